Background: an optimization exercise with open tools, aiming at small area. Do not read the settings as production practice.
Function was checked by simulation only, so behaviour that the tests miss may differ from the original.
Runs are listed by start time; runs that overlapped did not see each other's results, and the first one shown may already differ from the original design.
Some runs may be left out. An edit can pass the tests and still lose a function that they never use.
Power figures rest on the tool's default switching activity, not on a simulated workload. The flow treats the clock pin as an ideal source, which a real chip does not have.

File: flow/config.mk
export PLATFORM = sky130hd
export DESIGN_NAME = fft_buf_top
export DESIGN_NICKNAME = fft_buf_top
export VERILOG_FILES = /design/flow/design.v
export SDC_FILE = /design/flow/constraint.sdc
export NUM_CORES = 4
export LEC_CHECK = 0
export CAP_MARGIN = 20
export CORE_MARGIN = 2
export CORE_UTILIZATION = 40
export SLEW_MARGIN = 20
File: flow/constraint.sdc
create_clock -name core_clock -period 6.0 [get_ports {clk}]
set_input_delay 1.2000 -clock core_clock [delete_from_list [all_inputs] [get_ports {clk}]]
set_output_delay 1.2000 -clock core_clock [all_outputs]
set_load 0.01 [all_outputs]
File: flow/design.v
package buf_ctrl_pkg;
   typedef enum logic [1:0] {
      PHASE_0 = 2'd0,
      PHASE_1 = 2'd1,
      PHASE_2 = 2'd2
   } tribuf_phase_t;
   typedef enum logic [1:0] {
      IBUF_IDLE   = 2'd0,
      IBUF_STREAM = 2'd1,
      IBUF_FULL   = 2'd2
   } ibuf_state_t;
endpackage
package sample_pkg;
   parameter int BFP_W = 6;
   typedef logic [BFP_W-1:0] sample_bw_t;
endpackage
module sample_bank #(
   parameter int DEPTH = 8,
   parameter int DW = 16,
   localparam int AW = (DEPTH > 1) ? $clog2(DEPTH) : 1
) (
   input  logic          clk,
   input  logic          wact,
   input  logic [AW-1:0] wa,
   input  logic [2*DW-1:0] wdw,
   input  logic          ract,
   input  logic [AW-1:0] ra,
   output logic [2*DW-1:0] rdr
);
   logic [2*DW-1:0] mem [DEPTH];
   always_ff @(posedge clk) begin
      if (wact) begin
         mem[wa] <= wdw;
      end
   end
   always_ff @(posedge clk) begin
      if (ract) begin
         rdr <= mem[ra];
      end
   end
endmodule
module istream_writer #(
   parameter int FRAME_LEN = 16,
   localparam int AW = $clog2(FRAME_LEN)
) (
   input  logic          clk,
   input  logic          rst,
   input  logic          run,
   input  logic          sact_istream,
   output logic          wr_act,
   output logic [AW-1:0] wr_addr,
   output buf_ctrl_pkg::ibuf_state_t input_buffer_status
);
   buf_ctrl_pkg::ibuf_state_t state;
   buf_ctrl_pkg::ibuf_state_t state_n;
   logic [AW-1:0] cnt;
   logic last_sample;
   assign input_buffer_status = state;
   assign wr_act = sact_istream && (state == buf_ctrl_pkg::IBUF_STREAM);
   assign last_sample = (cnt == AW'(FRAME_LEN - 1));
   always_comb begin
      state_n = state;
      case (state)
         buf_ctrl_pkg::IBUF_IDLE: state_n = buf_ctrl_pkg::IBUF_STREAM;
         buf_ctrl_pkg::IBUF_STREAM: begin
            if (!run && wr_act && last_sample) begin
               state_n = buf_ctrl_pkg::IBUF_FULL;
            end
         end
         buf_ctrl_pkg::IBUF_FULL: begin
            if (run) begin
               state_n = buf_ctrl_pkg::IBUF_STREAM;
            end
         end
         default: state_n = buf_ctrl_pkg::IBUF_IDLE;
      endcase
   end
   always_ff @(posedge clk) begin
      if (rst) begin
         state <= buf_ctrl_pkg::IBUF_IDLE;
      end else begin
         state <= state_n;
      end
   end
   always_ff @(posedge clk) begin
      if (rst) begin
         cnt <= '0;
      end else if (run || state != buf_ctrl_pkg::IBUF_STREAM) begin
         cnt <= '0;
      end else if (wr_act) begin
         cnt <= cnt + 1'b1;
      end
   end
   always_comb begin
      for (int i = 0; i < AW; i++) begin
         wr_addr[i] = cnt[AW-1-i];
      end
   end
endmodule
module bfp_frame_scale #(
   parameter int DW = 16
) (
   input  logic                 clk,
   input  logic                 rst,
   input  logic                 run,
   input  logic                 sample_act,
   input  logic signed [DW-1:0] sample_real,
   input  logic signed [DW-1:0] sample_imag,
   output sample_pkg::sample_bw_t frame_bw
);
   localparam int BW = sample_pkg::BFP_W;
   sample_pkg::sample_bw_t bw_real;
   sample_pkg::sample_bw_t bw_imag;
   sample_pkg::sample_bw_t sample_bw;
   sample_pkg::sample_bw_t run_max;
   sample_pkg::sample_bw_t run_max_n;
   function automatic logic [sample_pkg::BFP_W-1:0] bit_width(input logic signed [DW-1:0] v);
      logic [DW-1:0] m;
      sample_pkg::sample_bw_t n;
      m = v[DW-1] ? ~v : v;
      n = BW'(1);
      for (int i = 0; i < DW - 1; i++) begin
         if (m[i]) begin
            n = BW'(i + 2);
         end
      end
      bit_width = n;
   endfunction
   assign bw_real = bit_width(sample_real);
   assign bw_imag = bit_width(sample_imag);
   assign sample_bw = (bw_real > bw_imag) ? bw_real : bw_imag;
   assign run_max_n = (sample_act && sample_bw > run_max) ? sample_bw : run_max;
   always_ff @(posedge clk) begin
      if (rst) begin
         run_max <= BW'(1);
         frame_bw <= BW'(1);
      end else if (run) begin
         run_max <= BW'(1);
         frame_bw <= run_max_n;
      end else begin
         run_max <= run_max_n;
      end
   end
endmodule
module tribuf_arbiter #(
   parameter int FRAME_LEN = 16,
   parameter int DW = 16,
   localparam int AW = $clog2(FRAME_LEN)
) (
   input  logic                 clk,
   input  logic                 rst,
   input  logic                 run,
   input  logic                 wr_act,
   input  logic [AW-1:0]        wr_addr,
   input  logic signed [DW-1:0] wr_real,
   input  logic signed [DW-1:0] wr_imag,
   input  logic                 dmaact,
   input  logic [AW-1:0]        dmaa,
   output logic signed [DW-1:0] dmadr_real,
   output logic signed [DW-1:0] dmadr_imag
);
   buf_ctrl_pkg::tribuf_phase_t phase;
   logic [1:0] wr_bank;
   logic [1:0] dma_bank;
   logic [1:0] dma_bank_q;
   logic dma_lsb_q;
   logic dma_seen;
   logic [2*DW-1:0] wdw;
   logic [2*DW-1:0] rd_word;
   logic [2*DW-1:0] rdr [3][2];
   always_ff @(posedge clk) begin
      if (rst) begin
         phase <= buf_ctrl_pkg::PHASE_0;
      end else if (run) begin
         case (phase)
            buf_ctrl_pkg::PHASE_0: phase <= buf_ctrl_pkg::PHASE_1;
            buf_ctrl_pkg::PHASE_1: phase <= buf_ctrl_pkg::PHASE_2;
            default: phase <= buf_ctrl_pkg::PHASE_0;
         endcase
      end
   end
   assign wr_bank = 2'(phase);
   always_comb begin
      case (phase)
         buf_ctrl_pkg::PHASE_0: dma_bank = 2'd1;
         buf_ctrl_pkg::PHASE_1: dma_bank = 2'd2;
         default: dma_bank = 2'd0;
      endcase
   end
   assign wdw = {wr_imag, wr_real};
   for (genvar b = 0; b < 3; b++) begin : g_bank
      for (genvar h = 0; h < 2; h++) begin : g_half
         sample_bank #(
            .DEPTH (FRAME_LEN / 2),
            .DW    (DW)
         ) u_bank (
            .clk  (clk),
            .wact (wr_act && wr_bank == 2'(b) && wr_addr[0] == 1'(h)),
            .wa   (wr_addr[AW-1:1]),
            .wdw  (wdw),
            .ract (dmaact && dma_bank == 2'(b) && dmaa[0] == 1'(h)),
            .ra   (dmaa[AW-1:1]),
            .rdr  (rdr[b][h])
         );
      end
   end
   always_ff @(posedge clk) begin
      if (rst) begin
         dma_seen <= 1'b0;
         dma_bank_q <= 2'd0;
         dma_lsb_q <= 1'b0;
      end else if (dmaact) begin
         dma_seen <= 1'b1;
         dma_bank_q <= dma_bank;
         dma_lsb_q <= dmaa[0];
      end
   end
   always_comb begin
      rd_word = '0;
      if (dma_seen) begin
         rd_word = rdr[dma_bank_q][dma_lsb_q];
      end
   end
   assign {dmadr_imag, dmadr_real} = rd_word;
endmodule
module fft_buf_top #(
   parameter int FRAME_LEN = 16,
   parameter int DW = 16,
   localparam int AW = $clog2(FRAME_LEN)
) (
   input  logic                 clk,
   input  logic                 rst,
   input  logic                 run,
   input  logic                 sact_istream,
   input  logic signed [DW-1:0] sdw_istream_real,
   input  logic signed [DW-1:0] sdw_istream_imag,
   input  logic                 dmaact,
   input  logic [AW-1:0]        dmaa,
   output logic signed [DW-1:0] dmadr_real,
   output logic signed [DW-1:0] dmadr_imag,
   output logic [1:0]           input_buffer_status,
   output logic [5:0]           frame_bw
);
   logic wr_act;
   logic [AW-1:0] wr_addr;
   istream_writer #(
      .FRAME_LEN (FRAME_LEN)
   ) u_writer (
      .clk                 (clk),
      .rst                 (rst),
      .run                 (run),
      .sact_istream        (sact_istream),
      .wr_act              (wr_act),
      .wr_addr             (wr_addr),
      .input_buffer_status (input_buffer_status)
   );
   bfp_frame_scale #(
      .DW (DW)
   ) u_scale (
      .clk         (clk),
      .rst         (rst),
      .run         (run),
      .sample_act  (wr_act),
      .sample_real (sdw_istream_real),
      .sample_imag (sdw_istream_imag),
      .frame_bw    (frame_bw)
   );
   tribuf_arbiter #(
      .FRAME_LEN (FRAME_LEN),
      .DW        (DW)
   ) u_arbiter (
      .clk        (clk),
      .rst        (rst),
      .run        (run),
      .wr_act     (wr_act),
      .wr_addr    (wr_addr),
      .wr_real    (sdw_istream_real),
      .wr_imag    (sdw_istream_imag),
      .dmaact     (dmaact),
      .dmaa       (dmaa),
      .dmadr_real (dmadr_real),
      .dmadr_imag (dmadr_imag)
   );
endmodule
File: flow/run.sh
#!/bin/bash
# synth_recipe.tcl (not shown) runs the flow's synth.tcl, then flattens the netlist and writes it again
# the make line also repeats each setting of config.mk as NAME=value (left out here)
make -C /OpenROAD-flow-scripts/flow DESIGN_CONFIG=/design/flow/config.mk WORK_HOME=/design/flow/orfs CLKGATE_MAP_FILE= SYNTH_SCRIPT=/design/flow/synth_recipe.tcl finish
==> results.json, run 1 <==
{
  "outcome": "timing/DRC/antenna clean",
  "nets": 3300,
  "final_hold_viol_count": 0,
  "start_util_pct": 40.2,
  "yosys_warnings": 5,
  "fp.coreArea_sq_um": 167000,
  "synth-seq-cells": 1752,
  "timing_max_transition_violations_final": 0,
  "critPathLaunch": "u_arbiter.dma_bank_q[1]$_SDFFE_PP0P_",
  "postRouteAntennaNets": 0,
  "postCtsHoldBufs": 0,
  "clock_tree.buffer_depth": 3,
  "gp_routability_congestion": 0.836,
  "remaining_drc_errors": 0,
  "worstSetupStartpointType": "register",
  "rsz0062_at_grt": "no",
  "crit_fanout": 39,
  "min_period_over_period_pct": 90.0,
  "synth_top_cell_area_share_pct": 77.4,
  "postSynth.asyncResetShare_pct": 0,
  "critical_path.reg2reg.startpoint": "u_writer.state[1]$_SDFFE_PP0P_",
  "gr-total-overflow": 0,
  "grt_max_degree": 86,
  "powerDensity_nw_per_um2": 332,
  "cts.sink_count": 1752,
  "tritoncts": "built",
  "postSynth.topFlopCell": "edfxtp_1",
  "io_pins": 81,
  "grt_antenna_before_repair": 23,
  "hold_class": "register to register",
  "finalSetupViolations": 0,
  "relSlewSlack_pct": 32.5,
  "rows": 150,
  "floorplan.die.width_um": 413,
  "final_layout_size_suffix_gt1_share_pct": 31.7,
  "synth_enable_flop_cells": 1728,
  "cts_post_setup_buffers_inserted": 0,
  "nets_in_the_synthesized_netlist": 3059,
  "yosys.cell_types.count": 58,
  "routed_wirelength_um": 176000,
  "post_cts.resized_instances": 0,
  "track_usage_pct": 20.8,
  "whs_path_depth": 1,
  "fill_cells": 13573,
  "cts_inserted_buffers": 170,
  "worst_ir_drop_vdd_uv": 300,
  "number_of_search_and_repair_iterations_in_the_first_detailed_routing_pass": 6,
  "synth_area_leaders": "edfxtp_1 (77%), mux4_2 (13%), mux2_2 (3.2%), dfxtp_1 (0.72%), nor2_1 (0.59%)",
  "min-delay-start": "u_scale.run_max[5]$_SDFF_PP0_",
  "critical_path_rt_ns": 4.80,
  "clk_transition_reported_paths_ns": 0.06,
  "flow.area_growth_from_synthesis_pct": 15.3,
  "worstMarginPinSlew_ns": 1.01,
  "ranking_of_synthesized_cells_by_instance_count": "edfxtp_1 (1,728), mux4_2 (384), mux2_2 (193)",
  "fin_tns_setup_ns": 0,
  "critical_path_arrival_ns": 4.20,
  "worst_setup_path_end_kind": "output port",
  "skew_ns": 0.0300,
  "cap_viol_max_count": 0,
  "final_util_pct": 46.4,
  "grt_first_pass_wirelength_um": 248000,
  "fin_crit_ns": 5.40,
  "worstSkewPairLatency_ns": 0.80,
  "grt_pass1_vias": 32222,
  "drt_first_iter_violations": 3997,
  "yosysTopAreaCell": "edfxtp_1",
  "wire_per_inst_um": 31.5,
  "syn_inst": 3002,
  "clockRootBuffer": "clkbuf_16",
  "hpwlAfterDp_um": 99600,
  "synth_sequential_area_ratio_pct": 78.1,
  "maxClockFrequency_mhz": 185,
  "reg2regPathDepth": 6,
  "vias_per_cell": 5.74,
  "static_leakage_nw": 24.0,
  "synthMostInstantiatedCell": "edfxtp_1",
  "die-height_um": 413,
  "ctsHtreeMaxLevel": 4,
  "port-buffer-count": 80,
  "synth_area_per_cell_sq_um": 22.3,
  "via_count": 32130,
  "post_synth_instance_area_sq_um": 67100,
  "criticalPathCategory": "register to output port",
  "die_area_sq_um": 171000
}
sequential cells by signal, indices dropped and copies added, names as in the netlist:
signal	cells
u_arbiter.g_bank.g_half.u_bank.mem	1536
u_arbiter.g_bank.g_half.u_bank.rdr	192
u_scale.frame_bw	6
u_scale.run_max	6
u_writer.cnt	4
u_arbiter.dma_bank_q	2
u_arbiter.phase	2
u_writer.state	2
u_arbiter.dma_lsb_q	1
u_arbiter.dma_seen	1
power by group:
part           total (mW)  switching [mW]  internal [mW]
combinational        1.37           0.844          0.526
sequential           13.6          0.0325           13.5
clock                10.7            4.55           6.17
per-stage QoR:
step	total power, mW	hold slack (ns)	setup WS, ns	std cells	cell area (sq um)
after floorplan	14.5	0.467	1.09	3002	67100
after global placement	15.2	0.515	0.377	5275	71800
after detailed placement	15.2	0.517	0.391	5275	71800
after CTS	25.8	0.531	0.570	5589	77300
after global routing	26.4	0.561	0.506	5590	77400
final	25.6	0.534	0.601	5594	77400
metal layers:
metal	GRT usage [%]	up-vias	wire length [um]
li1	-	13136	-
met1	29.2	17271	73200
met2	32.5	1458	83100
met3	5.17	259	15300
met4	5.75	6	4800
met5	0	-	32
final timing paths:
| kind | to | slack [ns] |
|---|---|---|
| setup reg to reg | u_arbiter.g_bank[2].g_half[0].u_bank.mem[0][4]$_DFFE_PP_ | 2.82 |
| hold reg to reg | u_scale.run_max[5]$_SDFF_PP0_ | 0.53 |
| hold / removal | u_scale.run_max[5]$_SDFF_PP0_ | 0.53 |
| setup / recovery | dmadr_imag[9] | 0.60 |
kinds of logic (layout without fill, tap and decap cells):
family	after synthesis	count (layout)	synth area share (%)
DFF	1752	1752	78.1
muxes	603	603	16.5
AOI/OAI and AO/OA	234	234	2.51
and+or+nand+nor	214	214	1.44
buffers and inverters	178	561	1.09
adders and majority gates	16	16	0.298
xor gates and xnor gates	5	5	0.0653
other	0	5	0
critical path, cell delays in order (launching register included):
cell and delay [ns]:
dfxtp_4 0.73, buf_4 0.71, nor3_1 0.17, a21oi_4 0.15, buf_4 0.56, o221a_2 0.41, clkdlybuf4s50_1 0.62
layout make-up:
type | instances | area, sq um | area share [%]
inverters | 25 | 95.1 | 0.123
clock inverters | 105 | 1080 | 1.40
flip-flops and latches | 1752 | 52400 | 67.7
clock buffers | 209 | 4440 | 5.74
multi-input cells | 1072 | 14400 | 18.6
well taps | 2204 | 2760 | 3.56
repair buffers | 222 | 2210 | 2.86
diodes | 5 | 12.5 | 0.0162
cell usage in the layout, fill, tap and decap left out, types with 4 or more instances in the layout:
cell,netlist,final
edfxtp_1,1728,1728
mux4_2,384,384
mux2_2,193,193
clkbuf_16,0,172
buf_4,0,103
nor2_1,105,53
nor2_4,0,52
a21oi_1,51,50
clkdlybuf4s50_1,0,45
buf_12,0,39
clkinv_1,1,37
clkbuf_1,95,37
nand2_1,35,35
o22ai_1,34,34
clkinv_2,0,34
buf_2,42,32
mux2i_1,26,26
o21ai_0,25,25
inv_1,23,22
nor2b_1,22,22
dfxtp_1,24,22
bufinv_16,0,21
a221oi_1,17,17
o211a_1,17,17
o21a_1,16,16
o221a_2,16,16
ha_1,16,16
o22a_1,15,15
nor3_1,16,14
nand3_1,9,9
inv_6,0,8
nand2b_1,7,7
a31oi_1,6,6
a211oi_1,6,6
diode_2,0,5
and2_1,5,5
o211ai_1,4,4
or3_1,4,4
nand4_1,4,4
a21o_1,4,4
==> run 2, diff against run 1 <==
--- a/flow/design.v
+++ b/flow/design.v
@@ -14,31 +14,6 @@
    parameter int BFP_W = 6;
    typedef logic [BFP_W-1:0] sample_bw_t;
 endpackage
-module sample_bank #(
-   parameter int DEPTH = 8,
-   parameter int DW = 16,
-   localparam int AW = (DEPTH > 1) ? $clog2(DEPTH) : 1
-) (
-   input  logic          clk,
-   input  logic          wact,
-   input  logic [AW-1:0] wa,
-   input  logic [2*DW-1:0] wdw,
-   input  logic          ract,
-   input  logic [AW-1:0] ra,
-   output logic [2*DW-1:0] rdr
-);
-   logic [2*DW-1:0] mem [DEPTH];
-   always_ff @(posedge clk) begin
-      if (wact) begin
-         mem[wa] <= wdw;
-      end
-   end
-   always_ff @(posedge clk) begin
-      if (ract) begin
-         rdr <= mem[ra];
-      end
-   end
-endmodule
 module istream_writer #(
    parameter int FRAME_LEN = 16,
    localparam int AW = $clog2(FRAME_LEN)
@@ -159,69 +134,51 @@
    output logic signed [DW-1:0] dmadr_real,
    output logic signed [DW-1:0] dmadr_imag
 );
-   buf_ctrl_pkg::tribuf_phase_t phase;
-   logic [1:0] wr_bank;
-   logic [1:0] dma_bank;
-   logic [1:0] dma_bank_q;
-   logic dma_lsb_q;
-   logic dma_seen;
+   localparam int NW = 3 * FRAME_LEN;
+   logic [2:0] phase;
+   logic [2:0] dma_bank;
    logic [2*DW-1:0] wdw;
+   logic [2*DW-1:0] mem [NW];
+   logic [NW-1:0] wsel;
+   logic [NW-1:0] rsel;
    logic [2*DW-1:0] rd_word;
-   logic [2*DW-1:0] rdr [3][2];
-   always_ff @(posedge clk) begin
-      if (rst) begin
-         phase <= buf_ctrl_pkg::PHASE_0;
+   logic [2*DW-1:0] rd_q;
+   always_ff @(posedge clk) begin
+      if (rst) begin
+         phase <= 3'b001;
       end else if (run) begin
-         case (phase)
-            buf_ctrl_pkg::PHASE_0: phase <= buf_ctrl_pkg::PHASE_1;
-            buf_ctrl_pkg::PHASE_1: phase <= buf_ctrl_pkg::PHASE_2;
-            default: phase <= buf_ctrl_pkg::PHASE_0;
-         endcase
-      end
-   end
-   assign wr_bank = 2'(phase);
-   always_comb begin
-      case (phase)
-         buf_ctrl_pkg::PHASE_0: dma_bank = 2'd1;
-         buf_ctrl_pkg::PHASE_1: dma_bank = 2'd2;
-         default: dma_bank = 2'd0;
-      endcase
-   end
+         phase <= {phase[1:0], phase[2]};
+      end
+   end
+   assign dma_bank = {phase[1:0], phase[2]};
    assign wdw = {wr_imag, wr_real};
-   for (genvar b = 0; b < 3; b++) begin : g_bank
-      for (genvar h = 0; h < 2; h++) begin : g_half
-         sample_bank #(
-            .DEPTH (FRAME_LEN / 2),
-            .DW    (DW)
-         ) u_bank (
-            .clk  (clk),
-            .wact (wr_act && wr_bank == 2'(b) && wr_addr[0] == 1'(h)),
-            .wa   (wr_addr[AW-1:1]),
-            .wdw  (wdw),
-            .ract (dmaact && dma_bank == 2'(b) && dmaa[0] == 1'(h)),
-            .ra   (dmaa[AW-1:1]),
-            .rdr  (rdr[b][h])
-         );
-      end
-   end
-   always_ff @(posedge clk) begin
-      if (rst) begin
-         dma_seen <= 1'b0;
-         dma_bank_q <= 2'd0;
-         dma_lsb_q <= 1'b0;
-      end else if (dmaact) begin
-         dma_seen <= 1'b1;
-         dma_bank_q <= dma_bank;
-         dma_lsb_q <= dmaa[0];
+   always_comb begin
+      for (int b = 0; b < 3; b++) begin
+         for (int i = 0; i < FRAME_LEN; i++) begin
+            wsel[b*FRAME_LEN+i] = wr_act && phase[b] && (wr_addr == AW'(i));
+            rsel[b*FRAME_LEN+i] = !rst && dma_bank[b] && (dmaa == AW'(i));
+         end
+      end
+   end
+   for (genvar w = 0; w < NW; w++) begin : g_word
+      always_ff @(posedge clk) begin
+         if (wsel[w]) begin
+            mem[w] <= wdw;
+         end
       end
    end
    always_comb begin
       rd_word = '0;
-      if (dma_seen) begin
-         rd_word = rdr[dma_bank_q][dma_lsb_q];
-      end
-   end
-   assign {dmadr_imag, dmadr_real} = rd_word;
+      for (int w = 0; w < NW; w++) begin
+         rd_word = rd_word | (mem[w] & {(2*DW){rsel[w]}});
+      end
+   end
+   always_ff @(posedge clk) begin
+      if (rst || dmaact) begin
+         rd_q <= rd_word;
+      end
+   end
+   assign {dmadr_imag, dmadr_real} = rd_q;
 endmodule
 module fft_buf_top #(
    parameter int FRAME_LEN = 16,
==> results.json, run 2 <==
{
  "yosys_warnings": 4,
  "wire_per_inst_um": 38.8,
  "fp.coreArea_sq_um": 144000,
  "final_util_pct": 47.4,
  "static_leakage_nw": 22.1,
  "final_common_cell": "edfxtp_1",
  "die-height_um": 385,
  "drt_first_iter_violations": 7489,
  "post_layout_nonfiller_instances": 5681,
  "sw_power_mw": 4.78,
  "worstSetupStartpointType": "input pin",
  "rsz0062_at_grt": "no",
  "yosysTopAreaCell": "edfxtp_1",
  "worstSkewPairLatency_ns": 0.81,
  "port-buffer-count": 80,
  "reg.largest.list": "u_arbiter.mem: 1536 flops, u_arbiter.rd_q: 32 flops",
  "hold_worst_slack_ns": 0.499,
  "placedCellCount": 5390,
  "via_count": 36885,
  "reg2regPathDepth": 7,
  "outcome": "timing/DRC/antenna clean",
  "cap_viol_max_count": 0,
  "routed_wirelength_um": 220000,
  "hpwlAfterDp_um": 128000,
  "grt_max_degree": 50,
  "grt_pass1_vias": 33924,
  "whs_path_depth": 2,
  "synth-seq-cells": 1589,
  "postCtsHoldBufs": 0,
  "power.combinational.fraction_pct": 3.3,
  "worstMarginPinSlew_ns": 1.23,
  "clockRootBuffer": "clkbuf_16",
  "min_period_over_period_pct": 88.6,
  "die_area_sq_um": 148000,
  "synthMostInstantiatedCell": "edfxtp_1",
  "vias_per_cell": 6.49,
  "registers.top_by_ff_count": "u_arbiter.mem",
  "largest_register_ffs": 1536,
  "crit_fanout": 14,
  "number_of_search_and_repair_iterations_in_the_first_detailed_routing_pass": 6,
  "ranking_of_synthesized_cells_by_instance_count": "edfxtp_1 (1,568), a22oi_1 (768), nand2_1 (323)",
  "remaining_drc_errors": 0,
  "final_hold_viol_count": 0,
  "flow.area_growth_from_synthesis_pct": 17.4,
  "postSynth.asyncResetShare_pct": 0,
  "cts_post_setup_buffers_inserted": 0,
  "fin_crit_ns": 5.32,
  "gp_routability_congestion": 0.885,
  "critical_path_arrival_ns": 5.96,
  "rows": 139,
  "start_util_pct": 40.4,
  "worst_ir_drop_vdd_uv": 282,
  "worst-r2r-setup-slack_ns": 2.46,
  "synth_top_cell_area_share_pct": 81.0,
  "nets": 3701,
  "tritoncts": "built",
  "track_usage_pct": 29.3,
  "power_switching_share_pct": 21.3,
  "intPower_mw": 17.6,
  "cts.sink_count": 1589,
  "worst_setup_path_end_kind": "register",
  "hold_class": "register to register",
  "critPathMostFrequentCell": "inv_1",
  "worst_hold_path.endpoint": "u_scale.frame_bw[5]$_SDFFE_PP0P_",
  "grt_use_met3_pct": 7.31,
  "cp_cell_sequence": "clkdlybuf4s50_1 > or4_1 > o221ai_1 > a21o_1 > inv_1 > ha_1 > o21ai_0 > a21oi_1 > or3_1 > and2_1 > mux2_4 > inv_1 > ha_1 > and3_1 > and3_1 > a2111oi_2 > buf_4 > inv_1 > a211oi_1 > o32ai_1",
  "gr-total-overflow": 0,
  "largest_delay_share_family_worst_path": "simple AND/OR/NAND/NOR gates",
  "synth_area_per_cell_sq_um": 17.4,
  "crit-reg2reg-capture": "u_arbiter.rd_q[29]$_DFFE_PP_",
  "post_synth_instance_area_sq_um": 58200,
  "powerDensity_nw_per_um2": 329,
  "grt_first_pass_wirelength_um": 292000,
  "ctsHtreeMaxLevel": 4,
  "worst-path-buf-inv": 5,
  "synth_enable_flop_cells": 1568,
  "postRouteAntennaNets": 0,
  "relSlewSlack_pct": 17.9,
  "maxClockFrequency_mhz": 188,
  "min-delay-start": "u_scale.frame_bw[5]$_SDFFE_PP0P_",
  "crit_path_top_delay_cell": "clkdlybuf4s50_1",
  "syn_inst": 3349,
  "globalRouteMet1Util_pct": 40.4,
  "critical_path_rt_ns": 6.65,
  "final_layout_size_suffix_gt1_share_pct": 15.0,
  "layout.cells.most_common_list": "edfxtp_1 (1,568), a22oi_1 (768), nand2_1 (323)",
  "criticalPathCategory": "input pin to register",
  "clockPowerShare_pct": 41.9,
  "floorplan.die.width_um": 385,
  "synth_sequential_area_ratio_pct": 81.7,
  "grt_antenna_before_repair": 14,
  "critPathMaxStageDelay_ns": 0.58,
  "p_seq_share_pct": 54.7,
  "finalSetupViolations": 0,
  "clk_transition_reported_paths_ns": 0.05,
  "busiest_layer": "met2",
  "grt_util_met2_pct": 44.4,
  "io_pins": 81,
  "cts_inserted_buffers": 156,
  "yosys.cell_types.count": 63,
  "synth_area_leaders": "edfxtp_1 (81%), a22oi_1 (9.9%), nand2_1 (2.1%), nor2_1 (0.86%), dfxtp_1 (0.72%)",
  "nets_in_the_synthesized_netlist": 3404,
  "timing_max_transition_violations_final": 0,
  "postSynth.topFlopCell": "edfxtp_1",
  "post_cts.resized_instances": 0,
  "clock_tree.buffer_depth": 3,
  "skew_ns": 0.0297,
  "critical_path.reg2reg.startpoint": "u_arbiter.phase[1]$_SDFFE_PP0P_"
}
-- run 2: layer usage --
metal / share of wire, % / wire (um)
met5: 0.059 / 130
met4: 4.7 / 10400
met3: 14 / 30900
met2: 45 / 98100
met1: 37 / 80700
-- run 2: worst max-delay path by stage --
stage / startpoint / endpoint / slack, ns / cells past startpoint
CTS: sdw_istream_real[5] / u_scale.frame_bw[0]$_SDFFE_PP1P_ / 0.80 / 20
global placement: sdw_istream_real[5] / u_scale.frame_bw[3]$_SDFFE_PP0P_ / -0.07 / 20
global route: sdw_istream_real[5] / u_scale.frame_bw[0]$_SDFFE_PP1P_ / 0.45 / 20
finish: sdw_istream_real[5] / u_scale.frame_bw[3]$_SDFFE_PP0P_ / 0.68 / 20
floorplan: sdw_istream_imag[9] / u_scale.frame_bw[0]$_SDFFE_PP1P_ / 0.75 / 19
detailed placement: sdw_istream_real[5] / u_scale.frame_bw[3]$_SDFFE_PP0P_ / -0.002 / 20
-- run 2: tightest hold or removal path: stages (launching register included) --
cell and delay [ns]:
dfxtp_1 0.33, mux2i_1 0.07, nor2_1 0.07
-- run 2: final cells by class --
type,instances,area [sq um]
multi-input cells,1571,10600
repair buffers,306,2930
diodes,7,17.5
flip-flops and latches,1589,47500
fillers,12141,75700
well taps,1903,2380
clock buffers,198,4080
inverters,22,82.6
clock inverters,85,694
-- run 2: through the flow --
step / setup TNS [ns] / worst slack, ns / cell area [sq um] / power [mW]
6_report: 0 / 0.683 / 68300 / 22.4
5_1_grt: 0 / 0.451 / 68200 / 22.9
4_1_cts: 0 / 0.798 / 68200 / 22.4
3_5_place_dp: -0.00199 / -0.00199 / 63400 / 13.2
3_3_place_gp: -0.201 / -0.0711 / 63400 / 13.2
2_1_floorplan: 0 / 0.749 / 58200 / 12.8
-- run 2: kinds of logic after synthesis --
group,count (synthesis),synth area share [%]
flops,1589,81.7
fa+ha+maj,14,0.301
mux,7,0.129
compound gates,838,10.8
simple gates,707,5.64
buf+inv,189,1.38
xor+xnor,5,0.0753
-- run 2: power by group through the flow --
stage	logic (mW)	clock network, mW	registers, mW
after CTS	0.736	9.42	12.3
final	0.749	9.40	12.3
after global placement	0.729	0	12.5
after detailed placement	0.732	0	12.5
after floorplan	0.224	0	12.5
after global routing	0.789	9.86	12.3
==> run 3, diff against run 2 <==
--- a/flow/design.v
+++ b/flow/design.v
@@ -84,38 +84,38 @@
    output sample_pkg::sample_bw_t frame_bw
 );
    localparam int BW = sample_pkg::BFP_W;
-   sample_pkg::sample_bw_t bw_real;
-   sample_pkg::sample_bw_t bw_imag;
-   sample_pkg::sample_bw_t sample_bw;
-   sample_pkg::sample_bw_t run_max;
-   sample_pkg::sample_bw_t run_max_n;
-   function automatic logic [sample_pkg::BFP_W-1:0] bit_width(input logic signed [DW-1:0] v);
-      logic [DW-1:0] m;
-      sample_pkg::sample_bw_t n;
-      m = v[DW-1] ? ~v : v;
-      n = BW'(1);
+   logic [DW-2:0] sig_real;
+   logic [DW-2:0] sig_imag;
+   logic [DW-2:0] acc;
+   logic [DW-2:0] acc_n;
+   logic [BW-2:0] bw_q;
+   logic [BW-2:0] bw_n;
+   assign sig_real = sample_real[DW-2:0] ^ {(DW-1){sample_real[DW-1]}};
+   assign sig_imag = sample_imag[DW-2:0] ^ {(DW-1){sample_imag[DW-1]}};
+   assign acc_n = acc | ({(DW-1){sample_act}} & (sig_real | sig_imag));
+   always_comb begin
+      bw_n = (BW-1)'(1);
       for (int i = 0; i < DW - 1; i++) begin
-         if (m[i]) begin
-            n = BW'(i + 2);
-         end
-      end
-      bit_width = n;
-   endfunction
-   assign bw_real = bit_width(sample_real);
-   assign bw_imag = bit_width(sample_imag);
-   assign sample_bw = (bw_real > bw_imag) ? bw_real : bw_imag;
-   assign run_max_n = (sample_act && sample_bw > run_max) ? sample_bw : run_max;
-   always_ff @(posedge clk) begin
-      if (rst) begin
-         run_max <= BW'(1);
-         frame_bw <= BW'(1);
+         if (acc_n[i]) begin
+            bw_n = (BW-1)'(i + 2);
+         end
+      end
+   end
+   always_ff @(posedge clk) begin
+      if (rst || run) begin
+         acc <= '0;
+      end else begin
+         acc <= acc_n;
+      end
+   end
+   always_ff @(posedge clk) begin
+      if (rst) begin
+         bw_q <= (BW-1)'(1);
       end else if (run) begin
-         run_max <= BW'(1);
-         frame_bw <= run_max_n;
-      end else begin
-         run_max <= run_max_n;
-      end
-   end
+         bw_q <= bw_n;
+      end
+   end
+   assign frame_bw = {1'b0, bw_q};
 endmodule
 module tribuf_arbiter #(
    parameter int FRAME_LEN = 16,
@@ -167,11 +167,26 @@
          end
       end
    end
-   always_comb begin
-      rd_word = '0;
-      for (int w = 0; w < NW; w++) begin
-         rd_word = rd_word | (mem[w] & {(2*DW){rsel[w]}});
-      end
+   logic [2*DW-1:0] term_n [NW/3];
+   for (genvar g = 0; g < NW / 3; g++) begin : g_term
+      for (genvar k = 0; k < 2 * DW; k++) begin : g_bit
+         rd_term3 u_term (
+            .s0 (rsel[3*g]),
+            .s1 (rsel[3*g+1]),
+            .s2 (rsel[3*g+2]),
+            .d0 (mem[3*g][k]),
+            .d1 (mem[3*g+1][k]),
+            .d2 (mem[3*g+2][k]),
+            .y_n (term_n[g][k])
+         );
+      end
+   end
+   always_comb begin
+      rd_word = '1;
+      for (int g = 0; g < NW / 3; g++) begin
+         rd_word = rd_word & term_n[g];
+      end
+      rd_word = ~rd_word;
    end
    always_ff @(posedge clk) begin
       if (rst || dmaact) begin
@@ -179,6 +194,17 @@
       end
    end
    assign {dmadr_imag, dmadr_real} = rd_q;
+endmodule
+module rd_term3 (
+   input  logic s0,
+   input  logic s1,
+   input  logic s2,
+   input  logic d0,
+   input  logic d1,
+   input  logic d2,
+   output logic y_n
+);
+   assign y_n = ~((s0 & d0) | (s1 & d1) | (s2 & d2));
 endmodule
 module fft_buf_top #(
    parameter int FRAME_LEN = 16,
--- a/flow/config.mk
+++ b/flow/config.mk
@@ -9,3 +9,5 @@
 export CORE_MARGIN = 2
 export CORE_UTILIZATION = 40
 export SLEW_MARGIN = 20
+export SYNTH_HIERARCHICAL = 1
+export SYNTH_MINIMUM_KEEP_SIZE = 0
==> results.json, run 3 <==
{
  "outcome": "timing/DRC/antenna clean",
  "hold_worst_slack_ns": 0.479,
  "pre_cts_slack_ns": 0.688,
  "reg2regPathDepth": 6,
  "reg.largest.list": "u_arbiter.mem: 1536 flops, u_arbiter.rd_q: 32 flops, u_scale.acc: 15 flops",
  "gp_routability_congestion": 0.865,
  "grt_first_pass_wirelength_um": 231000,
  "clock_tree.buffer_depth": 3,
  "fin_crit_ns": 4.52,
  "crit_fanout": 18,
  "largest_register_ffs": 1536,
  "yosysTopAreaCell": "edfxtp_1",
  "worstSetupStartpointType": "input pin",
  "post_synth_instance_area_sq_um": 55600,
  "routed_wirelength_um": 167000,
  "vias_per_cell": 6.52,
  "min_period_over_period_pct": 75.4,
  "grt_antenna_before_repair": 21,
  "rsz0062_at_grt": "no",
  "power_switching_share_pct": 20.7,
  "yosys.cell_types.count": 53,
  "wl_met1_um": 62900,
  "number_of_search_and_repair_iterations_in_the_first_detailed_routing_pass": 9,
  "wire_per_inst_um": 34.4,
  "remaining_drc_errors": 0,
  "registers.top_by_ff_count": "u_arbiter.mem",
  "p_seq_share_pct": 54.5,
  "synth_sequential_area_ratio_pct": 85.7,
  "synth_top_cell_area_share_pct": 84.6,
  "grt_max_degree": 50,
  "tritoncts": "built",
  "drt_first_iter_violations": 6537,
  "worstMarginPinSlew_ns": 1.20,
  "nets": 2964,
  "postCtsHoldBufs": 0,
  "cts_inserted_buffers": 161,
  "cts_post_setup_buffers_inserted": 0,
  "yosys_warnings": 12,
  "critical_path_rt_ns": 6.53,
  "fin_tns_setup_ns": 0,
  "sw_power_mw": 4.70,
  "fp.coreArea_sq_um": 138000,
  "postSynth.asyncResetShare_pct": 0,
  "gr-total-overflow": 0,
  "power.combinational.fraction_pct": 2.9,
  "synth_area_leaders": "edfxtp_1 (85%), a222oi_1 (9.2%), nand4_1 (1.5%), dfxtp_1 (1.0%), nor2_1 (0.77%)",
  "finalSetupViolations": 0,
  "die_area_sq_um": 142000,
  "synthMostInstantiatedCell": "edfxtp_1",
  "post_cts.resized_instances": 0,
  "cts.sink_count": 1597,
  "final_hold_viol_count": 0,
  "hold_class": "register to register",
  "clockPowerShare_pct": 42.6,
  "postSynth.topFlopCell": "edfxtp_1",
  "syn_inst": 2573,
  "worst_slack_ns": 1.48,
  "postRouteAntennaNets": 0,
  "worstSkewPairLatency_ns": 0.79,
  "port-buffer-count": 79,
  "synth-seq-cells": 1597,
  "worst_ir_drop_vdd_uv": 244,
  "maxClockFrequency_mhz": 221,
  "rows": 136,
  "final_layout_size_suffix_gt1_share_pct": 16.0,
  "via_count": 31612,
  "ctsHtreeMaxLevel": 4,
  "floorplan.die.width_um": 377,
  "synth_area_per_cell_sq_um": 21.6,
  "whs_path_depth": 2,
  "powerDensity_nw_per_um2": 348,
  "synth_enable_flop_cells": 1568,
  "grt_pass1_vias": 30103,
  "route.top_layer_used": "met5",
  "start_util_pct": 40.4,
  "ranking_of_synthesized_cells_by_instance_count": "edfxtp_1 (1,568), a222oi_1 (512), nand4_1 (134)",
  "worst_setup_path_end_kind": "register",
  "die-height_um": 377,
  "wl_met2_um": 77900,
  "final_common_cell": "edfxtp_1",
  "flow.area_growth_from_synthesis_pct": 17.4,
  "critical_path_arrival_ns": 5.05,
  "track_usage_pct": 23.1,
  "clockRootBuffer": "clkbuf_16",
  "skew_ns": 0.0410,
  "nets_in_the_synthesized_netlist": 2615,
  "clk_transition_reported_paths_ns": 0.06,
  "criticalPathCategory": "input pin to register",
  "io_pins": 81,
  "relSlewSlack_pct": 20.1,
  "layout.cells.most_common_list": "edfxtp_1 (1,568), a222oi_1 (512), clkbuf_16 (163)",
  "static_leakage_nw": 20.0,
  "hpwlAfterDp_um": 102000,
  "timing_max_transition_violations_final": 0,
  "intPower_mw": 18.0,
  "met3_length_um": 19200,
  "cap_viol_max_count": 0
}
==> run 3: path summary, 6_finish.rpt <==
check | startpoint | to | slack, ns
min reg2reg | u_scale.bw_q[3]$_SDFFE_PP0P_ | u_scale.bw_q[3]$_SDFFE_PP0P_ | 0.48
max reg2reg | u_arbiter.phase[2]$_SDFFE_PP0P_ | u_arbiter.rd_q[24]$_DFFE_PP_ | 2.50
max | rst | u_arbiter.rd_q[28]$_DFFE_PP_ | 1.48
min | u_scale.bw_q[3]$_SDFFE_PP0P_ | u_scale.bw_q[3]$_SDFFE_PP0P_ | 0.48
==> run 3: area by class of cell <==
class	count	area [sq um]
timing repair buffer	210	1850
inverter	5	18.8
clock buffer	192	4190
antenna	2	5.00
clock inverter	101	945
fill	11190	72500
tap	1794	2240
multi-input combinational	947	8410
sequential	1597	47700
==> run 3: layer usage <==
metal  vias to the layer above  GRT usage [%]
met4                        12           9.12
met3                       282           4.28
met2                      2264           36.3
li1                      12714              -
met1                     16340           32.1
met5                         -              0
==> run 3: logic make-up after synthesis <==
logic type | after synthesis | share of synthesized area, %
buffers and inverters | 29 | 0.304
adders and majority gates | 1 | 0.0225
DFF | 1597 | 85.7
AOI/OAI and AO/OA | 545 | 9.61
and+or+nand+nor | 364 | 3.81
muxes | 3 | 0.0540
other | 1 | 0.00674
xor gates and xnor gates | 33 | 0.520
==> run 3: metrics by stage <==
stage	instance area, sq um	cells	total power, mW	utilization [%]
6_report	65300	4848	22.7	47.4
3_3_place_gp	59900	4540	13.3	43.4
4_1_cts	65200	4843	22.8	47.3
3_5_place_dp	60100	4550	13.3	43.6
5_1_grt	65300	4846	23.3	47.4
2_1_floorplan	55600	2573	12.8	-
==> run 3: worst max-delay path, stage by stage <==
cell and delay (ns):
clkdlybuf4s50_1 0.75, buf_4 0.25, nand2b_1 0.57, nor2_2 0.34, buf_4 0.30, a222oi_1 0.52
nand4_1 0.47, or4_1 0.61
==> run 3: power groups by stage <==
| stage | sequential (mW) | combinational (mW) | clock, mW |
|---|---|---|---|
| after detailed placement | 12.6 | 0.662 | 0 |
| after floorplan | 12.6 | 0.173 | 0 |
| after CTS | 12.4 | 0.664 | 9.79 |
| final | 12.4 | 0.663 | 9.69 |
| after global placement | 12.6 | 0.643 | 0 |
| after global routing | 12.4 | 0.695 | 10.2 |
==> run 4, diff against run 3 <==
==> flow/flow/run.sh (new file) <==
#!/bin/bash
# Standard layout, with a clock tree built from fewer, larger sink clusters
# and without dummy loads.
set -euo pipefail
export CTS_ARGS="-sink_clustering_enable -repair_clock_nets -dont_use_dummy_load -sink_clustering_size 30 -sink_clustering_max_diameter 120"
bash standard.sh > standard_flow.log 2>&1
==> flow/standard.sh (new file) <==
#!/bin/bash
# synth_recipe.tcl (not shown) runs the flow's synth.tcl, then flattens the netlist and writes it again
# the make line also repeats each setting of config.mk as NAME=value (left out here)
make -C /OpenROAD-flow-scripts/flow DESIGN_CONFIG=/design/flow/config.mk WORK_HOME=/design/flow/orfs CLKGATE_MAP_FILE= SYNTH_SCRIPT=/design/flow/synth_recipe.tcl "${@:-finish}"
removed: flow/run.sh
==> results.json, run 4 <==
{
  "outcome": "failed layout checks",
  "violations": "antenna violations",
  "criticalPathCategory": "input pin to register",
  "postRouteAntennaNets": 1,
  "worst_hold_path.endpoint": "u_scale.bw_q[3]$_SDFFE_PP0P_",
  "synth_enable_flop_cells": 1568,
  "cts_inserted_buffers": 59,
  "nets": 2862,
  "cap_viol_max_count": 0,
  "final_layout_size_suffix_gt1_share_pct": 11.7,
  "start_util_pct": 40.4,
  "remaining_drc_errors": 0,
  "worstSkewPairLatency_ns": 0.73,
  "fin_crit_ns": 4.62,
  "crit_fanout": 18,
  "worst_ir_drop_vdd_uv": 246,
  "number_of_search_and_repair_iterations_in_the_first_detailed_routing_pass": 9,
  "fin_tns_setup_ns": 0,
  "post_synth_xor_area_fraction_pct": 0.519,
  "via_count": 30782,
  "skew_ns": 0.0811,
  "post_synth_instance_area_sq_um": 55600,
  "port-buffer-count": 79,
  "drt_first_iter_violations": 6943,
  "final_common_cell": "edfxtp_1",
  "synth_area_per_cell_sq_um": 21.6,
  "die_area_sq_um": 142000,
  "synthMostInstantiatedCell": "edfxtp_1",
  "layout.cells.most_common_list": "edfxtp_1 (1,568), a222oi_1 (512), nand4_1 (134)",
  "worst_slack_ns": 1.38,
  "routed_wirelength_um": 164000,
  "tritoncts": "built",
  "cts_post_setup_buffers_inserted": 0,
  "yosys.cell_types.count": 53,
  "final_hold_viol_count": 0,
  "postSynth.asyncResetShare_pct": 0,
  "ranking_of_synthesized_cells_by_instance_count": "edfxtp_1 (1,568), a222oi_1 (512), nand4_1 (134)",
  "hpwlAfterDp_um": 102000,
  "final_util_pct": 44.8,
  "static_leakage_nw": 18.2,
  "finalSetupViolations": 0,
  "postCtsHoldBufs": 0,
  "rows": 136,
  "track_usage_pct": 22.5,
  "flow.area_growth_from_synthesis_pct": 10.9,
  "worst_setup_path_end_kind": "register",
  "critical_path.reg2reg.startpoint": "u_arbiter.phase[2]$_SDFFE_PP0P_",
  "io_pins": 81,
  "design_power_mw": 17.8,
  "clk_transition_reported_paths_ns": 0.11,
  "min_period_over_period_pct": 77.0,
  "grt_antenna_before_repair": 20,
  "dominant_combinational_cell_family_by_area_after_synthesis": "compound AO/OA/AOI/OAI gates",
  "syn_inst": 2573,
  "wire_per_inst_um": 35.5,
  "cts.sink_count": 1597,
  "yosys.area_share.simple_pct": 3.81,
  "hold_class": "register to register",
  "grt_pass1_vias": 28974,
  "relSlewSlack_pct": 18.8,
  "rsz0062_at_grt": "no",
  "synth_sequential_area_ratio_pct": 85.7,
  "largest_register_ffs": 1536,
  "yosysTopAreaCell": "edfxtp_1",
  "synth_top_cell_area_share_pct": 84.6,
  "gp_routability_congestion": 0.865,
  "yosys_warnings": 12,
  "worstSetupStartpointType": "input pin",
  "synth_compound_gate_area_share_pct": 9.61,
  "reg.largest.list": "u_arbiter.mem: 1536 flops, u_arbiter.rd_q: 32 flops, u_scale.acc: 15 flops",
  "synth-seq-cells": 1597,
  "nets_in_the_synthesized_netlist": 2615,
  "critical_path_rt_ns": 6.45,
  "synthAdderAreaFrac_pct": 0.0225,
  "critical_path_arrival_ns": 5.07,
  "clockRootBuffer": "clkbuf_16",
  "post_cts.resized_instances": 0,
  "vias_per_cell": 6.66,
  "synth.mux.area_fraction_pct": 0.0540,
  "maxClockFrequency_mhz": 216,
  "crit-reg2reg-capture": "u_arbiter.rd_q[6]$_DFFE_PP_",
  "grt_first_pass_wirelength_um": 226000,
  "die-height_um": 377,
  "floorplan.die.width_um": 377,
  "fp.coreArea_sq_um": 138000,
  "worstMarginPinSlew_ns": 1.21,
  "ctsHtreeMaxLevel": 2,
  "grt_max_degree": 50,
  "postSynth.topFlopCell": "edfxtp_1",
  "pre_cts_slack_ns": 0.688,
  "worst-r2r-setup-slack_ns": 2.44,
  "gr-total-overflow": 0,
  "registers.top_by_ff_count": "u_arbiter.mem",
  "clock_tree.buffer_depth": 3,
  "powerDensity_nw_per_um2": 289,
  "synth_area_leaders": "edfxtp_1 (85%), a222oi_1 (9.2%), nand4_1 (1.5%), dfxtp_1 (1.0%), nor2_1 (0.77%)",
  "reg2regPathDepth": 6,
  "whs_path_depth": 2,
  "min-delay-start": "u_scale.bw_q[3]$_SDFFE_PP0P_",
  "timing_max_transition_violations_final": 0
}
-- run 4: cell counts after synthesis --
No cell type changed its count.
-- run 4: layout make-up --
class	instances	area, sq um
multi-input combinational	947	8410
timing repair buffer	210	1850
antenna	11	27.5
fill	11488	76100
inverter	5	18.8
clock buffer	59	1480
tap	1794	2240
sequential	1597	47700
-- run 4: through the flow --
| stage | cell area, sq um | std cells | hold slack [ns] |
|---|---|---|---|
| 2_1_floorplan | 55600 | 2573 | 0.437 |
| 3_3_place_gp | 59900 | 4540 | 0.461 |
| 3_5_place_dp | 60100 | 4550 | 0.479 |
| 4_1_cts | 61600 | 4609 | 0.494 |
| 5_1_grt | 61700 | 4612 | 0.514 |
| 6_report | 61700 | 4623 | 0.491 |
-- run 4: per-layer routing --
layer / routed length, um / vias to the layer above / GRT usage [%]
met5: 80 / - / 0
met4: 6280 / 14 / 7.65
met3: 18800 / 246 / 3.68
met2: 76800 / 2152 / 35.8
met1: 62200 / 16034 / 31.7
li1: - / 12336 / -
-- run 4: worst max path at each step --
stage                       from                             to  cells after the start
finish                       rst   u_arbiter.rd_q[28]$_DFFE_PP_                      8
floorplan           sact_istream  u_arbiter.mem[3][0]$_DFFE_PP_                      3
global route                 rst   u_arbiter.rd_q[28]$_DFFE_PP_                      8
CTS                          rst    u_arbiter.rd_q[6]$_DFFE_PP_                      7
detailed placement           rst    u_arbiter.rd_q[6]$_DFFE_PP_                      7
global placement         dmaa[3]   u_arbiter.rd_q[24]$_DFFE_PP_                      7
-- run 4: cell families (layout without fill, tap and decap cells) --
kind of cell,Yosys count,after routing
AO/OA/AOI/OAI,545,545
XOR/XNOR,33,33
adder cells (fa/ha/maj),1,1
buffers and inverters,29,274
flip-flops,1597,1597
multiplexers,3,3
other,1,12
AND/OR/NAND/NOR,364,364
-- run 4: critical path: stages --
cell             delay (ns)
clkdlybuf4s50_1        0.75
buf_4                  0.25
nand2b_1               0.57
nor2_2                 0.34
buf_4                  0.30
a222oi_1               0.55
nand4_1                0.48
or4_1                  0.61
-- run 4: power by group --
group          internal [mW]  switching, mW  leakage, nW
Sequential              12.3         0.0603         14.4
Combinational          0.177          0.485         3.12
Clock                   1.77           3.06        0.727
==> run 5, diff against run 4 <==
==> flow/flow/run.sh (replaced) <==
#!/bin/bash
# Standard layout, with a clock tree built from fewer, larger sink clusters
# and without dummy loads, and the smallest buffer on each port.
set -euo pipefail
export CTS_ARGS="-sink_clustering_enable -repair_clock_nets -dont_use_dummy_load -sink_clustering_size 30 -sink_clustering_max_diameter 120"
export BUFFER_PORTS_ARGS="-buffer_cell sky130_fd_sc_hd__buf_1"
bash standard.sh > standard_flow.log 2>&1
--- a/flow/config.mk
+++ b/flow/config.mk
@@ -5,9 +5,9 @@
 export SDC_FILE = /design/flow/constraint.sdc
 export NUM_CORES = 4
 export LEC_CHECK = 0
-export CAP_MARGIN = 20
+export CAP_MARGIN = 5
 export CORE_MARGIN = 2
 export CORE_UTILIZATION = 40
-export SLEW_MARGIN = 20
+export SLEW_MARGIN = 5
 export SYNTH_HIERARCHICAL = 1
 export SYNTH_MINIMUM_KEEP_SIZE = 0
==> results.json, run 5 <==
{
  "outcome": "timing/DRC/antenna clean",
  "multi_input_comb_area_sq_um": 8400,
  "skew_ns": 0.0680,
  "synth_sequential_area_ratio_pct": 85.7,
  "wire_per_inst_um": 36.3,
  "cap_viol_max_count": 0,
  "postRouteAntennaNets": 0,
  "vias_per_cell": 6.64,
  "worstSetupStartpointType": "input pin",
  "rsz0062_at_grt": "no",
  "postSynth.topFlopCell": "edfxtp_1",
  "via_count": 30664,
  "worst_ir_drop_vdd_uv": 239,
  "ctsHtreeMaxLevel": 2,
  "ranking_of_synthesized_cells_by_instance_count": "edfxtp_1 (1,568), a222oi_1 (512), nand4_1 (134)",
  "gp_routability_congestion": 0.849,
  "synth-seq-cells": 1597,
  "hpwlAfterDp_um": 97800,
  "grt_use_met3_pct": 4.16,
  "yosys.cell_types.count": 53,
  "synth_area_per_cell_sq_um": 21.6,
  "synthMostInstantiatedCell": "edfxtp_1",
  "remaining_drc_errors": 0,
  "min_period_over_period_pct": 73.5,
  "final_layout_size_suffix_gt1_share_pct": 11.7,
  "worst_setup_path_end_kind": "register",
  "placedCellCount": 4547,
  "postSynth.asyncResetShare_pct": 0,
  "grt_util_met2_pct": 37.1,
  "pre_cts_slack_ns": 0.902,
  "postLayoutCellArea_sq_um": 61200,
  "flow.area_growth_from_synthesis_pct": 9.96,
  "final_common_cell": "edfxtp_1",
  "hold_class": "register to register",
  "final_hold_viol_count": 0,
  "yosysTopAreaCell": "edfxtp_1",
  "layout.cells.most_common_list": "edfxtp_1 (1,568), a222oi_1 (512), nand4_1 (134)",
  "routed_wirelength_um": 168000,
  "syn_inst": 2573,
  "rows": 136,
  "nets": 2859,
  "synth_enable_flop_cells": 1568,
  "final_util_pct": 44.4,
  "finalSetupViolations": 0,
  "powerDensity_nw_per_um2": 291,
  "track_usage_pct": 23.1,
  "synth_top_cell_area_share_pct": 84.6,
  "dpl_cell_area_sq_um": 59600,
  "critical_path_arrival_ns": 4.86,
  "crit_fanout": 20,
  "number_of_search_and_repair_iterations_in_the_first_detailed_routing_pass": 8,
  "clockRootBuffer": "clkbuf_16",
  "cts.sink_count": 1597,
  "fill_cells": 11544,
  "fin_tns_setup_ns": 0,
  "clock_tree.buffer_depth": 3,
  "gr-total-overflow": 0,
  "clk_transition_reported_paths_ns": 0.11,
  "drt_first_iter_violations": 6412,
  "hold_worst_slack_ns": 0.490,
  "grt_antenna_before_repair": 22,
  "critical_path_rt_ns": 6.45,
  "worst_slack_ns": 1.59,
  "grt_pass1_vias": 29214,
  "worstSkewPairLatency_ns": 0.73,
  "die-height_um": 377,
  "tritoncts": "built",
  "globalRouteMet1Util_pct": 32.1,
  "nets_in_the_synthesized_netlist": 2615,
  "area_used_by_sequential_logic_in_the_layout_sq_um": 47700,
  "port-buffer-count": 79,
  "timing_max_transition_violations_final": 0,
  "yosys_warnings": 12,
  "design_power_mw": 17.8,
  "post_synth_instance_area_sq_um": 55600,
  "grt_max_degree": 50,
  "worstMarginPinSlew_ns": 1.36,
  "post_cts.resized_instances": 0,
  "maxClockFrequency_mhz": 227,
  "relSlewSlack_pct": 8.89,
  "static_leakage_nw": 18.1,
  "reg.largest.list": "u_arbiter.mem: 1536 flops, u_arbiter.rd_q: 32 flops, u_scale.acc: 15 flops",
  "registers.top_by_ff_count": "u_arbiter.mem",
  "fp.coreArea_sq_um": 138000,
  "io_pins": 81,
  "die_area_sq_um": 142000,
  "start_util_pct": 40.4,
  "floorplan.die.width_um": 377,
  "largest_register_ffs": 1536,
  "fin_crit_ns": 4.41,
  "busiest_layer": "met2",
  "grt_first_pass_wirelength_um": 230000,
  "post_layout_nonfiller_instances": 4619,
  "criticalPathCategory": "input pin to register",
  "cts_inserted_buffers": 59,
  "synth_area_leaders": "edfxtp_1 (85%), a222oi_1 (9.2%), nand4_1 (1.5%), dfxtp_1 (1.0%), nor2_1 (0.77%)",
  "cts_post_setup_buffers_inserted": 0,
  "postCtsHoldBufs": 0
}
[run 5: cell types whose count changed in the layout (fill, tap and decap cells not counted), moves of 4 or more]
cell / before / now
buf_4: 119 / 125
buf_12: 6 / 2
buf_1: 0 / 47
buf_2: 30 / 0
clkbuf_2: 0 / 32
clkdlybuf4s50_1: 47 / 0
buf_16: 8 / 1
[run 5: path summary, 6_finish.rpt]
| path | end | cells after the start | from | slack [ns] |
|---|---|---|---|---|
| hold reg to reg | u_scale.acc[0]$_SDFF_PP0_ | 2 | u_scale.acc[0]$_SDFF_PP0_ | 0.49 |
| setup / recovery | u_arbiter.rd_q[17]$_DFFE_PP_ | 7 | rst | 1.59 |
| setup reg to reg | u_arbiter.rd_q[17]$_DFFE_PP_ | 6 | u_arbiter.phase[2]$_SDFFE_PP0P_ | 2.18 |
| hold / removal | u_scale.acc[0]$_SDFF_PP0_ | 2 | u_scale.acc[0]$_SDFF_PP0_ | 0.49 |
[run 5: area by class of cell]
class	instances	area share (%)
Sequential cell	1597	77.9
Tap cell	1794	3.67
Timing Repair Buffer	207	2.19
Inverter	5	0.0307
Multi-Input combinational cell	947	13.7
Clock buffer	59	2.41
Antenna cell	10	0.0409
[run 5: worst max-delay path: stages]
cell	delay, ns
buf_1	0.32
nand2b_1	0.86
nor2_2	0.39
buf_4	0.35
a222oi_1	0.43
nand4_1	0.59
or4_1	0.70
[run 5: cells by family (layout without fill, tap and decap cells)]
group	after synthesis	after routing	synth area share, %
AOI/OAI and AO/OA	545	545	9.61
xor gates and xnor gates	33	33	0.520
adders and majority gates	1	1	0.0225
buffers and inverters	29	271	0.304
DFF	1597	1597	85.7
muxes	3	3	0.0540
other	1	11	0.00674
and+or+nand+nor	364	364	3.81
[run 5: routing by layer]
metal  share of wire [%]  wire (um)  vias to the layer above
met5               0.070        117                        -
met4                 3.6       6040                       18
met3                  11      19200                      251
met2                  47      78300                     2109
met1                  38      64000                    15958
li1                    -          -                    12328
[run 5: report_power, final]
part	total (mW)	internal, mW	leakage, nW	switching [mW]
clock network	4.83	1.77	0.727	3.06
registers	12.3	12.3	14.4	0.0450
logic	0.627	0.129	2.93	0.498
==> run 6, diff against run 5 <==
==> flow/flow/run.sh (replaced) <==
#!/bin/bash
# Standard layout, with a clock tree built from fewer, larger sink clusters
# and without dummy loads, and the smallest buffer on each port.
set -euo pipefail
export CTS_ARGS="-sink_clustering_enable -repair_clock_nets -dont_use_dummy_load -sink_clustering_size 20 -sink_clustering_max_diameter 80"
export BUFFER_PORTS_ARGS="-buffer_cell sky130_fd_sc_hd__buf_1"
bash standard.sh > standard_flow.log 2>&1
--- a/flow/config.mk
+++ b/flow/config.mk
@@ -7,7 +7,7 @@
 export LEC_CHECK = 0
 export CAP_MARGIN = 5
 export CORE_MARGIN = 2
-export CORE_UTILIZATION = 40
+export CORE_UTILIZATION = 50
 export SLEW_MARGIN = 5
 export SYNTH_HIERARCHICAL = 1
 export SYNTH_MINIMUM_KEEP_SIZE = 0
==> results.json, run 6 <==
{
  "syn_inst": 2573,
  "skew_ns": 0.0715,
  "io_pins": 81,
  "clockRootBuffer": "clkbuf_16",
  "postSynth.asyncResetShare_pct": 0,
  "power.combinational.fraction_pct": 3.4,
  "worst_slack_ns": 1.29,
  "grt_util_met2_pct": 46.3,
  "worstSkewPairLatency_ns": 0.70,
  "final_common_cell": "edfxtp_1",
  "rsz0062_at_grt": "no",
  "outcome": "timing/DRC/antenna clean",
  "cts_inserted_buffers": 90,
  "relSlewSlack_pct": 6.99,
  "post_cts.resized_instances": 0,
  "criticalPathCategory": "input pin to register",
  "clock_tree.buffer_depth": 3,
  "cts.sink_count": 1597,
  "postCtsHoldBufs": 0,
  "critical_path_rt_ns": 6.43,
  "gp_routability_congestion": 0.898,
  "dominant_combinational_cell_family_by_area_after_synthesis": "compound AO/OA/AOI/OAI gates",
  "routed_wirelength_um": 169000,
  "nets_in_the_synthesized_netlist": 2615,
  "die-height_um": 338,
  "sw_power_mw": 3.86,
  "worstSetupStartpointType": "input pin",
  "hold_class": "register to register",
  "powerDensity_nw_per_um2": 308,
  "track_usage_pct": 29.6,
  "grt_first_pass_wirelength_um": 232000,
  "p_seq_share_pct": 65.2,
  "synth.mux.area_fraction_pct": 0.0540,
  "pre_cts_slack_ns": 0.746,
  "intPower_mw": 15.1,
  "fin_tns_setup_ns": 0,
  "worst_setup_path_end_kind": "register",
  "dpl_cell_area_sq_um": 59200,
  "power_switching_share_pct": 20.4,
  "synthMostInstantiatedCell": "edfxtp_1",
  "postLayoutCellArea_sq_um": 61600,
  "fin_crit_ns": 4.71,
  "floorplan.die.width_um": 338,
  "post_synth_xor_area_fraction_pct": 0.519,
  "yosysTopAreaCell": "edfxtp_1",
  "post_synth_instance_area_sq_um": 55600,
  "crit_fanout": 32,
  "worstMarginPinSlew_ns": 1.39,
  "synthAdderAreaFrac_pct": 0.0225,
  "design_power_mw": 18.9,
  "synth-seq-cells": 1597,
  "ctsHtreeMaxLevel": 3,
  "worst_ir_drop_vdd_uv": 203,
  "final_hold_viol_count": 0,
  "static_leakage_nw": 18.4,
  "clockPowerShare_pct": 31.4,
  "synth_top_cell_area_share_pct": 84.6,
  "grt_max_degree": 50,
  "clk_transition_reported_paths_ns": 0.08,
  "tritoncts": "built",
  "worst-r2r-setup-slack_ns": 1.94,
  "start_util_pct": 50.3,
  "vias_per_cell": 7.15,
  "largest_register_ffs": 1536,
  "finalSetupViolations": 0,
  "wire_per_inst_um": 38.9,
  "yosys_warnings": 12,
  "maxClockFrequency_mhz": 212,
  "cap_viol_max_count": 0,
  "synth_area_leaders": "edfxtp_1 (85%), a222oi_1 (9.2%), nand4_1 (1.5%), dfxtp_1 (1.0%), nor2_1 (0.77%)",
  "reg.largest.list": "u_arbiter.mem: 1536 flops, u_arbiter.rd_q: 32 flops, u_scale.acc: 15 flops",
  "gr-total-overflow": 0,
  "globalRouteMet1Util_pct": 41.4,
  "die_area_sq_um": 114000,
  "number_of_search_and_repair_iterations_in_the_first_detailed_routing_pass": 7,
  "final_layout_size_suffix_gt1_share_pct": 12.6,
  "busiest_layer": "met2",
  "hpwlAfterDp_um": 101000,
  "min_period_over_period_pct": 78.5,
  "registers.top_by_ff_count": "u_arbiter.mem",
  "postRouteAntennaNets": 0,
  "timing_max_transition_violations_final": 0,
  "grt_pass1_vias": 29166,
  "synth_enable_flop_cells": 1568,
  "via_count": 31041,
  "layout.cells.most_common_list": "edfxtp_1 (1,568), a222oi_1 (512), nand4_1 (134)",
  "drt_first_iter_violations": 7326,
  "nets": 2888,
  "synth_area_per_cell_sq_um": 21.6,
  "ranking_of_synthesized_cells_by_instance_count": "edfxtp_1 (1,568), a222oi_1 (512), nand4_1 (134)",
  "yosys.cell_types.count": 53,
  "postSynth.topFlopCell": "edfxtp_1",
  "fill_cells": 8257,
  "rows": 122,
  "yosys.area_share.simple_pct": 3.81,
  "port-buffer-count": 79,
  "flow.area_growth_from_synthesis_pct": 10.7,
  "grt_antenna_before_repair": 29,
  "fp.coreArea_sq_um": 111000,
  "grt_use_met3_pct": 6.91,
  "cts_post_setup_buffers_inserted": 0,
  "critical_path_arrival_ns": 5.14,
  "synth_compound_gate_area_share_pct": 9.61,
  "synth_sequential_area_ratio_pct": 85.7,
  "remaining_drc_errors": 0
}
[run 6: cell counts after synthesis]
Identical to the previous run, type by type.
[run 6: per-layer routing]
metal  up-vias  routed length, um
met5         -                178
met4        26               5750
met3       266              22000
met2      2264              78500
met1     16080              62500
li1      12405                  -
[run 6: kinds of logic after synthesis]
kind of cell / count (synthesis)
xor+xnor: 33
compound gates: 545
other cells: 1
buf+inv: 29
mux: 3
flops: 1597
fa+ha+maj: 1
simple gates: 364
[run 6: critical path, cell delays in order]
cell and delay [ns]:
buf_1 0.36, nand2b_1 0.60, buf_4 0.33, nor4_2 0.07, buf_4 0.32, a222oi_1 0.96, nand4_1 0.62, or4_1 0.61
[run 6: path summary, 6_finish.rpt]
path                                   start                      endpoint  depth (start not counted)
max                                      rst  u_arbiter.rd_q[25]$_DFFE_PP_                          8
min                u_scale.acc[0]$_SDFF_PP0_     u_scale.acc[0]$_SDFF_PP0_                          2
max reg2reg  u_arbiter.phase[2]$_SDFFE_PP0P_  u_arbiter.rd_q[25]$_DFFE_PP_                          7
min reg2reg        u_scale.acc[0]$_SDFF_PP0_     u_scale.acc[0]$_SDFF_PP0_                          2
[run 6: layout make-up]
type	count	area [sq um]	area share (%)
flip-flops and latches	1597	47700	77.4
well taps	1488	1860	3.02
diodes	9	22.5	0.0366
inverters	5	18.8	0.0305
repair buffers	205	1330	2.16
clock buffers	90	2250	3.66
multi-input cells	947	8440	13.7
[run 6: through the flow]
stage,utilization [%],hold slack (ns),cells
final,55.7,0.483,4341
after global routing,55.7,0.496,4332
after CTS,55.6,0.482,4329
after detailed placement,53.6,0.472,4239
after global placement,53.6,0.460,4239
after floorplan,-,0.437,2573
[run 6: power groups by stage]
stage                     sequential [mW]  combinational [mW]  clock, mW
after global routing                 12.4               0.669       6.36
after detailed placement             12.6               0.635          0
after global placement               12.6               0.618          0
after CTS                            12.4               0.635       6.00
after floorplan                      12.6               0.173          0
final                                12.4               0.637       5.95
==> run 7, diff against run 6 <==
==> flow/flow/run.sh (replaced) <==
#!/bin/bash
# Standard layout, with a clock tree built from fewer, larger sink clusters
# and without dummy loads, and the smallest buffer on each port.
set -euo pipefail
export CTS_ARGS="-sink_clustering_enable -repair_clock_nets -dont_use_dummy_load -sink_clustering_size 30 -sink_clustering_max_diameter 90"
export BUFFER_PORTS_ARGS="-buffer_cell sky130_fd_sc_hd__buf_1"
bash standard.sh > standard_flow.log 2>&1
==> results.json, run 7 <==
{
  "outcome": "timing/DRC/antenna clean",
  "largest_register_ffs": 1536,
  "critical_path.reg2reg.startpoint": "u_arbiter.phase[2]$_SDFFE_PP0P_",
  "rows": 122,
  "synth_sequential_area_ratio_pct": 85.7,
  "fin_tns_setup_ns": 0,
  "crit_path_top_delay_cell": "a222oi_1",
  "track_usage_pct": 29.4,
  "min-delay-start": "u_scale.bw_q[3]$_SDFFE_PP0P_",
  "final_layout_size_suffix_gt1_share_pct": 11.6,
  "die_area_sq_um": 114000,
  "skew_ns": 0.0678,
  "postCtsHoldBufs": 0,
  "nets_in_the_synthesized_netlist": 2615,
  "criticalPathCategory": "input pin to register",
  "via_count": 30884,
  "synthMostInstantiatedCell": "edfxtp_1",
  "worstSetupStartpointType": "input pin",
  "cp_cell_sequence": "buf_1 > nand2b_1 > buf_4 > nor4_2 > buf_4 > a222oi_1 > nand4_1 > or4_1",
  "yosys.cell_types.count": 53,
  "synth_top_cell_area_share_pct": 84.6,
  "worst_hold_path.endpoint": "u_scale.bw_q[3]$_SDFFE_PP0P_",
  "synth_enable_flop_cells": 1568,
  "layout.cells.most_common_list": "edfxtp_1 (1,568), a222oi_1 (512), nand4_1 (134)",
  "syn_inst": 2573,
  "power.combinational.fraction_pct": 3.6,
  "routed_wirelength_um": 168000,
  "power_switching_share_pct": 20.4,
  "clock_tree.buffer_depth": 3,
  "grt_antenna_before_repair": 30,
  "registers.top_by_ff_count": "u_arbiter.mem",
  "post_cts.resized_instances": 0,
  "min_period_over_period_pct": 77.9,
  "worst_slack_ns": 1.33,
  "start_util_pct": 50.3,
  "static_leakage_nw": 18.0,
  "reg.largest.list": "u_arbiter.mem: 1536 flops, u_arbiter.rd_q: 32 flops, u_scale.acc: 15 flops",
  "final_hold_viol_count": 0,
  "ctsHtreeMaxLevel": 2,
  "crit_fanout": 32,
  "finalSetupViolations": 0,
  "fin_crit_ns": 4.67,
  "critical_path_rt_ns": 6.45,
  "hold_class": "register to register",
  "yosys_warnings": 12,
  "rsz0062_at_grt": "no",
  "powerDensity_nw_per_um2": 294,
  "tritoncts": "built",
  "critPathMostFrequentCell": "buf_4",
  "maxClockFrequency_mhz": 214,
  "postSynth.topFlopCell": "edfxtp_1",
  "post_synth_instance_area_sq_um": 55600,
  "io_pins": 81,
  "reg2regPathDepth": 7,
  "vias_per_cell": 7.17,
  "final_common_cell": "edfxtp_1",
  "critical_path_arrival_ns": 5.13,
  "worst_setup_path_end_kind": "register",
  "whs_path_depth": 2,
  "grt_first_pass_wirelength_um": 231000,
  "critPathMaxStageDelay_ns": 0.95,
  "grt_max_degree": 50,
  "hpwlAfterDp_um": 101000,
  "dpl_cell_area_sq_um": 59200,
  "drt_first_iter_violations": 7260,
  "grt_pass1_vias": 28848,
  "remaining_drc_errors": 0,
  "clockPowerShare_pct": 27.3,
  "yosysTopAreaCell": "edfxtp_1",
  "clockRootBuffer": "clkbuf_16",
  "intPower_mw": 14.2,
  "pre_cts_slack_ns": 0.746,
  "worstSkewPairLatency_ns": 0.74,
  "synth_area_leaders": "edfxtp_1 (85%), a222oi_1 (9.2%), nand4_1 (1.5%), dfxtp_1 (1.0%), nor2_1 (0.77%)",
  "cts_post_setup_buffers_inserted": 0,
  "fp.coreArea_sq_um": 111000,
  "cts.sink_count": 1597,
  "gr-total-overflow": 0,
  "synth-seq-cells": 1597,
  "timing_max_transition_violations_final": 0,
  "synth_area_per_cell_sq_um": 21.6,
  "postRouteAntennaNets": 0,
  "relSlewSlack_pct": 7.64,
  "worst_ir_drop_vdd_uv": 237,
  "postLayoutCellArea_sq_um": 60800,
  "nets": 2858,
  "number_of_search_and_repair_iterations_in_the_first_detailed_routing_pass": 10,
  "wire_per_inst_um": 39.0,
  "worstMarginPinSlew_ns": 1.38,
  "clk_transition_reported_paths_ns": 0.10,
  "cts_inserted_buffers": 60,
  "final_util_pct": 55.0,
  "crit-reg2reg-capture": "u_arbiter.rd_q[25]$_DFFE_PP_",
  "sw_power_mw": 3.66,
  "p_seq_share_pct": 69.1,
  "ranking_of_synthesized_cells_by_instance_count": "edfxtp_1 (1,568), a222oi_1 (512), nand4_1 (134)",
  "die-height_um": 338,
  "gp_routability_congestion": 0.898,
  "flow.area_growth_from_synthesis_pct": 9.33,
  "floorplan.die.width_um": 338,
  "worst-r2r-setup-slack_ns": 1.93,
  "port-buffer-count": 79,
  "postSynth.asyncResetShare_pct": 0,
  "cap_viol_max_count": 0
}
## run 7: logic make-up (layout without fill, tap and decap cells)
kind of cell,after synthesis,after routing,share of synthesized area (%)
xor gates and xnor gates,33,33,0.520
muxes,3,3,0.0540
AOI/OAI and AO/OA,545,545,9.61
buffers and inverters,29,270,0.304
DFF,1597,1597,85.7
adders and majority gates,1,1,0.0225
other,1,9,0.00674
and+or+nand+nor,364,364,3.81
## run 7: power groups by stage
stage	sequential [mW]	clock (mW)	combinational [mW]
final	12.4	4.88	0.635
after global routing	12.4	5.28	0.667
after CTS	12.4	4.94	0.635
after detailed placement	12.6	0	0.635
after global placement	12.6	0	0.618
after floorplan	12.6	0	0.173
## run 7: stage by stage
| step | total power, mW | hold slack, ns | std cells |
|---|---|---|---|
| floorplan | 12.8 | 0.437 | 2573 |
| global placement | 13.2 | 0.460 | 4239 |
| detailed placement | 13.2 | 0.472 | 4239 |
| CTS | 17.9 | 0.482 | 4299 |
| global route | 18.3 | 0.495 | 4302 |
| finish | 17.9 | 0.484 | 4310 |
## run 7: worst max path at each step
stage	cells past startpoint	slack, ns	from	endpoint
final	8	1.33	rst	u_arbiter.rd_q[25]$_DFFE_PP_
after global routing	8	1.43	rst	u_arbiter.rd_q[25]$_DFFE_PP_
after CTS	8	1.50	rst	u_arbiter.rd_q[25]$_DFFE_PP_
after detailed placement	8	0.75	rst	u_arbiter.rd_q[25]$_DFFE_PP_
after global placement	8	0.79	rst	u_arbiter.rd_q[25]$_DFFE_PP_
after floorplan	3	0.82	sact_istream	u_arbiter.mem[3][0]$_DFFE_PP_
## run 7: per-layer routing
| layer | routed length, um | GRT usage, % | vias up |
|---|---|---|---|
| li1 | - | - | 12336 |
| met1 | 62600 | 41.4 | 16106 |
| met2 | 78400 | 46.1 | 2143 |
| met3 | 20800 | 6.48 | 263 |
| met4 | 5900 | 9.01 | 36 |
| met5 | 245 | 0 | - |
## run 7: cell type report
type                    instances  area, sq um
flip-flops and latches       1597        47700
clock buffers                  60         1500
fillers                      8332        49700
inverters                       5         18.8
diodes                          8         20.0
multi-input cells             947         8440
well taps                    1488         1860
repair buffers                205         1320
## run 7: critical path, delay by kind of cell
family,cells,cell delay (ns)
buf+inv,3,1.00
compound gates,1,0.95
simple gates,4,1.91
==> run 8, diff against run 7 <==
--- a/flow/design.v
+++ b/flow/design.v
@@ -139,8 +139,6 @@
    logic [2:0] dma_bank;
    logic [2*DW-1:0] wdw;
    logic [2*DW-1:0] mem [NW];
-   logic [NW-1:0] wsel;
-   logic [NW-1:0] rsel;
    logic [2*DW-1:0] rd_word;
    logic [2*DW-1:0] rd_q;
    always_ff @(posedge clk) begin
@@ -152,18 +150,25 @@
    end
    assign dma_bank = {phase[1:0], phase[2]};
    assign wdw = {wr_imag, wr_real};
-   always_comb begin
-      for (int b = 0; b < 3; b++) begin
-         for (int i = 0; i < FRAME_LEN; i++) begin
-            wsel[b*FRAME_LEN+i] = wr_act && phase[b] && (wr_addr == AW'(i));
-            rsel[b*FRAME_LEN+i] = !rst && dma_bank[b] && (dmaa == AW'(i));
-         end
-      end
-   end
+   logic [NW-1:0] wsel_lo, wsel_hi;
+   logic [NW-1:0] rsel_lo, rsel_hi;
+   word_dec #(.FRAME_LEN (FRAME_LEN)) u_dec_lo (
+      .rst (rst), .wr_act (wr_act), .wr_bank (phase), .wr_addr (wr_addr),
+      .rd_bank (dma_bank), .rd_addr (dmaa), .wsel (wsel_lo), .rsel (rsel_lo)
+   );
+   word_dec #(.FRAME_LEN (FRAME_LEN)) u_dec_hi (
+      .rst (rst), .wr_act (wr_act), .wr_bank (phase), .wr_addr (wr_addr),
+      .rd_bank (dma_bank), .rd_addr (dmaa), .wsel (wsel_hi), .rsel (rsel_hi)
+   );
    for (genvar w = 0; w < NW; w++) begin : g_word
       always_ff @(posedge clk) begin
-         if (wsel[w]) begin
-            mem[w] <= wdw;
+         if (wsel_lo[w]) begin
+            mem[w][DW-1:0] <= wdw[DW-1:0];
+         end
+      end
+      always_ff @(posedge clk) begin
+         if (wsel_hi[w]) begin
+            mem[w][2*DW-1:DW] <= wdw[2*DW-1:DW];
          end
       end
    end
@@ -171,9 +176,9 @@
    for (genvar g = 0; g < NW / 3; g++) begin : g_term
       for (genvar k = 0; k < 2 * DW; k++) begin : g_bit
          rd_term3 u_term (
-            .s0 (rsel[3*g]),
-            .s1 (rsel[3*g+1]),
-            .s2 (rsel[3*g+2]),
+            .s0 (k < DW ? rsel_lo[3*g] : rsel_hi[3*g]),
+            .s1 (k < DW ? rsel_lo[3*g+1] : rsel_hi[3*g+1]),
+            .s2 (k < DW ? rsel_lo[3*g+2] : rsel_hi[3*g+2]),
             .d0 (mem[3*g][k]),
             .d1 (mem[3*g+1][k]),
             .d2 (mem[3*g+2][k]),
@@ -205,6 +210,29 @@
    output logic y_n
 );
    assign y_n = ~((s0 & d0) | (s1 & d1) | (s2 & d2));
+endmodule
+module word_dec #(
+   parameter int FRAME_LEN = 16,
+   localparam int AW = $clog2(FRAME_LEN),
+   localparam int NW = 3 * FRAME_LEN
+) (
+   input  logic          rst,
+   input  logic          wr_act,
+   input  logic [2:0]    wr_bank,
+   input  logic [AW-1:0] wr_addr,
+   input  logic [2:0]    rd_bank,
+   input  logic [AW-1:0] rd_addr,
+   output logic [NW-1:0] wsel,
+   output logic [NW-1:0] rsel
+);
+   always_comb begin
+      for (int b = 0; b < 3; b++) begin
+         for (int i = 0; i < FRAME_LEN; i++) begin
+            wsel[b*FRAME_LEN+i] = wr_act && wr_bank[b] && (wr_addr == AW'(i));
+            rsel[b*FRAME_LEN+i] = !rst && rd_bank[b] && (rd_addr == AW'(i));
+         end
+      end
+   end
 endmodule
 module fft_buf_top #(
    parameter int FRAME_LEN = 16,
==> results.json, run 8 <==
{
  "crit_fanout": 16,
  "post_synth_instance_area_sq_um": 56400,
  "cts_inserted_buffers": 60,
  "hpwlAfterDp_um": 98300,
  "cp_cell_sequence": "buf_1 > nand2b_1 > nor2_1 > a222oi_1 > nand4_1 > or4_1",
  "final_common_cell": "edfxtp_1",
  "cts.sink_count": 1597,
  "multi_input_comb_area_sq_um": 8750,
  "gp_routability_congestion": 0.862,
  "grt_pass1_vias": 29636,
  "start_util_pct": 50.2,
  "port-buffer-count": 79,
  "yosys_warnings": 13,
  "maxClockFrequency_mhz": 266,
  "min_period_over_period_pct": 62.7,
  "min-delay-start": "u_scale.acc[7]$_SDFF_PP0_",
  "floorplan.die.width_um": 340,
  "final_hold_viol_count": 0,
  "cap_viol_max_count": 0,
  "postRouteAntennaNets": 0,
  "worstSkewPairLatency_ns": 0.73,
  "wire_per_inst_um": 34.8,
  "final_layout_size_suffix_gt1_share_pct": 11.7,
  "nets_in_the_synthesized_netlist": 2762,
  "critical_path_arrival_ns": 4.22,
  "drt_first_iter_violations": 6744,
  "finalSetupViolations": 0,
  "flow.area_growth_from_synthesis_pct": 9.18,
  "number_of_search_and_repair_iterations_in_the_first_detailed_routing_pass": 9,
  "fill_cells": 8391,
  "crit_path_top_delay_cell": "a222oi_1",
  "die-height_um": 340,
  "critical_path.reg2reg.startpoint": "u_arbiter.phase[0]$_SDFFE_PP1P_",
  "relSlewSlack_pct": 12.7,
  "skew_ns": 0.0774,
  "gr-total-overflow": 0,
  "worst_setup_path_end_kind": "register",
  "grt_max_degree": 64,
  "grt_first_pass_wirelength_um": 222000,
  "io_pins": 81,
  "critical_path_rt_ns": 6.46,
  "postSynth.topFlopCell": "edfxtp_1",
  "die_area_sq_um": 115000,
  "clock_tree.buffer_depth": 3,
  "criticalPathCategory": "input pin to register",
  "vias_per_cell": 6.98,
  "post_cts.resized_instances": 0,
  "worst-path-buf-inv": 1,
  "clockRootBuffer": "clkbuf_16",
  "ctsHtreeMaxLevel": 2,
  "critPathMaxStageDelay_ns": 0.81,
  "routed_wirelength_um": 157000,
  "yosysTopAreaCell": "edfxtp_1",
  "synth_enable_flop_cells": 1568,
  "synth_sequential_area_ratio_pct": 84.6,
  "clk_transition_reported_paths_ns": 0.10,
  "hold_class": "register to register",
  "ranking_of_synthesized_cells_by_instance_count": "edfxtp_1 (1,568), a222oi_1 (512), nor2_1 (198)",
  "timing_max_transition_violations_final": 0,
  "outcome": "timing/DRC/antenna clean",
  "design_power_mw": 17.8,
  "largest_register_ffs": 1536,
  "worstSetupStartpointType": "input pin",
  "worst_ir_drop_vdd_uv": 268,
  "cts_post_setup_buffers_inserted": 0,
  "synth-seq-cells": 1597,
  "layout.cells.most_common_list": "edfxtp_1 (1,568), a222oi_1 (512), buf_4 (182)",
  "rows": 123,
  "remaining_drc_errors": 0,
  "reg.largest.list": "u_arbiter.mem: 1536 flops, u_arbiter.rd_q: 32 flops, u_scale.acc: 15 flops",
  "largest_delay_share_family_worst_path": "simple AND/OR/NAND/NOR gates",
  "rsz0062_at_grt": "no",
  "fin_crit_ns": 3.76,
  "registers.top_by_ff_count": "u_arbiter.mem",
  "via_count": 31526,
  "area_used_by_sequential_logic_in_the_layout_sq_um": 47700,
  "track_usage_pct": 26.7,
  "fin_tns_setup_ns": 0,
  "yosys.cell_types.count": 55,
  "synth_area_leaders": "edfxtp_1 (84%), a222oi_1 (9.1%), nand4_1 (1.5%), nor2_1 (1.3%), dfxtp_1 (1.0%)",
  "tritoncts": "built",
  "grt_antenna_before_repair": 8,
  "postCtsHoldBufs": 0,
  "static_leakage_nw": 18.6,
  "synth_area_per_cell_sq_um": 20.7,
  "dpl_cell_area_sq_um": 60000,
  "synthMostInstantiatedCell": "edfxtp_1",
  "powerDensity_nw_per_um2": 290,
  "worstMarginPinSlew_ns": 1.30,
  "postLayoutCellArea_sq_um": 61500,
  "critPathLaunch": "dmaa[0]",
  "postSynth.asyncResetShare_pct": 0,
  "fp.coreArea_sq_um": 112000,
  "syn_inst": 2720,
  "synth_top_cell_area_share_pct": 83.5,
  "nets": 3054
}
run 8: cell types whose count changed after synthesis, sizes merged, moves of 5 or more:
cell / previous run / this run
nor4: 13 / 1
nand2: 13 / 18
nand2b: 8 / 25
clkbuf: 8 / 22
nor2: 115 / 199
buf: 16 / 9
nand4b: 8 / 16
nor3: 4 / 28
nand4bb: 9 / 19
run 8: path summary, 6_finish.rpt:
| kind | endpoint | slack [ns] | cells after the start |
|---|---|---|---|
| min | u_scale.acc[7]$_SDFF_PP0_ | 0.49 | 2 |
| max | u_arbiter.rd_q[5]$_DFFE_PP_ | 2.24 | 6 |
| min reg2reg | u_scale.acc[7]$_SDFF_PP0_ | 0.49 | 2 |
| max reg2reg | u_arbiter.rd_q[0]$_DFFE_PP_ | 2.63 | 6 |
run 8: metrics by stage:
stage	setup WS [ns]	instances	hold slack (ns)	util [%]
2_1_floorplan	2.53	2720	0.437	-
3_3_place_gp	1.49	4449	0.461	53.5
3_5_place_dp	1.46	4449	0.471	53.5
4_1_cts	2.21	4509	0.496	54.8
5_1_grt	2.17	4510	0.526	54.8
6_report	2.24	4515	0.491	54.8
run 8: kinds of logic after synthesis:
family                     count (synthesis)  synth area share (%)
muxes                                      3                0.0533
AOI/OAI and AO/OA                        545                  9.49
DFF                                     1597                  84.6
adders and majority gates                  1                0.0222
buffers and inverters                     36                 0.331
other                                      1               0.00665
and+or+nand+nor                          504                  5.01
xor gates and xnor gates                  33                 0.513
run 8: tightest hold or removal path: stages (launching register included):
cell	delay [ns]
dfxtp_1	0.33
nor2b_1	0.05
nor2_1	0.07
run 8: area by class of cell:
cell class | instances | area share (%)
Sequential cell | 1597 | 77.5
Multi-Input combinational cell | 1087 | 14.2
Tap cell | 1500 | 3.05
Timing Repair Buffer | 261 | 2.77
Clock buffer | 60 | 2.44
Inverter | 5 | 0.0305
Antenna cell | 5 | 0.0203
run 8: routing by layer:
layer	up-vias	part of all wire, %	GRT usage [%]
met5	-	0.017	0
met4	4	1.9	4.92
met3	163	13	5.59
met2	2059	45	41.0
met1	16403	40	40.3
li1	12897	-	-
run 8: power breakdown:
group          internal (mW)  switching (mW)  total (mW)
clock network           1.80            3.07        4.87
registers               12.3          0.0562        12.4
logic                  0.138           0.462       0.599
total                   14.2            3.59        17.8
==> run 9, diff against run 8 <==
==> flow/design.v: back to that of run 3 <==
--- a/flow/config.mk
+++ b/flow/config.mk
@@ -5,9 +5,9 @@
 export SDC_FILE = /design/flow/constraint.sdc
 export NUM_CORES = 4
 export LEC_CHECK = 0
-export CAP_MARGIN = 5
+export CAP_MARGIN = 0
 export CORE_MARGIN = 2
 export CORE_UTILIZATION = 50
-export SLEW_MARGIN = 5
+export SLEW_MARGIN = 0
 export SYNTH_HIERARCHICAL = 1
 export SYNTH_MINIMUM_KEEP_SIZE = 0
==> results.json, run 9 <==
{
  "worstMarginPinSlew_ns": 1.43,
  "track_usage_pct": 29.4,
  "hold_class": "register to register",
  "cts_inserted_buffers": 60,
  "rows": 122,
  "pre_cts_slack_ns": 0.746,
  "min_period_over_period_pct": 78.4,
  "static_leakage_nw": 18.0,
  "synth_sequential_area_ratio_pct": 85.7,
  "yosys_warnings": 12,
  "drt_first_iter_violations": 7113,
  "yosys.cell_types.count": 53,
  "min-delay-start": "u_scale.bw_q[3]$_SDFFE_PP0P_",
  "synth-seq-cells": 1597,
  "worstSkewPairLatency_ns": 0.73,
  "critical_path_rt_ns": 6.45,
  "worstSetupStartpointType": "input pin",
  "port-buffer-count": 79,
  "yosysTopAreaCell": "edfxtp_1",
  "postLayoutCellArea_sq_um": 60800,
  "final_hold_viol_count": 0,
  "cp_cell_sequence": "buf_1 > nand2b_1 > buf_4 > nor4_2 > buf_4 > a222oi_1 > nand4_1 > or4_1",
  "worst_hold_path.endpoint": "u_scale.bw_q[3]$_SDFFE_PP0P_",
  "critical_path_arrival_ns": 5.16,
  "gp_routability_congestion": 0.898,
  "postCtsHoldBufs": 0,
  "syn_inst": 2573,
  "worst_ir_drop_vdd_uv": 235,
  "layout.cells.most_common_list": "edfxtp_1 (1,568), a222oi_1 (512), nand4_1 (134)",
  "grt_max_degree": 50,
  "final_common_cell": "edfxtp_1",
  "cap_viol_max_count": 0,
  "clock_tree.buffer_depth": 3,
  "whs_path_depth": 2,
  "postSynth.asyncResetShare_pct": 0,
  "rsz0062_at_grt": "no",
  "number_of_search_and_repair_iterations_in_the_first_detailed_routing_pass": 9,
  "finalSetupViolations": 0,
  "nets_in_the_synthesized_netlist": 2615,
  "worst-path-buf-inv": 3,
  "post_cts.resized_instances": 0,
  "grt_first_pass_wirelength_um": 231000,
  "die-height_um": 338,
  "worst_setup_path_end_kind": "register",
  "reg2regPathDepth": 7,
  "ctsHtreeMaxLevel": 2,
  "critical_path.reg2reg.startpoint": "u_arbiter.phase[2]$_SDFFE_PP0P_",
  "critPathMostFrequentCell": "buf_4",
  "reg.largest.list": "u_arbiter.mem: 1536 flops, u_arbiter.rd_q: 32 flops, u_scale.acc: 15 flops",
  "skew_ns": 0.0652,
  "hpwlAfterDp_um": 101000,
  "remaining_drc_errors": 0,
  "worst-r2r-setup-slack_ns": 1.92,
  "final_layout_size_suffix_gt1_share_pct": 11.5,
  "fin_tns_setup_ns": 0,
  "io_pins": 81,
  "violations": "antenna violations",
  "post_synth_instance_area_sq_um": 55600,
  "largest_delay_share_family_worst_path": "simple AND/OR/NAND/NOR gates",
  "tritoncts": "built",
  "routed_wirelength_um": 168000,
  "postSynth.topFlopCell": "edfxtp_1",
  "vias_per_cell": 7.15,
  "cts_post_setup_buffers_inserted": 0,
  "fin_crit_ns": 4.70,
  "wire_per_inst_um": 39.0,
  "largest_register_ffs": 1536,
  "clk_transition_reported_paths_ns": 0.10,
  "gr-total-overflow": 0,
  "cts.sink_count": 1597,
  "synth_area_per_cell_sq_um": 21.6,
  "crit_path_top_delay_cell": "a222oi_1",
  "flow.area_growth_from_synthesis_pct": 9.23,
  "maxClockFrequency_mhz": 213,
  "hold_worst_slack_ns": 0.484,
  "postRouteAntennaNets": 1,
  "start_util_pct": 50.3,
  "design_power_mw": 17.9,
  "relSlewSlack_pct": 4.34,
  "floorplan.die.width_um": 338,
  "critPathMaxStageDelay_ns": 0.97,
  "fp.coreArea_sq_um": 111000,
  "worst_slack_ns": 1.30,
  "dpl_cell_area_sq_um": 59200,
  "clockRootBuffer": "clkbuf_16",
  "post_layout_nonfiller_instances": 4309,
  "timing_max_transition_violations_final": 0,
  "grt_antenna_before_repair": 30,
  "crit-reg2reg-capture": "u_arbiter.rd_q[25]$_DFFE_PP_",
  "synth_enable_flop_cells": 1568,
  "die_area_sq_um": 114000,
  "synth_top_cell_area_share_pct": 84.6,
  "outcome": "failed layout checks",
  "synth_area_leaders": "edfxtp_1 (85%), a222oi_1 (9.2%), nand4_1 (1.5%), dfxtp_1 (1.0%), nor2_1 (0.77%)",
  "powerDensity_nw_per_um2": 294,
  "placedCellCount": 4239,
  "via_count": 30826,
  "nets": 2855,
  "criticalPathCategory": "input pin to register",
  "registers.top_by_ff_count": "u_arbiter.mem",
  "ranking_of_synthesized_cells_by_instance_count": "edfxtp_1 (1,568), a222oi_1 (512), nand4_1 (134)",
  "crit_fanout": 32,
  "final_util_pct": 55.0,
  "grt_pass1_vias": 28848,
  "synthMostInstantiatedCell": "edfxtp_1"
}
==> run 9: changes by cell type after synthesis, sizes merged, moves of 8 or more <==
cell and delta:
nand4b -8, nor2 -84, nand4bb -10, nor3 -24
clkbuf -14, nand2b -17, nor4 +12
==> run 9: cell families (layout without fill, tap and decap cells) <==
| family | after synthesis | after routing | share of synthesized area (%) |
|---|---|---|---|
| DFF | 1597 | 1597 | 85.7 |
| AOI/OAI and AO/OA | 545 | 545 | 9.61 |
| and+or+nand+nor | 364 | 364 | 3.81 |
| xor gates and xnor gates | 33 | 33 | 0.520 |
| buffers and inverters | 29 | 267 | 0.304 |
| muxes | 3 | 3 | 0.0540 |
| adders and majority gates | 1 | 1 | 0.0225 |
| other | 1 | 11 | 0.00674 |
==> run 9: worst max-delay path by stage <==
stage                      start                            end  depth (start not counted)
floorplan           sact_istream  u_arbiter.mem[3][0]$_DFFE_PP_                          3
global placement             rst   u_arbiter.rd_q[25]$_DFFE_PP_                          8
detailed placement           rst   u_arbiter.rd_q[25]$_DFFE_PP_                          8
CTS                          rst   u_arbiter.rd_q[25]$_DFFE_PP_                          8
global route                 rst   u_arbiter.rd_q[25]$_DFFE_PP_                          8
finish                       rst   u_arbiter.rd_q[25]$_DFFE_PP_                          8
==> run 9: where the power goes <==
group	switching [mW]	internal [mW]	leakage, nW
registers	0.0642	12.3	14.4
clock network	3.09	1.80	0.739
logic	0.505	0.132	2.89
==> run 9: worst register-to-register path, cell delays in order, from the launching register on <==
cell and delay, ns:
dfxtp_1 0.36, nand2b_1 0.48, buf_4 0.33, nor4_2 0.07
buf_4 0.32, a222oi_1 1.01, nand4_1 0.64, or4_1 0.62
==> run 9: per-layer routing <==
metal | vias up | wire length [um] | GRT usage [%]
met5 | - | 267 | 0
met2 | 2057 | 78200 | 46.1
li1 | 12333 | - | -
met1 | 16142 | 63200 | 41.4
met3 | 254 | 20500 | 6.48
met4 | 40 | 5870 | 9.01
==> run 9: layout make-up <==
cell class	instances	area, sq um
repair buffers	202	1260
diodes	10	25.0
well taps	1488	1860
flip-flops and latches	1597	47700
fillers	8343	49700
multi-input cells	947	8440
inverters	5	18.8
clock buffers	60	1500
==> run 10, diff against run 9 <==
--- a/flow/config.mk
+++ b/flow/config.mk
@@ -5,9 +5,10 @@
 export SDC_FILE = /design/flow/constraint.sdc
 export NUM_CORES = 4
 export LEC_CHECK = 0
-export CAP_MARGIN = 0
+export CAP_MARGIN = 5
 export CORE_MARGIN = 2
 export CORE_UTILIZATION = 50
-export SLEW_MARGIN = 0
+export GPL_TIMING_DRIVEN = 0
+export SLEW_MARGIN = 5
 export SYNTH_HIERARCHICAL = 1
 export SYNTH_MINIMUM_KEEP_SIZE = 0
==> results.json, run 10 <==
{
  "yosysTopAreaCell": "edfxtp_1",
  "vias_per_cell": 6.96,
  "registers.top_by_ff_count": "u_arbiter.mem",
  "clock_tree.buffer_depth": 3,
  "final_util_pct": 57.2,
  "drt_first_iter_violations": 6183,
  "tritoncts": "built",
  "gr-total-overflow": 0,
  "nets_in_the_synthesized_netlist": 2615,
  "whs_path_depth": 2,
  "worst_ir_drop_vdd_uv": 241,
  "worst_setup_path_end_kind": "register",
  "min_period_over_period_pct": 83.0,
  "die-height_um": 338,
  "io_pins": 81,
  "postRouteAntennaNets": 0,
  "grt_use_met3_pct": 7.01,
  "final_hold_viol_count": 0,
  "busiest_layer": "met2",
  "gp_routability_congestion": 0.939,
  "clk_transition_reported_paths_ns": 0.11,
  "worstSkewPairLatency_ns": 0.72,
  "design_power_mw": 17.8,
  "critPathLaunch": "rst",
  "cp_cell_sequence": "buf_1 > nand2b_1 > clkbuf_1 > buf_2 > nor2_4 > buf_12 > a222oi_1 > nand4_1 > or4_1",
  "post_synth_instance_area_sq_um": 55600,
  "relSlewSlack_pct": 15.7,
  "cap_viol_max_count": 0,
  "cts_inserted_buffers": 59,
  "flow.area_growth_from_synthesis_pct": 13.6,
  "yosys_warnings": 12,
  "fill_cells": 8049,
  "synth_enable_flop_cells": 1568,
  "die_area_sq_um": 114000,
  "critPathMaxStageDelay_ns": 0.67,
  "synth_top_cell_area_share_pct": 84.6,
  "yosys.cell_types.count": 53,
  "hold_class": "register to register",
  "cts_post_setup_buffers_inserted": 0,
  "skew_ns": 0.0272,
  "worst-r2r-setup-slack_ns": 1.94,
  "timing_max_transition_violations_final": 0,
  "postSynth.asyncResetShare_pct": 0,
  "globalRouteMet1Util_pct": 38.0,
  "ranking_of_synthesized_cells_by_instance_count": "edfxtp_1 (1,568), a222oi_1 (512), nand4_1 (134)",
  "track_usage_pct": 28.2,
  "fin_tns_setup_ns": 0,
  "finalSetupViolations": 0,
  "grt_max_degree": 50,
  "grt_util_met2_pct": 45.4,
  "wire_per_inst_um": 37.0,
  "powerDensity_nw_per_um2": 281,
  "reg2regPathDepth": 8,
  "start_util_pct": 50.3,
  "rsz0062_at_grt": "no",
  "postSynth.topFlopCell": "edfxtp_1",
  "ctsHtreeMaxLevel": 2,
  "worstSetupStartpointType": "input pin",
  "critical_path_arrival_ns": 5.44,
  "hold_worst_slack_ns": 0.489,
  "routed_wirelength_um": 162000,
  "fin_crit_ns": 4.98,
  "grt_pass1_vias": 29092,
  "number_of_search_and_repair_iterations_in_the_first_detailed_routing_pass": 9,
  "layout.cells.most_common_list": "edfxtp_1 (1,568), a222oi_1 (512), nand4_1 (134)",
  "synth_sequential_area_ratio_pct": 85.7,
  "worstMarginPinSlew_ns": 1.27,
  "crit_path_top_delay_cell": "nand4_1",
  "syn_inst": 2573,
  "synth-seq-cells": 1597,
  "reg.largest.list": "u_arbiter.mem: 1536 flops, u_arbiter.rd_q: 32 flops, u_scale.acc: 15 flops",
  "floorplan.die.width_um": 338,
  "criticalPathCategory": "input pin to register",
  "synth_area_per_cell_sq_um": 21.6,
  "clockRootBuffer": "clkbuf_16",
  "maxClockFrequency_mhz": 201,
  "crit_path_end": "u_arbiter.rd_q[15]$_DFFE_PP_",
  "nets": 2934,
  "cts.sink_count": 1597,
  "synthMostInstantiatedCell": "edfxtp_1",
  "critical_path.reg2reg.startpoint": "u_arbiter.phase[0]$_SDFFE_PP1P_",
  "final_layout_size_suffix_gt1_share_pct": 13.6,
  "crit_fanout": 22,
  "critical_path_rt_ns": 6.46,
  "rows": 122,
  "crit-reg2reg-capture": "u_arbiter.rd_q[15]$_DFFE_PP_",
  "post_layout_nonfiller_instances": 4382,
  "final_common_cell": "edfxtp_1",
  "port-buffer-count": 79,
  "largest_register_ffs": 1536,
  "fp.coreArea_sq_um": 111000,
  "outcome": "timing/DRC/antenna clean",
  "placedCellCount": 4319,
  "post_cts.resized_instances": 0,
  "grt_first_pass_wirelength_um": 221000,
  "hpwlAfterDp_um": 109000,
  "postCtsHoldBufs": 0,
  "via_count": 30490,
  "grt_antenna_before_repair": 24,
  "static_leakage_nw": 19.0,
  "remaining_drc_errors": 0,
  "synth_area_leaders": "edfxtp_1 (85%), a222oi_1 (9.2%), nand4_1 (1.5%), dfxtp_1 (1.0%), nor2_1 (0.77%)"
}
run 10: cell counts after synthesis:
Identical to the previous run, type by type.
run 10: where the power goes:
group / switching [mW] / internal, mW
registers: 0.0194 / 12.3
logic: 0.496 / 0.183
clock network: 3.04 / 1.77
run 10: kinds of logic (layout without fill, tap and decap cells):
family | after synthesis | in the layout | share of synthesized area (%)
adders and majority gates | 1 | 1 | 0.0225
muxes | 3 | 3 | 0.0540
other | 1 | 5 | 0.00674
buffers and inverters | 29 | 346 | 0.304
xor gates and xnor gates | 33 | 33 | 0.520
AOI/OAI and AO/OA | 545 | 545 | 9.61
DFF | 1597 | 1597 | 85.7
and+or+nand+nor | 364 | 364 | 3.81
run 10: through the flow:
step           worst slack, ns  cell area, sq um
5_1_grt                  0.946             63200
3_5_place_dp             0.362             61700
6_report                  1.02             63200
3_3_place_gp             -4.02             57800
4_1_cts                   1.13             63200
2_1_floorplan            0.820             55600
run 10: worst min-delay path by stage:
stage	start	end	slack [ns]
3_3_place_gp	u_scale.acc[7]$_SDFF_PP0_	u_scale.acc[7]$_SDFF_PP0_	0.46
4_1_cts	u_scale.acc[7]$_SDFF_PP0_	u_scale.acc[7]$_SDFF_PP0_	0.49
5_1_grt	u_scale.bw_q[3]$_SDFFE_PP0P_	u_scale.bw_q[3]$_SDFFE_PP0P_	0.51
2_1_floorplan	u_scale.acc[0]$_SDFF_PP0_	u_scale.acc[0]$_SDFF_PP0_	0.44
3_5_place_dp	u_scale.acc[7]$_SDFF_PP0_	u_scale.acc[7]$_SDFF_PP0_	0.46
6_report	u_scale.bw_q[3]$_SDFFE_PP0P_	u_scale.bw_q[3]$_SDFFE_PP0P_	0.49
run 10: routing by layer:
| metal | wire, um | share of wire [%] |
|---|---|---|
| met5 | 168 | 0.10 |
| met1 | 60000 | 37 |
| met4 | 5640 | 3.5 |
| met3 | 19400 | 12 |
| met2 | 76800 | 47 |
run 10: critical path: cells and delay by family:
| kind | cells | cell delay [ns] |
|---|---|---|
| compound gates | 1 | 0.43 |
| buf+inv | 4 | 2.02 |
| simple gates | 4 | 1.75 |
run 10: layout make-up:
cell class / instances / area [sq um] / area share (%)
Antenna cell: 4 / 10.0 / 0.0158
Buffer: 24 / 150 / 0.238
Clock buffer: 59 / 1480 / 2.34
Inverter: 5 / 18.8 / 0.0297
Multi-Input combinational cell: 947 / 8510 / 13.5
Sequential cell: 1597 / 47700 / 75.4
Tap cell: 1488 / 1860 / 2.95
Timing Repair Buffer: 258 / 3530 / 5.58
==> run 11, diff against run 10 <==
--- a/flow/config.mk
+++ b/flow/config.mk
@@ -7,8 +7,7 @@
 export LEC_CHECK = 0
 export CAP_MARGIN = 5
 export CORE_MARGIN = 2
-export CORE_UTILIZATION = 50
-export GPL_TIMING_DRIVEN = 0
+export CORE_UTILIZATION = 60
 export SLEW_MARGIN = 5
 export SYNTH_HIERARCHICAL = 1
 export SYNTH_MINIMUM_KEEP_SIZE = 0
==> results.json, run 11 <==
{
  "postSynth.asyncResetShare_pct": 0,
  "final_layout_size_suffix_gt1_share_pct": 11.2,
  "powerDensity_nw_per_um2": 295,
  "rsz0062_at_grt": "no",
  "min_period_over_period_pct": 72.3,
  "worstMarginPinSlew_ns": 1.33,
  "post_synth_instance_area_sq_um": 55600,
  "cts_inserted_buffers": 59,
  "fill_cells": 6048,
  "rows": 111,
  "gp_routability_congestion": 0.868,
  "cts.sink_count": 1597,
  "die-height_um": 309,
  "dpl_cell_area_sq_um": 58900,
  "syn_inst": 2573,
  "post_cts.resized_instances": 0,
  "die_area_sq_um": 95200,
  "track_usage_pct": 34.5,
  "yosys.cell_types.count": 53,
  "io_pins": 81,
  "criticalPathCategory": "input pin to register",
  "wire_per_inst_um": 40.7,
  "critical_path.reg2reg.startpoint": "u_arbiter.phase[2]$_SDFFE_PP0P_",
  "pre_cts_slack_ns": 1.13,
  "fp.coreArea_sq_um": 91800,
  "design_power_mw": 17.8,
  "yosysTopAreaCell": "edfxtp_1",
  "start_util_pct": 60.6,
  "worst_setup_path_end_kind": "register",
  "critPathLaunch": "rst",
  "skew_ns": 0.0346,
  "critical_path_arrival_ns": 4.78,
  "flow.area_growth_from_synthesis_pct": 8.58,
  "grt_pass1_vias": 28717,
  "ctsHtreeMaxLevel": 2,
  "nets": 2845,
  "multi_input_comb_area_sq_um": 8480,
  "area_used_by_sequential_logic_in_the_layout_sq_um": 47700,
  "postLayoutCellArea_sq_um": 60400,
  "outcome": "timing/DRC/antenna clean",
  "clk_transition_reported_paths_ns": 0.10,
  "synth_top_cell_area_share_pct": 84.6,
  "crit_fanout": 21,
  "tritoncts": "built",
  "cts_post_setup_buffers_inserted": 0,
  "final_util_pct": 65.8,
  "largest_register_ffs": 1536,
  "hold_class": "register to register",
  "postSynth.topFlopCell": "edfxtp_1",
  "grt_first_pass_wirelength_um": 225000,
  "reg.largest.list": "u_arbiter.mem: 1536 flops, u_arbiter.rd_q: 32 flops, u_scale.acc: 15 flops",
  "fin_crit_ns": 4.34,
  "gr-total-overflow": 0,
  "placedCellCount": 3985,
  "port-buffer-count": 79,
  "worstSetupStartpointType": "input pin",
  "hold_worst_slack_ns": 0.482,
  "remaining_drc_errors": 0,
  "cap_viol_max_count": 0,
  "clock_tree.buffer_depth": 3,
  "synth_enable_flop_cells": 1568,
  "postRouteAntennaNets": 0,
  "synth-seq-cells": 1597,
  "fin_tns_setup_ns": 0,
  "min-delay-start": "u_scale.acc[0]$_SDFF_PP0_",
  "timing_max_transition_violations_final": 0,
  "final_hold_viol_count": 0,
  "yosys_warnings": 12,
  "postCtsHoldBufs": 0,
  "layout.cells.most_common_list": "edfxtp_1 (1,568), a222oi_1 (512), nand4_1 (134)",
  "nets_in_the_synthesized_netlist": 2615,
  "hpwlAfterDp_um": 93400,
  "synth_sequential_area_ratio_pct": 85.7,
  "static_leakage_nw": 18.0,
  "worst_ir_drop_vdd_uv": 286,
  "worstSkewPairLatency_ns": 0.70,
  "grt_antenna_before_repair": 22,
  "grt_max_degree": 54,
  "maxClockFrequency_mhz": 231,
  "post_layout_nonfiller_instances": 4054,
  "number_of_search_and_repair_iterations_in_the_first_detailed_routing_pass": 10,
  "drt_first_iter_violations": 7401,
  "relSlewSlack_pct": 11.3,
  "registers.top_by_ff_count": "u_arbiter.mem",
  "worst_slack_ns": 1.66,
  "via_count": 30812,
  "critical_path_rt_ns": 6.44,
  "floorplan.die.width_um": 309,
  "vias_per_cell": 7.60,
  "finalSetupViolations": 0,
  "ranking_of_synthesized_cells_by_instance_count": "edfxtp_1 (1,568), a222oi_1 (512), nand4_1 (134)",
  "synth_area_per_cell_sq_um": 21.6,
  "final_common_cell": "edfxtp_1",
  "clockRootBuffer": "clkbuf_16",
  "synth_area_leaders": "edfxtp_1 (85%), a222oi_1 (9.2%), nand4_1 (1.5%), dfxtp_1 (1.0%), nor2_1 (0.77%)",
  "synthMostInstantiatedCell": "edfxtp_1",
  "routed_wirelength_um": 165000
}
[run 11: kinds of logic (layout without fill, tap and decap cells)]
group                      after synthesis  after routing  synth area share [%]
DFF                                   1597           1597                  85.7
AOI/OAI and AO/OA                      545            545                  9.61
and+or+nand+nor                        364            364                  3.81
xor gates and xnor gates                33             33                 0.520
buffers and inverters                   29            257                 0.304
muxes                                    3              3                0.0540
adders and majority gates                1              1                0.0225
other                                    1             11               0.00674
[run 11: worst max-delay path: stages]
cell and delay (ns):
buf_1 0.31, nand2b_1 0.69, nor2_2 0.37, buf_4 0.35, a222oi_1 0.41, nand4_1 0.73, or4_1 0.67
[run 11: path summary, 6_finish.rpt]
path	to	slack, ns	depth (start not counted)
worst max-delay path	u_arbiter.rd_q[0]$_DFFE_PP_	1.66	7
worst min-delay path	u_scale.acc[0]$_SDFF_PP0_	0.48	2
worst max register to register	u_arbiter.rd_q[0]$_DFFE_PP_	2.24	6
worst min register to register	u_scale.acc[0]$_SDFF_PP0_	0.48	2
[run 11: layer usage]
layer | vias to the layer above | wire length [um] | GRT usage (%)
li1 | 12310 | - | -
met1 | 15904 | 60200 | 49.6
met2 | 2306 | 74700 | 52.0
met3 | 270 | 22900 | 8.83
met4 | 22 | 6960 | 12.3
met5 | - | 137 | 0
[run 11: area by class of cell]
cell class | count | area share, %
sequential | 1597 | 78.9
multi-input combinational | 947 | 14.0
tap | 1243 | 2.57
clock buffer | 59 | 2.44
timing repair buffer | 193 | 1.97
antenna | 10 | 0.0414
inverter | 5 | 0.0311
[run 11: power by group]
| part | internal, mW | switching (mW) |
|---|---|---|
| Clock | 1.77 | 3.07 |
| Combinational | 0.129 | 0.504 |
| Sequential | 12.3 | 0.0665 |
==> run 12, diff against run 11 <==
--- a/flow/config.mk
+++ b/flow/config.mk
@@ -7,7 +7,7 @@
 export LEC_CHECK = 0
 export CAP_MARGIN = 5
 export CORE_MARGIN = 2
-export CORE_UTILIZATION = 60
+export CORE_UTILIZATION = 70
 export SLEW_MARGIN = 5
 export SYNTH_HIERARCHICAL = 1
 export SYNTH_MINIMUM_KEEP_SIZE = 0
==> results.json, run 12 <==
{
  "tritoncts": "built",
  "maxClockFrequency_mhz": 241,
  "intPower_mw": 14.2,
  "fin_tns_setup_ns": 0,
  "crit_fanout": 32,
  "min_period_over_period_pct": 69.1,
  "post_cts.resized_instances": 0,
  "remaining_drc_errors": 0,
  "via_count": 31374,
  "synth_area_leaders": "edfxtp_1 (85%), a222oi_1 (9.2%), nand4_1 (1.5%), dfxtp_1 (1.0%), nor2_1 (0.77%)",
  "critical_path.reg2reg.startpoint": "u_arbiter.phase[1]$_SDFFE_PP0P_",
  "timing_max_transition_violations_final": 0,
  "track_usage_pct": 39.2,
  "skew_ns": 0.0753,
  "yosys.cell_types.count": 53,
  "floorplan.die.width_um": 286,
  "layout.cells.most_common_list": "edfxtp_1 (1,568), a222oi_1 (512), nand4_1 (134)",
  "power_switching_share_pct": 20.1,
  "postSynth.topFlopCell": "edfxtp_1",
  "reg2regPathDepth": 6,
  "fp.coreArea_sq_um": 78900,
  "synth-seq-cells": 1597,
  "gp_routability_congestion": 0.990,
  "final_hold_viol_count": 0,
  "finalSetupViolations": 0,
  "grt_first_pass_wirelength_um": 221000,
  "hpwlAfterDp_um": 91000,
  "synthMostInstantiatedCell": "edfxtp_1",
  "grt_antenna_before_repair": 24,
  "placedCellCount": 3803,
  "sw_power_mw": 3.58,
  "ranking_of_synthesized_cells_by_instance_count": "edfxtp_1 (1,568), a222oi_1 (512), nand4_1 (134)",
  "cts.sink_count": 1597,
  "die_area_sq_um": 81800,
  "postLayoutCellArea_sq_um": 60100,
  "registers.top_by_ff_count": "u_arbiter.mem",
  "power.combinational.fraction_pct": 3.5,
  "powerDensity_nw_per_um2": 296,
  "hold_class": "register to register",
  "synth_top_cell_area_share_pct": 84.6,
  "reg.largest.list": "u_arbiter.mem: 1536 flops, u_arbiter.rd_q: 32 flops, u_scale.acc: 15 flops",
  "worst_setup_path_end_kind": "register",
  "worst_hold_path.endpoint": "u_scale.acc[0]$_SDFF_PP0_",
  "min-delay-start": "u_scale.acc[0]$_SDFF_PP0_",
  "drt_first_iter_violations": 7843,
  "rsz0062_at_grt": "no",
  "port-buffer-count": 79,
  "cts_post_setup_buffers_inserted": 0,
  "ctsHtreeMaxLevel": 2,
  "wl_met2_um": 73200,
  "critical_path_rt_ns": 6.42,
  "crit-reg2reg-capture": "u_arbiter.rd_q[28]$_DFFE_PP_",
  "route.top_layer_used": "met5",
  "post_layout_nonfiller_instances": 3872,
  "rows": 103,
  "vias_per_cell": 8.10,
  "postCtsHoldBufs": 0,
  "final_common_cell": "edfxtp_1",
  "yosys_warnings": 12,
  "clockPowerShare_pct": 26.7,
  "dpl_cell_area_sq_um": 58600,
  "flow.area_growth_from_synthesis_pct": 8.02,
  "wl_met1_um": 53900,
  "post_synth_instance_area_sq_um": 55600,
  "grt_max_degree": 50,
  "die-height_um": 286,
  "critical_path_arrival_ns": 4.56,
  "clk_transition_reported_paths_ns": 0.11,
  "wire_per_inst_um": 41.5,
  "fin_crit_ns": 4.15,
  "relSlewSlack_pct": 6.51,
  "outcome": "timing/DRC/antenna clean",
  "routed_wirelength_um": 161000,
  "worstSetupStartpointType": "input pin",
  "whs_path_depth": 2,
  "synth_enable_flop_cells": 1568,
  "number_of_search_and_repair_iterations_in_the_first_detailed_routing_pass": 10,
  "synth_area_per_cell_sq_um": 21.6,
  "final_layout_size_suffix_gt1_share_pct": 11.6,
  "yosysTopAreaCell": "edfxtp_1",
  "start_util_pct": 70.5,
  "grt_pass1_vias": 29212,
  "worstSkewPairLatency_ns": 0.69,
  "synth_sequential_area_ratio_pct": 85.7,
  "cts_inserted_buffers": 59,
  "postRouteAntennaNets": 0,
  "worst_ir_drop_vdd_uv": 328,
  "clock_tree.buffer_depth": 3,
  "criticalPathCategory": "input pin to register",
  "syn_inst": 2573,
  "postSynth.asyncResetShare_pct": 0,
  "nets_in_the_synthesized_netlist": 2615,
  "met3_length_um": 26300,
  "static_leakage_nw": 18.0,
  "clockRootBuffer": "clkbuf_16",
  "worstMarginPinSlew_ns": 1.40,
  "cap_viol_max_count": 0,
  "largest_register_ffs": 1536,
  "nets": 2857,
  "p_seq_share_pct": 69.8,
  "io_pins": 81,
  "gr-total-overflow": 0,
  "worst-r2r-setup-slack_ns": 2.51
}
-- run 12: cell counts after synthesis --
No cell type changed its count.
-- run 12: logic make-up (layout without fill, tap and decap cells) --
group	count (synthesis)	after routing	share of synthesized area, %
AND/OR/NAND/NOR	364	364	3.81
buffers and inverters	29	269	0.304
other	1	10	0.00674
adder cells (fa/ha/maj)	1	1	0.0225
multiplexers	3	3	0.0540
AO/OA/AOI/OAI	545	545	9.61
XOR/XNOR	33	33	0.520
flip-flops	1597	1597	85.7
-- run 12: metrics by stage --
stage          power, mW  utilization [%]  setup slack (ns)  hold slack, ns
6_report            17.8             76.2              1.85           0.493
5_1_grt             18.1             76.2              1.82           0.503
4_1_cts             17.8             76.1              2.06           0.489
3_5_place_dp        13.3             74.3              1.33           0.463
3_3_place_gp        13.2             74.3              1.41           0.454
2_1_floorplan       12.8                -             0.820           0.437
-- run 12: how the worst max path moves through the flow --
stage | from | endpoint | slack, ns | cells past startpoint
final | rst | u_arbiter.rd_q[28]$_DFFE_PP_ | 1.85 | 7
after detailed placement | rst | u_arbiter.rd_q[1]$_DFFE_PP_ | 1.33 | 7
after global placement | rst | u_arbiter.rd_q[13]$_DFFE_PP_ | 1.41 | 7
after CTS | rst | u_arbiter.rd_q[28]$_DFFE_PP_ | 2.06 | 7
after floorplan | sact_istream | u_arbiter.mem[3][0]$_DFFE_PP_ | 0.82 | 3
after global routing | rst | u_arbiter.rd_q[3]$_DFFE_PP_ | 1.82 | 7
-- run 12: layout make-up --
type                       instances  area [sq um]
antenna                            9          22.5
clock buffer                      59          1480
fill                            4373         18800
inverter                           5          18.8
multi-input combinational        947          8300
sequential                      1597         47700
tap                             1050          1310
timing repair buffer             205          1300
-- run 12: worst max-delay path, stage by stage --
cell and delay [ns]:
buf_1 0.38, nand2b_1 0.83, nor2_2 0.07, buf_4 0.32, a222oi_1 0.47, nand4_1 0.55
or4_1 0.69
-- run 12: per-layer routing --
| metal | up-vias | GRT usage, % |
|---|---|---|
| li1 | 12323 | - |
| met1 | 15713 | 55.8 |
| met2 | 2950 | 59.0 |
| met3 | 364 | 11.6 |
| met4 | 24 | 14.8 |
| met5 | - | 0 |
-- run 12: power groups by stage --
stage | Combinational (mW) | Clock [mW] | Sequential (mW)
after floorplan | 0.173 | 0 | 12.6
after global placement | 0.589 | 0 | 12.6
after detailed placement | 0.611 | 0 | 12.6
after CTS | 0.611 | 4.75 | 12.4
after global routing | 0.645 | 5.09 | 12.4
final | 0.628 | 4.75 | 12.4

[static timing again, ports no longer ideal]
The flow's constraints put no driver on any port. The routed layouts listed below were extracted and timed again, unchanged, in two steps. Step 1 assumes that a clkbuf_16 drives the clock port and a buf_2 every other input. Step 2 times the ports against the registers' clock, not the clock port: input delays grow and output delays shrink by t, the midpoint of the rising clock arrivals with the driver on. a / b / c = ideal ports / drivers / drivers and shift; a / b = the first two.
| run | t, ns | setup slack, ns | worst setup path after step 2 | slew at the worst register clock pin (ns) | cell pins on the clock port's net |
|---|---|---|---|---|---|
| run 1 | 0.869 | 0.601 / 0.521 / 0.217 | input to register | 0.07 / 0.07 | 1 |
| run 2 | 0.867 | 0.683 / 0.731 / -0.136 | input to register | 0.07 / 0.07 | 1 |
| run 3 | 0.845 | 1.477 / 1.450 / 0.605 | input to register | 0.06 / 0.06 | 1 |
| run 4 | 0.755 | 1.379 / 1.370 / 0.615 | input to register | 0.12 / 0.12 | 1 |
| run 5 | 0.782 | 1.589 / 1.633 / 0.851 | input to register | 0.12 / 0.12 | 1 |
| run 6 | 0.743 | 1.288 / 1.305 / 0.562 | input to register | 0.09 / 0.09 | 1 |
| run 7 | 0.782 | 1.327 / 1.355 / 0.573 | input to register | 0.12 / 0.12 | 1 |
| run 8 | 0.762 | 2.236 / 2.219 / 1.456 | input to register | 0.12 / 0.12 | 1 |
| run 9 | 0.779 | 1.296 / 1.322 / 0.543 | input to register | 0.12 / 0.12 | 1 |
| run 10 | 0.785 | 1.018 / 1.068 / 0.283 | input to register | 0.12 / 0.12 | 1 |
| run 11 | 0.764 | 1.664 / 1.715 / 0.951 | input to register | 0.12 / 0.12 | 1 |
| run 12 | 0.732 | 1.853 / 1.898 / 1.166 | input to register | 0.11 / 0.11 | 1 |
With both steps, setup timing fails in run 2, where it was met with ideal ports. The setup slack of run 3, which loses most, moves by -0.027 ns with the drivers and by -0.872 ns with both steps.
